What follows belongs to an exercise in optimizing a design on an open flow for small area, a short achievable clock period and few clock cycles; a production flow would make more cautious choices. At most, simulation tests tie the RTL to the original design; equivalence was not proved. The runs stand in the order in which they began. Some may have run side by side, so a run need not build on the results above it, and the first need not be the original design. Not every run is shown, and edits may drop behaviour that the tests do not exercise. No functional check of the RTL was part of run 3. Power figures rest on the tool's default switching activity, not on a simulated workload.

===== flow/constraint.sdc =====
create_clock -name core_clock -period 7.5 [get_ports {i_clk}]
set_input_delay 1.5000 -clock core_clock [delete_from_list [all_inputs] [get_ports {i_clk}]]
set_output_delay 1.5000 -clock core_clock [all_outputs]
set_load 0.01 [all_outputs]

===== flow/design.v =====
`default_nettype none
package llss_pkg;
    localparam int CAPACITY_DEF = 64;
    localparam logic [6:0] NIL = 7'h7F;
    typedef enum logic [3:0] {
        REQ_INS_FRONT = 4'd0,
        REQ_INS_REAR  = 4'd1,
        REQ_LIST      = 4'd2,
        REQ_COUNT     = 4'd3,
        REQ_DEL_VALUE = 4'd4,
        REQ_DEL_REAR  = 4'd5,
        REQ_DEL_FRONT = 4'd6,
        REQ_INS_AFTER = 4'd7,
        REQ_REVERSE   = 4'd8
    } t_req;
    localparam logic [1:0] ST_OK       = 2'd0;
    localparam logic [1:0] ST_EMPTY    = 2'd1;
    localparam logic [1:0] ST_NOTFOUND = 2'd2;
    localparam logic [1:0] ST_FULL     = 2'd3;
    typedef enum logic [3:0] {
        S_IDLE,
        S_READ,
        S_WAIT,
        S_STEP,
        S_WRITE,
        S_LREAD,
        S_LWAIT,
        S_LOUT,
        S_OUT
    } t_state;
    typedef struct packed {
        logic        rd_en;
        logic [5:0]  rd_addr;
        logic        wr_data_en;
        logic        wr_next_en;
        logic [5:0]  wr_addr;
        logic [31:0] wr_data;
        logic [6:0]  wr_next;
    } t_mem_req;
endpackage
`default_nettype wire
`default_nettype none
module llss_node_store #(
    parameter int CAPACITY = llss_pkg::CAPACITY_DEF
) (
    input  wire logic              i_clk,
    input  wire llss_pkg::t_mem_req i_req,
    output logic [31:0]            o_rd_data,
    output logic [6:0]             o_rd_next
);
    localparam int AW = $clog2(CAPACITY);
    logic [31:0] r_data [CAPACITY];
    logic [6:0]  r_next [CAPACITY];
    always_ff @(posedge i_clk) begin
        if (i_req.wr_data_en) r_data[i_req.wr_addr[AW-1:0]] <= i_req.wr_data;
        if (i_req.wr_next_en) r_next[i_req.wr_addr[AW-1:0]] <= i_req.wr_next;
        if (i_req.rd_en) begin
            o_rd_data <= r_data[i_req.rd_addr[AW-1:0]];
            o_rd_next <= r_next[i_req.rd_addr[AW-1:0]];
        end
    end
endmodule
`default_nettype wire
`default_nettype none
module linked_list_sequence_store #(
    parameter int CAPACITY = llss_pkg::CAPACITY_DEF
) (
    input  wire logic               i_clk,
    input  wire logic               i_rst_n,
    input  wire logic               i_valid,
    output logic                    o_ready,
    input  wire logic [3:0]         i_req_type,
    input  wire logic signed [31:0] i_elem_value,
    input  wire logic signed [31:0] i_anchor_value,
    output logic                    o_valid,
    input  wire logic               i_ready,
    output logic signed [31:0]      o_out_value,
    output logic [1:0]              o_status,
    output logic [6:0]              o_node_total,
    output logic                    o_last_flag
);
    localparam int AW = $clog2(CAPACITY);
    localparam logic [6:0] CAP7 = 7'(CAPACITY);
    localparam logic [6:0] NIL_C = llss_pkg::NIL;
    llss_pkg::t_state   r_state, n_state;
    llss_pkg::t_mem_req s_mem;
    logic [31:0] s_rd_data;
    logic [6:0]  s_rd_next;
    logic [CAPACITY-1:0] r_free, n_free;
    logic [6:0] r_head, n_head, r_tail, n_tail, r_count, n_count;
    logic [3:0] r_req, n_req;
    logic [31:0] r_ev, n_ev, r_av, n_av;
    logic [6:0] r_cur, n_cur, r_prev, n_prev;
    logic [6:0] r_steps, n_steps;
    logic       r_rev, n_rev;  
    logic [31:0] r_oval, n_oval;
    logic [1:0]  r_ost, n_ost;
    logic        r_olast, n_olast, r_ovalid, n_ovalid;
    logic [6:0] s_free_idx;
    always_comb begin
        s_free_idx = NIL_C;
        for (int i = CAPACITY - 1; i >= 0; i--)
            if (r_free[i]) s_free_idx = 7'(i);
    end
    function automatic logic is_nil(input logic [6:0] p);
        is_nil = p >= CAP7;
    endfunction
    llss_node_store #(.CAPACITY(CAPACITY)) u_store (
        .i_clk(i_clk), .i_req(s_mem), .o_rd_data(s_rd_data), .o_rd_next(s_rd_next)
    );
    always_ff @(posedge i_clk) begin
        if (!i_rst_n) begin
            r_state  <= llss_pkg::S_IDLE;
            r_free   <= '1;
            r_head   <= NIL_C;
            r_tail   <= NIL_C;
            r_count  <= '0;
            r_ovalid <= 1'b0;
        end else begin
            r_state  <= n_state;
            r_free   <= n_free;
            r_head   <= n_head;
            r_tail   <= n_tail;
            r_count  <= n_count;
            r_ovalid <= n_ovalid;
        end
        r_req <= n_req; r_ev <= n_ev; r_av <= n_av; r_cur <= n_cur;
        r_prev <= n_prev; r_steps <= n_steps; r_rev <= n_rev;
        r_oval <= n_oval; r_ost <= n_ost; r_olast <= n_olast;
    end
    assign o_ready      = (r_state == llss_pkg::S_IDLE) && !r_ovalid;
    assign o_valid      = r_ovalid;
    assign o_out_value  = r_oval;
    assign o_status     = r_ost;
    assign o_node_total = r_count;
    assign o_last_flag  = r_olast;
    always_comb begin
        logic empty, full, done;
        empty = is_nil(r_head);
        full  = r_count >= CAP7;
        done  = 1'b0;
        n_state = r_state; n_free = r_free; n_head = r_head; n_tail = r_tail;
        n_count = r_count; n_req = r_req; n_ev = r_ev; n_av = r_av;
        n_cur = r_cur; n_prev = r_prev; n_steps = r_steps; n_rev = r_rev;
        n_oval = r_oval; n_ost = r_ost; n_olast = r_olast;
        n_ovalid = r_ovalid && !i_ready;
        s_mem = '0;
        unique case (r_state)
            llss_pkg::S_IDLE: begin
                if (i_valid && o_ready) begin
                    n_req = i_req_type; n_ev = i_elem_value; n_av = i_anchor_value;
                    n_cur = r_head; n_prev = NIL_C; n_steps = '0;
                    n_oval = '0; n_olast = 1'b1; n_ost = llss_pkg::ST_OK;
                    n_state = llss_pkg::S_OUT;
                    unique case (i_req_type)
                        llss_pkg::REQ_INS_FRONT, llss_pkg::REQ_INS_REAR,
                        llss_pkg::REQ_INS_AFTER: begin
                            if (full) n_ost = llss_pkg::ST_FULL;
                            else if (i_req_type == llss_pkg::REQ_INS_FRONT || empty) begin
                                s_mem.wr_data_en = 1'b1; s_mem.wr_next_en = 1'b1;
                                s_mem.wr_addr = s_free_idx[5:0];
                                s_mem.wr_data = i_elem_value;
                                s_mem.wr_next = empty ? NIL_C : r_head;
                                n_free[s_free_idx[AW-1:0]] = 1'b0;
                                n_count = r_count + 7'd1;
                                n_head = s_free_idx;
                                if (empty) n_tail = s_free_idx;
                            end else if (i_req_type == llss_pkg::REQ_INS_REAR) begin
                                s_mem.wr_data_en = 1'b1; s_mem.wr_next_en = 1'b1;
                                s_mem.wr_addr = s_free_idx[5:0];
                                s_mem.wr_data = i_elem_value; s_mem.wr_next = NIL_C;
                                n_free[s_free_idx[AW-1:0]] = 1'b0;
                                n_count = r_count + 7'd1;
                                n_prev = s_free_idx;
                                n_state = llss_pkg::S_WRITE;  
                            end else n_state = llss_pkg::S_READ;
                        end
                        llss_pkg::REQ_COUNT: ;
                        llss_pkg::REQ_LIST, llss_pkg::REQ_REVERSE: begin
                            if (empty) n_ost = llss_pkg::ST_EMPTY;
                            else begin
                                n_rev = i_req_type == llss_pkg::REQ_REVERSE;
                                n_state = n_rev ? llss_pkg::S_READ : llss_pkg::S_LREAD;
                            end
                        end
                        llss_pkg::REQ_DEL_VALUE, llss_pkg::REQ_DEL_REAR,
                        llss_pkg::REQ_DEL_FRONT: begin
                            if (empty) n_ost = llss_pkg::ST_EMPTY;
                            else n_state = llss_pkg::S_READ;
                        end
                        default: n_state = llss_pkg::S_IDLE;
                    endcase
                end
            end
            llss_pkg::S_READ: begin
                s_mem.rd_en = 1'b1; s_mem.rd_addr = r_cur[5:0];
                n_state = llss_pkg::S_WAIT;
            end
            llss_pkg::S_WAIT: n_state = llss_pkg::S_STEP;
            llss_pkg::S_STEP: begin
                n_steps = r_steps + 7'd1;
                n_state = llss_pkg::S_READ;
                unique case (r_req)
                    llss_pkg::REQ_DEL_FRONT: begin
                        n_oval = s_rd_data; n_head = s_rd_next;
                        if (is_nil(s_rd_next)) n_tail = NIL_C;
                        n_free[r_cur[AW-1:0]] = 1'b1; n_count = r_count - 7'd1;
                        n_state = llss_pkg::S_OUT;
                    end
                    llss_pkg::REQ_DEL_REAR: begin
                        if (is_nil(s_rd_next) || n_steps >= CAP7) begin
                            n_oval = s_rd_data;
                            if (is_nil(r_prev)) n_head = NIL_C;
                            else begin
                                s_mem.wr_next_en = 1'b1; s_mem.wr_addr = r_prev[5:0];
                                s_mem.wr_next = NIL_C;
                            end
                            n_tail = r_prev;
                            n_free[r_cur[AW-1:0]] = 1'b1; n_count = r_count - 7'd1;
                            n_state = llss_pkg::S_OUT;
                        end else begin
                            n_prev = r_cur; n_cur = s_rd_next;
                        end
                    end
                    llss_pkg::REQ_DEL_VALUE: begin
                        if (s_rd_data == r_ev) begin
                            n_oval = s_rd_data;
                            if (is_nil(r_prev)) n_head = s_rd_next;
                            else begin
                                s_mem.wr_next_en = 1'b1; s_mem.wr_addr = r_prev[5:0];
                                s_mem.wr_next = s_rd_next;
                            end
                            if (r_cur == r_tail) n_tail = r_prev;
                            n_free[r_cur[AW-1:0]] = 1'b1; n_count = r_count - 7'd1;
                            n_state = llss_pkg::S_OUT;
                        end else begin
                            n_prev = r_cur; n_cur = s_rd_next;
                            done = is_nil(s_rd_next) || n_steps >= CAP7;
                            if (done) begin
                                n_ost = llss_pkg::ST_NOTFOUND; n_state = llss_pkg::S_OUT;
                            end
                        end
                    end
                    llss_pkg::REQ_INS_AFTER: begin
                        if (s_rd_data == r_av) begin
                            s_mem.wr_data_en = 1'b1; s_mem.wr_next_en = 1'b1;
                            s_mem.wr_addr = s_free_idx[5:0];
                            s_mem.wr_data = r_ev; s_mem.wr_next = s_rd_next;
                            n_free[s_free_idx[AW-1:0]] = 1'b0;
                            n_count = r_count + 7'd1;
                            if (r_cur == r_tail) n_tail = s_free_idx;
                            n_prev = s_free_idx;
                            n_state = llss_pkg::S_WRITE;
                        end else begin
                            n_cur = s_rd_next;
                            if (is_nil(s_rd_next) || n_steps >= CAP7) begin
                                n_ost = llss_pkg::ST_NOTFOUND; n_state = llss_pkg::S_OUT;
                            end
                        end
                    end
                    default: begin  
                        s_mem.wr_next_en = 1'b1; s_mem.wr_addr = r_cur[5:0];
                        s_mem.wr_next = r_prev;
                        n_prev = r_cur; n_cur = s_rd_next;
                        if (is_nil(s_rd_next) || n_steps >= CAP7) begin
                            n_tail = r_head; n_head = r_cur; n_cur = r_cur;
                            n_steps = '0; n_state = llss_pkg::S_LREAD;
                        end
                    end
                endcase
            end
            llss_pkg::S_WRITE: begin
                s_mem.wr_next_en = 1'b1;
                s_mem.wr_addr = (r_req == llss_pkg::REQ_INS_REAR) ? r_tail[5:0] : r_cur[5:0];
                s_mem.wr_next = r_prev;
                if (r_req == llss_pkg::REQ_INS_REAR) n_tail = r_prev;
                n_state = llss_pkg::S_OUT;
            end
            llss_pkg::S_LREAD: begin
                if (!r_ovalid) begin
                    s_mem.rd_en = 1'b1; s_mem.rd_addr = r_cur[5:0];
                    n_state = llss_pkg::S_LWAIT;
                end
            end
            llss_pkg::S_LWAIT: n_state = llss_pkg::S_LOUT;
            llss_pkg::S_LOUT: begin
                n_steps = r_steps + 7'd1;
                n_oval = s_rd_data; n_ost = llss_pkg::ST_OK;
                n_olast = is_nil(s_rd_next) || n_steps >= CAP7;
                n_ovalid = 1'b1; n_cur = s_rd_next;
                n_state = n_olast ? llss_pkg::S_IDLE : llss_pkg::S_LREAD;
            end
            llss_pkg::S_OUT: begin
                n_ovalid = 1'b1; n_state = llss_pkg::S_IDLE;
            end
            default: n_state = llss_pkg::S_IDLE;
        endcase
    end
endmodule
`default_nettype wire

===== flow/config.mk =====
export PLATFORM = sky130hd
export DESIGN_NAME = linked_list_sequence_store
export DESIGN_NICKNAME = linked_list_sequence_store
export VERILOG_FILES = /design/flow/design.v
export SDC_FILE = /design/flow/constraint.sdc
export NUM_CORES = 4
export LEC_CHECK = 0
export CAP_MARGIN = 20
export CORE_MARGIN = 2
export CORE_UTILIZATION = 50
export SLEW_MARGIN = 20

===== flow/run.sh =====
#!/bin/bash
# synth_recipe.tcl (not shown) runs the flow's synth.tcl, then flattens the netlist and writes it again
# the make line also repeats each setting of config.mk as NAME=value (left out here)
make -C /OpenROAD-flow-scripts/flow DESIGN_CONFIG=/design/flow/config.mk WORK_HOME=/design/flow/orfs CLKGATE_MAP_FILE= SYNTH_SCRIPT=/design/flow/synth_recipe.tcl finish

==> impl_metrics.yaml, run 1 <==
run_status:
  status: "finished clean"
sta:
  drv_slew: 0
  setup_violations: 0
  fin_crit_ps: 5950
  tightest_slew_ps: 1250
  final.setup.tns_ps: 0
  max_slew_margin_pct: 15.7
  period_share_pct: 79.3
  rsz0062_at_grt: "false"
  hold_violations: 0
  fin_ws_ps: 1550
  fmax_mhz: 168
  clock_skew_ps: 67.2
worst_setup_path:
  startpoint_type: "flop"
  cpMaxStageDelayCell: "and3_4"
  critical_path_buf_inv_count: 2
  end_kind: "flop"
  r2r-start: "r_state[0]"
  critical_path_class: "reg -> reg"
  r2r_slack_ps: 1550
  crit_required_ps: 7920
  path_cells: "nor2b_4, buf_4, and3_4, buf_4, mux4_2, nand2_1, and3_1, a31oi_1, a22oi_1, o221ai_1"
  r2r_cells: 10
  critPathTopFamily: "compound AO/OA/AOI/OAI gates"
  crit_start: "r_state[0]"
  cp_data_arrival_time_ps: 6360
  r2r_end: "u_store.o_rd_data[21]"
  critPathMostFrequentCell: "buf_4"
  path_max_fanout: 69
  slowest_delay_ps: 810
min_path:
  worstHoldPathCells: 2
  hp-class: "reg -> reg"
  hold_start: "r_tail[6]"
  hold_path_end: "r_tail[6]"
route:
  wl_met1_mm: 140
  dr.pass1.iters: 6
  routed-wl-met2_mm: 149
  ant_nets: 0
  wl_mm: 332
  top_layer: "met5"
  drt_iter0_markers: 10500
  vias_per_cell: 6.18
  num_vias: 73600
  drc: 0
  wire_per_inst_um: 27.9
  wl_met3_mm: 33.5
layout:
  mostFrequentLayoutCells: "edfxtp_1, nand2_1, nand3_1, nor2_1, a21oi_1"
  register_area_um2: 81600
  final_common_cell: "edfxtp_1"
  fin_cells: 11900
  area.growth.synth_to_final_pct: 12.8
  nNetsFinal: 8782
  fillers: 18000
  layout-drive-gt1-share_pct: 10.1
  multiInputGateArea_um2: 29800
die:
  io_pins: 116
  die_y_um: 480
  core_um2: 225000
  fp.dieW_um: 480
  start_util_pct: 50.3
  die_area_um2: 230000
  rows: 174
grt:
  grt_pass1_vias: 69300
  grt_max_degree: 126
  grt_pass1_wl_mm: 480
  overflow: 0
  track_usage_pct: 28.3
  grt_antenna_before_repair: 20
place:
  dp.cells: 11400
  dpl.hpwl_mm: 195
  port_buffers: 115
  dp_slack_ps: 1120
  gp_congestion: 0.893
cts:
  cts_root_buf: "clkbuf_16"
  clock_latency_ps: 940
  tritoncts: "built"
  numCtsBuffers: 303
  cts_max_level: 5
  cts_setup_buffers: 0
  clockBufferDepth: 4
  clkTransAtPathRegs_ps: 60
  hold_buffers: 0
  cts_resized: 0
  cts_sinks: 2749
logic_synthesis:
  syn_area_um2: 113000
  synth_edf_count: 2659
  synthCells: 8689
  synth_nets: 8771
  ys_async_sr_fraction_pct: 0
  synthFlopType: "edfxtp_1"
  synth_seq_cells: 2749
  ys_seq_area_share_pct: 72.1
  synth.avg_cell_area_um2: 13.0
  ys_types: 86
  yosysWarningCount: 2
job:
  drv_cap: 0
power_and_ir_drop:
  ir_drop_mv: 0.266
  leakagePower_nw: 43.1
  powerDensity_nw_per_um2: 336
-- flip-flops by register name (all words and copies together) (netlist names), 2 cells and up --
signal             count
r_count                7
r_steps                7
u_store.o_rd_next      7
r_ost                  2
u_store.r_next       448
r_free                64
r_req                  4
r_head                 7
u_store.o_rd_data     32
r_state                4
r_cur                  7
r_av                  32
r_ev                  32
r_oval                32
r_prev                 7
r_tail                 7
u_store.r_data      2048
-- power by group --
group | internal, mW | switching [mW]
clock network | 8.14 | 5.88
registers | 18.1 | 0.556
logic | 2.87 | 7.26
total | 29.1 | 13.7
-- metal layers --
| metal | up-vias | track usage, % |
|---|---|---|
| met4 | 4 | 8.37 |
| met3 | 509 | 5.73 |
| li1 | 32300 | - |
| met1 | 37100 | 42.3 |
| met2 | 3672 | 42.2 |
| met5 | - | 0 |
-- kinds of logic after synthesis --
| group | synth area share (%) |
|---|---|
| and+or+nand+nor | 15.6 |
| DFF | 72.1 |
| AOI/OAI and AO/OA | 6.05 |
| buffers and inverters | 2.26 |
| muxes | 3.11 |
| xor gates and xnor gates | 0.681 |
| adders and majority gates | 0.119 |
-- per-stage QoR --
| stage | cell area, um2 | utilization (%) | hold WS, ps | power (mW) |
|---|---|---|---|---|
| after global placement | 118000 | 52.6 | 478 | 28.9 |
| final | 128000 | 56.8 | 495 | 42.8 |
| after global routing | 128000 | 56.8 | 530 | 44.3 |
| after detailed placement | 118000 | 52.7 | 483 | 29.0 |
| after floorplan | 113000 | - | 462 | 24.6 |
| after CTS | 128000 | 56.7 | 498 | 42.9 |
-- synthesized netlist by cell type, drive strengths merged, types with 41 or more instances --
cell    instances  share of area (%)
edfxtp       2659                 71
nand2        1818                6.0
nand3         963                4.3
clkbuf        514                1.7
nor2          498                1.7
a21oi         354                1.6
o21ai         222               0.98
nor3          217               0.97
nand3b        153                1.0
mux4          152                3.0
a31oi         136               0.75
and3          120               0.66
buf           110               0.45
o211ai         99               0.66
dfxtp          90                1.6
xor2           79               0.61
o221ai         51               0.39
a22oi          41               0.27
nor4           41               0.25
-- worst max path at each step --
stage                             to  slack [ps]  cells past startpoint
3_5_place_dp   u_store.r_data[43][1]        1120                     10
6_report       u_store.o_rd_data[21]        1550                     10
4_1_cts        u_store.o_rd_data[21]        1760                     10
5_1_grt        u_store.r_data[43][5]        1560                     10
2_1_floorplan  u_store.r_data[56][0]        1120                     10
3_3_place_gp   u_store.r_data[43][1]        1190                     10
-- worst reg2reg max path, stage by stage (launching register included) --
cell and delay, ps:
dfxtp_1 560, nor2b_4 220, buf_4 720, and3_4 870, buf_4 500, mux4_2 570, nand2_1 80, and3_1 210
a31oi_1 150, a22oi_1 790, o221ai_1 790
-- area by class of cell --
| class | count | share of cell area, % |
|---|---|---|
| flip-flops and latches | 2749 | 64.0 |
| multi-input cells | 5285 | 23.3 |
| clock buffers | 382 | 6.29 |
| well taps | 2992 | 2.93 |
| repair buffers | 330 | 2.54 |
| clock inverters | 130 | 0.833 |
| inverters | 31 | 0.0912 |
| diodes | 5 | 0.00980 |
Testbench counts, summed over its fixed seeds: cycles 538,084.
==> run 2, diff against run 1 <==
==> flow/design.v (replaced) <==
`default_nettype none
package llss_pkg;
    localparam int CAPACITY_DEF = 64;
    localparam logic [3:0] REQ_INS_FRONT = 4'd0;
    localparam logic [3:0] REQ_INS_REAR  = 4'd1;
    localparam logic [3:0] REQ_LIST      = 4'd2;
    localparam logic [3:0] REQ_COUNT     = 4'd3;
    localparam logic [3:0] REQ_DEL_VALUE = 4'd4;
    localparam logic [3:0] REQ_DEL_REAR  = 4'd5;
    localparam logic [3:0] REQ_DEL_FRONT = 4'd6;
    localparam logic [3:0] REQ_INS_AFTER = 4'd7;
    localparam logic [3:0] REQ_REVERSE   = 4'd8;
    localparam logic [1:0] ST_OK       = 2'd0;
    localparam logic [1:0] ST_EMPTY    = 2'd1;
    localparam logic [1:0] ST_NOTFOUND = 2'd2;
    localparam logic [1:0] ST_FULL     = 2'd3;
endpackage
`default_nettype wire
`default_nettype none
module llss_node_store #(
    parameter int CAPACITY = 64
) (
    input  wire logic                 i_clk,
    input  wire logic [CAPACITY-1:0]  i_wr,      
    input  wire logic [CAPACITY-1:0]  i_up,      
    input  wire logic [CAPACITY-1:0]  i_dn,      
    input  wire logic [31:0]          i_wr_data,
    input  wire logic [31:0]          i_probe,
    output logic [CAPACITY-1:0]       o_eq,      
    input  wire logic [$clog2(CAPACITY)-1:0] i_rd_idx,
    output logic [31:0]               o_rd_data
);
    logic [31:0] r_slot [CAPACITY];
    for (genvar i = 0; i < CAPACITY; i++) begin : g_slot
        logic [31:0] s_lo, s_hi;
        assign s_lo = (i == 0) ? i_wr_data : r_slot[(i == 0) ? 0 : i - 1];
        assign s_hi = (i == CAPACITY - 1) ? i_wr_data : r_slot[(i == CAPACITY - 1) ? i : i + 1];
        always_ff @(posedge i_clk) begin
            if (i_wr[i])      r_slot[i] <= i_wr_data;
            else if (i_up[i]) r_slot[i] <= s_lo;
            else if (i_dn[i]) r_slot[i] <= s_hi;
        end
        assign o_eq[i] = r_slot[i] == i_probe;
    end
    assign o_rd_data = r_slot[i_rd_idx];
endmodule
`default_nettype wire
`default_nettype none
module linked_list_sequence_store #(
    parameter int CAPACITY = llss_pkg::CAPACITY_DEF
) (
    input  wire logic               i_clk,
    input  wire logic               i_rst_n,
    input  wire logic               i_valid,
    output logic                    o_ready,
    input  wire logic [3:0]         i_req_type,
    input  wire logic signed [31:0] i_elem_value,
    input  wire logic signed [31:0] i_anchor_value,
    output logic                    o_valid,
    input  wire logic               i_ready,
    output logic signed [31:0]      o_out_value,
    output logic [1:0]              o_status,
    output logic [6:0]              o_node_total,
    output logic                    o_last_flag
);
    localparam int N  = CAPACITY;
    localparam int AW = $clog2(CAPACITY);
    function automatic logic [N-1:0] or_up(input logic [N-1:0] x);
        logic [N-1:0] y;
        y = x;
        for (int d = 1; d < N; d = d * 2) y = y | (y << d);
        or_up = y;
    endfunction
    function automatic logic [N-1:0] or_down(input logic [N-1:0] x);
        logic [N-1:0] y;
        y = x;
        for (int d = 1; d < N; d = d * 2) y = y | (y >> d);
        or_down = y;
    endfunction
    logic          r_qv;             
    logic [3:0]    r_qt;
    logic [31:0]   r_qev;
    logic [N-1:0]  r_qm;             
    logic [6:0]    r_lrem;           
    logic [AW-1:0] r_ridx;           
    logic [N-1:0]  r_v;              
    logic [6:0]    r_cnt;
    logic          r_rev;
    logic          r_ordy;
    logic          r_o0v, r_o1v;
    logic [41:0]   r_o0, r_o1;       
    logic [N-1:0] s_wr, s_up, s_dn, s_eq;
    logic [31:0]  s_probe, s_rd;
    assign s_probe = (i_req_type == llss_pkg::REQ_INS_AFTER) ? i_anchor_value : i_elem_value;
    llss_node_store #(.CAPACITY(N)) u_store (
        .i_clk(i_clk), .i_wr(s_wr), .i_up(s_up), .i_dn(s_dn),
        .i_wr_data(r_qev), .i_probe(s_probe), .o_eq(s_eq),
        .i_rd_idx(r_ridx), .o_rd_data(s_rd)
    );
    logic ex, empty, full, found;
    logic is_ins, is_del, is_list, has_resp, do_ins, do_del, q_done;
    logic [N-1:0] asc, desc_n, ge, ge_ins, ge_del, v_next;
    logic [6:0]  cnt_next;
    logic [31:0] res_val;
    logic [1:0]  res_st;
    logic        res_last;
    always_comb begin
        ex    = r_qv && !r_o1v;
        empty = !r_v[0];
        full  = r_v[N-1];
        asc    = or_up(r_qm);
        desc_n = ~(or_down(r_qm) >> 1);    
        found  = asc[N-1];
        is_ins  = r_qt == llss_pkg::REQ_INS_FRONT || r_qt == llss_pkg::REQ_INS_REAR ||
                  r_qt == llss_pkg::REQ_INS_AFTER;
        is_del  = r_qt == llss_pkg::REQ_DEL_VALUE || r_qt == llss_pkg::REQ_DEL_REAR ||
                  r_qt == llss_pkg::REQ_DEL_FRONT;
        is_list = r_qt == llss_pkg::REQ_LIST || r_qt == llss_pkg::REQ_REVERSE;
        has_resp = r_qt <= llss_pkg::REQ_REVERSE;
        if (r_qt == llss_pkg::REQ_INS_AFTER)
            ge_ins = empty ? '1 : r_rev ? desc_n : (asc << 1);
        else if ((r_qt == llss_pkg::REQ_INS_REAR) != r_rev)
            ge_ins = ~r_v;                      
        else
            ge_ins = '1;                        
        if (r_qt == llss_pkg::REQ_DEL_VALUE)
            ge_del = r_rev ? desc_n : asc;
        else if ((r_qt == llss_pkg::REQ_DEL_REAR) != r_rev)
            ge_del = ~(r_v >> 1);               
        else
            ge_del = '1;                        
        do_ins = ex && is_ins && !full &&
                 (r_qt != llss_pkg::REQ_INS_AFTER || empty || found);
        do_del = ex && is_del && !empty && (r_qt != llss_pkg::REQ_DEL_VALUE || found);
        ge   = is_ins ? ge_ins : ge_del;
        s_wr = do_ins ? (ge & ~(ge << 1)) : '0;
        s_up = do_ins ? (ge << 1) : '0;
        s_dn = do_del ? ge : '0;
        cnt_next = r_cnt + 7'(do_ins) - 7'(do_del);
        v_next   = do_ins ? {r_v[N-2:0], 1'b1} : do_del ? {1'b0, r_v[N-1:1]} : r_v;
        res_val  = '0;
        res_st   = llss_pkg::ST_OK;
        res_last = 1'b1;
        if (is_ins) begin
            if (full) res_st = llss_pkg::ST_FULL;
            else if (!do_ins) res_st = llss_pkg::ST_NOTFOUND;
        end else if (is_list) begin
            if (empty) res_st = llss_pkg::ST_EMPTY;
            else begin
                res_val  = s_rd;
                res_last = r_lrem == 7'd1;
            end
        end else if (is_del) begin
            if (empty) res_st = llss_pkg::ST_EMPTY;
            else if (!do_del) res_st = llss_pkg::ST_NOTFOUND;
            else res_val = (r_qt == llss_pkg::REQ_DEL_VALUE) ? r_qev : s_rd;
        end
        q_done = ex && !(is_list && r_lrem > 7'd1);
    end
    logic          acc, cw, rev_new;
    logic [N-1:0]  cm;
    logic [6:0]    cnt_m1;
    logic [AW-1:0] ridx_new;
    always_comb begin
        acc = i_valid && r_ordy;
        cw = r_qev == s_probe;
        for (int i = 0; i < N; i++) begin
            if (s_wr[i]) cm[i] = cw;
            else if (s_up[i]) cm[i] = (i == 0) ? cw : s_eq[(i == 0) ? 0 : i - 1];
            else if (s_dn[i]) cm[i] = (i == N - 1) ? cw : s_eq[(i == N - 1) ? i : i + 1];
            else cm[i] = s_eq[i];
        end
        cm = cm & v_next;
        rev_new  = r_rev ^ (i_req_type == llss_pkg::REQ_REVERSE);
        cnt_m1   = cnt_next - 7'd1;
        ridx_new = (rev_new != (i_req_type == llss_pkg::REQ_DEL_REAR)) ? cnt_m1[AW-1:0] : '0;
    end
    logic        q_v_n, o1v_n, take, res_v;
    logic [41:0] res;
    logic [3:0]  qt_n;
    logic [6:0]  lrem_n;
    always_comb begin
        take  = r_o0v && i_ready;
        res_v = ex && has_resp;
        res   = {res_val, res_st, cnt_next, res_last};
        q_v_n = acc || (r_qv && !q_done);
        qt_n  = acc ? i_req_type : r_qt;
        lrem_n = acc ? cnt_next : (ex && is_list) ? r_lrem - 7'd1 : r_lrem;
        o1v_n = r_o1v ? !take : (res_v && r_o0v && !take);
    end
    always_ff @(posedge i_clk) begin
        if (!i_rst_n) begin
            r_qv   <= 1'b0;
            r_v    <= '0;
            r_cnt  <= '0;
            r_rev  <= 1'b0;
            r_ordy <= 1'b1;
            r_o0v  <= 1'b0;
            r_o1v  <= 1'b0;
        end else begin
            r_qv  <= q_v_n;
            r_v   <= v_next;
            r_cnt <= cnt_next;
            if (acc) r_rev <= rev_new;
            r_ordy <= !q_v_n ||
                      (!o1v_n && !((qt_n == llss_pkg::REQ_LIST || qt_n == llss_pkg::REQ_REVERSE) &&
                                   lrem_n > 7'd1));
            r_o1v <= o1v_n;
            if (r_o1v) begin
                if (take) r_o0v <= 1'b1;
            end else if (res_v) r_o0v <= 1'b1;
            else if (take) r_o0v <= 1'b0;
        end
        if (acc) begin
            r_qt  <= i_req_type;
            r_qev <= i_elem_value;
            r_qm  <= cm;
        end
        r_lrem <= lrem_n;
        if (acc) r_ridx <= ridx_new;
        else if (ex && is_list) r_ridx <= r_rev ? r_ridx - 1'b1 : r_ridx + 1'b1;
        if (r_o1v) begin
            if (take) r_o0 <= r_o1;
        end else if (res_v) begin
            if (!r_o0v || take) r_o0 <= res;
            else r_o1 <= res;
        end
    end
    assign o_ready      = r_ordy;
    assign o_valid      = r_o0v;
    assign o_out_value  = r_o0[41:10];
    assign o_status     = r_o0[9:8];
    assign o_node_total = r_o0[7:1];
    assign o_last_flag  = r_o0[0];
endmodule
`default_nettype wire
==> run 2 against run 1 <==
  * The run now fails in 5_1_grt
  * Synthesized cell count is 130% higher
  * Area after synthesis increased by 54%
==> impl_metrics.yaml, run 2 <==
logic_synthesis:
  synth.avg_cell_area_um2: 8.87
  synthCells: 19700
  synth.largest_area_cell: "edfxtp_1"
  syn_area_um2: 174000
  synth_top_area_share_pct: 38.5
  yosys-top-cells-count: "edfxtp_1, nor2_1, a21oi_1"
  yosysMostFrequentCell: "edfxtp_1"
  yosysWarningCount: 3
  synth_seq_cells: 2321
  synth_edf_count: 2234
  ys_types: 115
  synthFlopType: "edfxtp_1"
  ys_async_sr_fraction_pct: 0
  ys_seq_area_share_pct: 39.5
  synth_top_cells_by_area: "edfxtp_1, o22ai_1, a21oi_1"
  synth_nets: 19800
grt:
  grt_pass1_wl_mm: 2690
  grt_max_degree: 154
  overflow: 42000
  track_usage_pct: 112
  grt_pass1_vias: 248000
die:
  die_y_um: 595
  io_pins: 116
  fp.dieW_um: 595
  rows: 216
  start_util_pct: 50.3
place:
  dp.cells: 24000
  port_buffers: 115
  dp_slack_ps: 960
  gp_congestion: 1.76
  dpl.hpwl_mm: 1450
cts:
  cts_setup_buffers: 0
  clockBufferDepth: 4
  cts_root_buf: "clkbuf_16"
  cts_sinks: 2321
  numCtsBuffers: 279
  cts_resized: 0
  hold_buffers: 0
  cts_max_level: 5
run_status:
  haltStage: "5_1_grt"
  error: "[ERROR GRT-0116] Global routing finished with congestion. Check the congestion regions in the DRC Viewer."
  status: "aborted with a tool error"
## run 2: cell types whose count changed after synthesis, sizes merged, moves of 740 or more
cell | previous run | this run
a21oi | 354 | 1657
a22oi | 41 | 1074
clkbuf | 514 | 1324
nor2 | 498 | 1778
o22ai | 5 | 1453
xnor2 | 9 | 858
xor2 | 79 | 819
## run 2: cells by family after synthesis
logic type	after synthesis	share of synthesized area, %
XOR/XNOR	1677	8.42
flip-flops	2321	39.5
adder cells (fa/ha/maj)	16	0.119
AND/OR/NAND/NOR	5276	14.4
multiplexers	703	4.12
buffers and inverters	2576	5.89
AO/OA/AOI/OAI	7105	27.6
## run 2: power groups by stage
| stage | combinational [mW] | sequential (mW) | clock [mW] |
|---|---|---|---|
| CTS | 11.7 | 17.2 | 14.0 |
| global placement | 11.4 | 17.5 | 0 |
| floorplan | 5.16 | 16.0 | 0 |
| detailed placement | 11.6 | 17.5 | 0 |
## run 2: worst min-delay path by stage
stage	from	to	slack (ps)	cells after the start
after global placement	r_o1[2]	r_o0[2]	510	2
after detailed placement	r_o1[32]	r_o0[32]	530	1
after floorplan	r_v[43]	r_v[42]	500	2
after CTS	r_o1[15]	r_o0[15]	540	1
## run 2: metrics by stage
| stage | util, % | instance area, um2 | power, mW | setup TNS [ps] |
|---|---|---|---|---|
| after floorplan | - | 174000 | 21.2 | 0 |
| after global placement | 54.2 | 188000 | 28.9 | -1200 |
| after detailed placement | 54.3 | 188000 | 29.0 | 0 |
| after CTS | 56.9 | 197000 | 42.8 | 0 |
## run 2: layer usage
| metal | GRT usage [%] | overflow |
|---|---|---|
| met5 | 102 | 850 |
| met4 | 110 | 6009 |
| met3 | 105 | 5932 |
| met2 | 126 | 20900 |
| met1 | 107 | 8287 |
Testbench counts for the RTL of run 2, summed over its fixed seeds: cycles 73,010.
==> run 3, diff against run 2 <==
==> flow/design.v (replaced) <==
`default_nettype none
package llss_pkg;
    localparam int CAPACITY_DEF = 64;
    localparam logic [3:0] REQ_INS_FRONT = 4'd0;
    localparam logic [3:0] REQ_INS_REAR  = 4'd1;
    localparam logic [3:0] REQ_LIST      = 4'd2;
    localparam logic [3:0] REQ_COUNT     = 4'd3;
    localparam logic [3:0] REQ_DEL_VALUE = 4'd4;
    localparam logic [3:0] REQ_DEL_REAR  = 4'd5;
    localparam logic [3:0] REQ_DEL_FRONT = 4'd6;
    localparam logic [3:0] REQ_INS_AFTER = 4'd7;
    localparam logic [3:0] REQ_REVERSE   = 4'd8;
    localparam logic [1:0] ST_OK       = 2'd0;
    localparam logic [1:0] ST_EMPTY    = 2'd1;
    localparam logic [1:0] ST_NOTFOUND = 2'd2;
    localparam logic [1:0] ST_FULL     = 2'd3;
endpackage
`default_nettype wire
`default_nettype none
module llss_node_store #(
    parameter int CAPACITY = 64
) (
    input  wire logic                 i_clk,
    input  wire logic [CAPACITY-1:0]  i_wr,      
    input  wire logic [CAPACITY-1:0]  i_up,      
    input  wire logic [CAPACITY-1:0]  i_dn,      
    input  wire logic [31:0]          i_wr_data,
    input  wire logic [31:0]          i_probe,
    output logic [CAPACITY-1:0]       o_eq,      
    input  wire logic [CAPACITY-1:0]  i_rd_sel,  
    output logic [31:0]               o_rd_data
);
    logic [31:0] r_slot [CAPACITY];
    logic [CAPACITY-1:0] s_hold;
    logic [31:0] s_rd [CAPACITY];
    assign s_hold = ~(i_wr | i_up | i_dn);
    for (genvar i = 0; i < CAPACITY; i++) begin : g_slot
        logic [31:0] s_lo, s_hi;
        assign s_lo = (i == 0) ? i_wr_data : r_slot[(i == 0) ? 0 : i - 1];
        assign s_hi = (i == CAPACITY - 1) ? i_wr_data : r_slot[(i == CAPACITY - 1) ? i : i + 1];
        always_ff @(posedge i_clk)
            r_slot[i] <= ({32{i_wr[i]}} & i_wr_data) | ({32{i_up[i]}} & s_lo) |
                         ({32{i_dn[i]}} & s_hi) | ({32{s_hold[i]}} & r_slot[i]);
        assign o_eq[i] = r_slot[i] == i_probe;
        assign s_rd[i] = {32{i_rd_sel[i]}} & r_slot[i];
    end
    always_comb begin
        o_rd_data = '0;
        for (int i = 0; i < CAPACITY; i++) o_rd_data = o_rd_data | s_rd[i];
    end
endmodule
`default_nettype wire
`default_nettype none
module linked_list_sequence_store #(
    parameter int CAPACITY = llss_pkg::CAPACITY_DEF
) (
    input  wire logic               i_clk,
    input  wire logic               i_rst_n,
    input  wire logic               i_valid,
    output logic                    o_ready,
    input  wire logic [3:0]         i_req_type,
    input  wire logic signed [31:0] i_elem_value,
    input  wire logic signed [31:0] i_anchor_value,
    output logic                    o_valid,
    input  wire logic               i_ready,
    output logic signed [31:0]      o_out_value,
    output logic [1:0]              o_status,
    output logic [6:0]              o_node_total,
    output logic                    o_last_flag
);
    localparam int N = CAPACITY;
    function automatic logic [N-1:0] or_up(input logic [N-1:0] x);
        logic [N-1:0] y;
        y = x;
        for (int d = 1; d < N; d = d * 2) y = y | (y << d);
        or_up = y;
    endfunction
    function automatic logic [N-1:0] or_down(input logic [N-1:0] x);
        logic [N-1:0] y;
        y = x;
        for (int d = 1; d < N; d = d * 2) y = y | (y >> d);
        or_down = y;
    endfunction
    function automatic logic [N-1:0] follow(input logic [N-1:0] m, input logic [N-1:0] wr,
                                            input logic [N-1:0] up, input logic [N-1:0] dn,
                                            input logic new_eq);
        follow = (m & ~(wr | up | dn)) | ((m << 1) & up) | ((m >> 1) & dn) |
                 ({N{new_eq}} & wr);
    endfunction
    function automatic logic is_list_t(input logic [3:0] t);
        is_list_t = t == llss_pkg::REQ_LIST || t == llss_pkg::REQ_REVERSE;
    endfunction
    logic [N-1:0] r_v;               
    logic [6:0]   r_cnt;
    logic         r_rev;
    logic         r_ordy;
    logic         c_v;
    logic [3:0]   c_t;
    logic [31:0]  c_ev, c_av;
    logic         p_v;
    logic [3:0]   p_t;
    logic [31:0]  p_ev;
    logic [N-1:0] p_m;               
    logic         p_cw;              
    logic         e_v;
    logic         e_ins, e_del;      
    logic [N-1:0] e_ge;              
    logic [31:0]  e_ev;
    logic         e_resp;            
    logic         e_multi;           
    logic [1:0]   e_st;
    logic [6:0]   e_tot;
    logic         e_vrd, e_vev;      
    logic [N-1:0] e_rsel;            
    logic [6:0]   e_lrem;            
    logic         r_o0v, r_o1v;
    logic [41:0]  r_o0, r_o1;        
    logic [N-1:0] s_wr, s_up, s_dn, s_eq;
    logic [31:0]  s_probe, s_rd;
    assign s_probe = (c_t == llss_pkg::REQ_INS_AFTER) ? c_av : c_ev;
    llss_node_store #(.CAPACITY(N)) u_store (
        .i_clk(i_clk), .i_wr(s_wr), .i_up(s_up), .i_dn(s_dn),
        .i_wr_data(e_ev), .i_probe(s_probe), .o_eq(s_eq),
        .i_rd_sel(e_rsel), .o_rd_data(s_rd)
    );
    logic         ex, e_done, e_free;
    logic [N-1:0] v_next;
    logic [6:0]   cnt_next;
    logic [41:0]  res;
    always_comb begin
        ex   = e_v && !r_o1v;
        s_wr = (ex && e_ins) ? (e_ge & ~(e_ge << 1)) : '0;
        s_up = (ex && e_ins) ? (e_ge << 1) : '0;
        s_dn = (ex && e_del) ? e_ge : '0;
        v_next   = (ex && e_ins) ? {r_v[N-2:0], 1'b1} : (ex && e_del) ? {1'b0, r_v[N-1:1]} : r_v;
        cnt_next = r_cnt + 7'(ex && e_ins) - 7'(ex && e_del);
        res = {e_vrd ? s_rd : e_vev ? e_ev : 32'd0, e_st, e_tot,
               e_multi ? e_lrem == 7'd1 : 1'b1};
        e_done = ex && !(e_multi && e_lrem > 7'd1);
        e_free = !e_v || e_done;
    end
    logic         p_adv, p_free;
    logic [N-1:0] pm, asc, desc_n, ge_ins, ge_del, last_slot;
    logic         found, empty, full, is_ins, is_del, do_ins, do_del, rev_p;
    logic [1:0]   st;
    always_comb begin
        p_adv  = p_v && e_free;
        p_free = !p_v || p_adv;
        pm     = follow(p_m, s_wr, s_up, s_dn, p_cw);
        asc    = or_up(pm);
        desc_n = ~(or_down(pm) >> 1);    
        found  = asc[N-1];
        empty  = !v_next[0];
        full   = v_next[N-1];
        last_slot = v_next & ~(v_next >> 1);
        rev_p  = r_rev ^ (p_t == llss_pkg::REQ_REVERSE);
        is_ins = p_t == llss_pkg::REQ_INS_FRONT || p_t == llss_pkg::REQ_INS_REAR ||
                 p_t == llss_pkg::REQ_INS_AFTER;
        is_del = p_t == llss_pkg::REQ_DEL_VALUE || p_t == llss_pkg::REQ_DEL_REAR ||
                 p_t == llss_pkg::REQ_DEL_FRONT;
        if (p_t == llss_pkg::REQ_INS_AFTER)
            ge_ins = empty ? '1 : r_rev ? desc_n : (asc << 1);
        else if ((p_t == llss_pkg::REQ_INS_REAR) != r_rev)
            ge_ins = ~v_next;                   
        else
            ge_ins = '1;                        
        if (p_t == llss_pkg::REQ_DEL_VALUE)
            ge_del = r_rev ? desc_n : asc;
        else if ((p_t == llss_pkg::REQ_DEL_REAR) != r_rev)
            ge_del = ~(v_next >> 1);            
        else
            ge_del = '1;                        
        do_ins = is_ins && !full && (p_t != llss_pkg::REQ_INS_AFTER || empty || found);
        do_del = is_del && !empty && (p_t != llss_pkg::REQ_DEL_VALUE || found);
        st = llss_pkg::ST_OK;
        if (is_ins) begin
            if (full) st = llss_pkg::ST_FULL;
            else if (!do_ins) st = llss_pkg::ST_NOTFOUND;
        end else if (is_del || is_list_t(p_t)) begin
            if (empty) st = llss_pkg::ST_EMPTY;
            else if (is_del && !do_del) st = llss_pkg::ST_NOTFOUND;
        end
    end
    logic         c_adv, c_free;
    logic [N-1:0] cm;
    logic [31:0]  next_e_ev;
    always_comb begin
        c_adv  = c_v && p_free;
        c_free = !c_v || c_adv;
        cm     = follow(s_eq, s_wr, s_up, s_dn, e_ev == s_probe) & v_next;
        next_e_ev = p_adv ? p_ev : e_ev;
    end
    logic take, res_v, o1v_n, c_v_n, p_v_n, e_v_n, e_single_n;
    always_comb begin
        take  = r_o0v && i_ready;
        res_v = ex && e_resp;
        o1v_n = r_o1v ? !take : (res_v && r_o0v && !take);
        c_v_n = (r_ordy && i_valid) || (c_v && !c_adv);
        p_v_n = c_adv || (p_v && !p_adv);
        e_v_n = p_adv || (e_v && !e_done);
        e_single_n = p_adv ? !(is_list_t(p_t) && !empty && cnt_next > 7'd1)
                           : !(e_multi && e_lrem > (ex ? 7'd2 : 7'd1));
    end
    always_ff @(posedge i_clk) begin
        if (!i_rst_n) begin
            c_v    <= 1'b0;
            p_v    <= 1'b0;
            e_v    <= 1'b0;
            r_v    <= '0;
            r_cnt  <= '0;
            r_rev  <= 1'b0;
            r_ordy <= 1'b1;
            r_o0v  <= 1'b0;
            r_o1v  <= 1'b0;
        end else begin
            c_v   <= c_v_n;
            p_v   <= p_v_n;
            e_v   <= e_v_n;
            r_v   <= v_next;
            r_cnt <= cnt_next;
            if (p_adv) r_rev <= rev_p;
            r_ordy <= !c_v_n || !p_v_n || !e_v_n || (e_single_n && !o1v_n);
            r_o1v <= o1v_n;
            if (r_o1v) begin
                if (take) r_o0v <= 1'b1;
            end else if (res_v) r_o0v <= 1'b1;
            else if (take) r_o0v <= 1'b0;
        end
        if (r_ordy) begin
            c_t  <= i_req_type;
            c_ev <= i_elem_value;
            c_av <= i_anchor_value;
        end
        if (c_adv) begin
            p_t  <= c_t;
            p_ev <= c_ev;
            p_m  <= cm;
            p_cw <= next_e_ev == s_probe;
        end else if (p_v) begin
            p_m  <= pm;
        end
        if (p_adv) begin
            e_ins   <= do_ins;
            e_del   <= do_del;
            e_ge    <= is_ins ? ge_ins : ge_del;
            e_ev    <= p_ev;
            e_resp  <= p_t <= llss_pkg::REQ_REVERSE;
            e_multi <= is_list_t(p_t) && !empty;
            e_st    <= st;
            e_tot   <= cnt_next + 7'(do_ins) - 7'(do_del);
            e_vrd   <= !empty && (is_list_t(p_t) || p_t == llss_pkg::REQ_DEL_REAR ||
                                  p_t == llss_pkg::REQ_DEL_FRONT);
            e_vev   <= p_t == llss_pkg::REQ_DEL_VALUE && do_del;
            e_rsel  <= (rev_p != (p_t == llss_pkg::REQ_DEL_REAR)) ? last_slot : N'(1);
            e_lrem  <= cnt_next;
        end else if (ex && e_multi) begin
            e_rsel  <= r_rev ? (e_rsel >> 1) : (e_rsel << 1);
            e_lrem  <= e_lrem - 7'd1;
        end
        if (r_o1v) begin
            if (take) r_o0 <= r_o1;
        end else if (res_v) begin
            if (!r_o0v || take) r_o0 <= res;
            else r_o1 <= res;
        end
    end
    assign o_ready      = r_ordy;
    assign o_valid      = r_o0v;
    assign o_out_value  = r_o0[41:10];
    assign o_status     = r_o0[9:8];
    assign o_node_total = r_o0[7:1];
    assign o_last_flag  = r_o0[0];
endmodule
`default_nettype wire
--- a/flow/config.mk
+++ b/flow/config.mk
@@ -6,6 +6,8 @@
 export NUM_CORES = 4
 export LEC_CHECK = 0
+export ABC_CLOCK_PERIOD_IN_PS = 3000
 export CAP_MARGIN = 20
 export CORE_MARGIN = 2
-export CORE_UTILIZATION = 50
+export CORE_UTILIZATION = 30
+export SETUP_SLACK_MARGIN = 4.0
 export SLEW_MARGIN = 20
==> run 3 against run 2 <==
  * The flow again stops in 5_1_grt
  * Synthesized cell count fell by 12%
  * Area after synthesis is 15% lower
==> impl_metrics.yaml, run 3 <==
place:
  dp_slack_ps: 908
  port_buffers: 115
  dp.cells: 23600
  gp_congestion: 1.36
  dpl.hpwl_mm: 1430
logic_synthesis:
  syn_area_um2: 148000
  yosys-top-cells-count: "nand2_1, dfxtp_1, a222oi_1"
  synth.largest_area_cell: "dfxtp_1"
  yosysWarningCount: 4
  synthFlopType: "dfxtp_1"
  ys_async_sr_fraction_pct: 0
  synth_edf_count: 403
  yosysMostFrequentCell: "nand2_1"
  ys_types: 100
  synth_top_cells_by_area: "dfxtp_1, a222oi_1, nand2_1"
  synth_top_area_share_pct: 29.2
  synth_seq_cells: 2561
  synth.avg_cell_area_um2: 8.51
  ys_seq_area_share_pct: 37.4
  synth_nets: 17500
  synthCells: 17400
grt:
  grt_max_degree: 96
  overflow: 1720
  grt_pass1_wl_mm: 2800
  grt_pass1_vias: 214000
  track_usage_pct: 83.9
cts:
  cts_max_level: 5
  cts_root_buf: "clkbuf_16"
  cts_sinks: 2561
  numCtsBuffers: 331
  hold_buffers: 0
  clockBufferDepth: 4
die:
  io_pins: 116
  start_util_pct: 30.2
  fp.dieW_um: 706
  die_y_um: 706
  rows: 257
run_status:
  status: "aborted with a tool error"
  error: "[ERROR GRT-0116] Global routing finished with congestion. Check the congestion regions in the DRC Viewer."
  haltStage: "5_1_grt"
run 3: changes by cell type after synthesis, sizes merged, moves of 297 or more:
cell,change
nor2,-1497
a21oi,-1464
nand2,+3227
mux2i,-509
edfxtp,-1831
xor2,-423
inv,-506
o21ai,-588
a22oi,-673
buf,-297
o22ai,-1346
a222oi,+1729
dfxtp,+2071
xnor2,+872
run 3: cells by family after synthesis:
family | Yosys count | synth area share [%]
flops | 2561 | 37.4
mux | 130 | 0.910
buf+inv | 2006 | 5.28
simple gates | 6513 | 19.4
xor+xnor | 2126 | 12.6
compound gates | 4032 | 24.2
fa+ha+maj | 28 | 0.245
run 3: what timing repair did:
item / 4_1_cts
setup endpoints to repair: 1438
setup buffers: 599
pin swaps: 344
resized for setup: 1317
cloned: 63
run 3: worst max path at each step:
stage	slack, ps	endpoint	depth (start not counted)	startpoint
4_1_cts	2320	e_tot[6]	24	e_v
3_3_place_gp	-1210	p_m[14]	11	c_t[0]
2_1_floorplan	2820	e_tot[6]	23	e_ins
3_5_place_dp	910	e_tot[6]	19	e_ins
run 3: per-layer routing:
layer | overflow | track usage (%)
met1 | 72 | 86.8
met2 | 902 | 91.1
met3 | 102 | 78.0
met4 | 620 | 76.0
met5 | 24 | 60.3
run 3: stage by stage:
step	setup TNS, ps	cell area [um2]
CTS	0	190000
detailed placement	0	164000
global placement	-3180	164000
floorplan	0	148000
run 3: power by group through the flow:
stage / clock, mW / combinational (mW) / sequential (mW)
2_1_floorplan: 0 / 9.59 / 20.7
3_3_place_gp: 0 / 24.4 / 28.9
3_5_place_dp: 0 / 24.3 / 28.9
4_1_cts: 17.5 / 26.1 / 28.6
==> run 4, diff against run 3 <==
--- a/flow/design.v
+++ b/flow/design.v
@@ -97,4 +97,5 @@
     logic         c_v;
     logic [3:0]   c_t;
+    logic         c_after, c_search;   
     logic [31:0]  c_ev, c_av;
     logic         p_v;
@@ -103,6 +104,9 @@
     logic [N-1:0] p_m;               
     logic         p_cw;              
+    logic         p_search;
     logic         e_v;
     logic         e_ins, e_del;      
+    logic         e_mod;             
+    logic         e_last;            
     logic [N-1:0] e_ge;              
     logic [31:0]  e_ev;
@@ -110,5 +114,4 @@
     logic         e_multi;           
     logic [1:0]   e_st;
-    logic [6:0]   e_tot;
     logic         e_vrd, e_vev;      
     logic [N-1:0] e_rsel;            
@@ -118,5 +121,5 @@
     logic [N-1:0] s_wr, s_up, s_dn, s_eq;
     logic [31:0]  s_probe, s_rd;
-    assign s_probe = (c_t == llss_pkg::REQ_INS_AFTER) ? c_av : c_ev;
+    assign s_probe = c_after ? c_av : c_ev;
     llss_node_store #(.CAPACITY(N)) u_store (
         .i_clk(i_clk), .i_wr(s_wr), .i_up(s_up), .i_dn(s_dn),
@@ -126,5 +129,5 @@
     logic         ex, e_done, e_free;
     logic [N-1:0] v_next;
-    logic [6:0]   cnt_next;
+    logic [6:0]   cnt_next, cnt_up, cnt_dn;
     logic [41:0]  res;
     always_comb begin
@@ -134,8 +137,9 @@
         s_dn = (ex && e_del) ? e_ge : '0;
         v_next   = (ex && e_ins) ? {r_v[N-2:0], 1'b1} : (ex && e_del) ? {1'b0, r_v[N-1:1]} : r_v;
-        cnt_next = r_cnt + 7'(ex && e_ins) - 7'(ex && e_del);
-        res = {e_vrd ? s_rd : e_vev ? e_ev : 32'd0, e_st, e_tot,
-               e_multi ? e_lrem == 7'd1 : 1'b1};
-        e_done = ex && !(e_multi && e_lrem > 7'd1);
+        cnt_up   = r_cnt + 7'd1;
+        cnt_dn   = r_cnt - 7'd1;
+        cnt_next = (ex && e_ins) ? cnt_up : (ex && e_del) ? cnt_dn : r_cnt;
+        res = {e_vrd ? s_rd : e_vev ? e_ev : 32'd0, e_st, cnt_next, e_last};
+        e_done = ex && e_last;
         e_free = !e_v || e_done;
     end
@@ -145,9 +149,9 @@
     logic [1:0]   st;
     always_comb begin
-        p_adv  = p_v && e_free;
+        p_adv  = p_v && (!e_v || (!r_o1v && e_last && !(p_search && e_mod)));
         p_free = !p_v || p_adv;
         pm     = follow(p_m, s_wr, s_up, s_dn, p_cw);
-        asc    = or_up(pm);
-        desc_n = ~(or_down(pm) >> 1);    
+        asc    = or_up(p_m);
+        desc_n = ~(or_down(p_m) >> 1);   
         found  = asc[N-1];
         empty  = !v_next[0];
@@ -191,5 +195,5 @@
         next_e_ev = p_adv ? p_ev : e_ev;
     end
-    logic take, res_v, o1v_n, c_v_n, p_v_n, e_v_n, e_single_n;
+    logic take, res_v, o1v_n, c_v_n, p_v_n, e_v_n, e_last_n, p_wait_n;
     always_comb begin
         take  = r_o0v && i_ready;
@@ -199,6 +203,8 @@
         p_v_n = c_adv || (p_v && !p_adv);
         e_v_n = p_adv || (e_v && !e_done);
-        e_single_n = p_adv ? !(is_list_t(p_t) && !empty && cnt_next > 7'd1)
-                           : !(e_multi && e_lrem > (ex ? 7'd2 : 7'd1));
+        p_wait_n = (c_adv ? c_search : p_search) &&
+                   (p_adv ? (do_ins || do_del) : (e_v && !e_done && e_mod));
+        e_last_n = p_adv ? !(is_list_t(p_t) && !empty && cnt_next > 7'd1)
+                         : (ex && e_multi) ? e_lrem == 7'd2 : e_last;
     end
     always_ff @(posedge i_clk) begin
@@ -220,5 +226,5 @@
             r_cnt <= cnt_next;
             if (p_adv) r_rev <= rev_p;
-            r_ordy <= !c_v_n || !p_v_n || !e_v_n || (e_single_n && !o1v_n);
+            r_ordy <= !c_v_n || !p_v_n || !e_v_n || (e_last_n && !o1v_n && !p_wait_n);
             r_o1v <= o1v_n;
             if (r_o1v) begin
@@ -229,4 +235,7 @@
         if (r_ordy) begin
             c_t  <= i_req_type;
+            c_after  <= i_req_type == llss_pkg::REQ_INS_AFTER;
+            c_search <= i_req_type == llss_pkg::REQ_INS_AFTER ||
+                        i_req_type == llss_pkg::REQ_DEL_VALUE;
             c_ev <= i_elem_value;
             c_av <= i_anchor_value;
@@ -234,4 +243,5 @@
         if (c_adv) begin
             p_t  <= c_t;
+            p_search <= c_search;
             p_ev <= c_ev;
             p_m  <= cm;
@@ -243,4 +253,5 @@
             e_ins   <= do_ins;
             e_del   <= do_del;
+            e_mod   <= do_ins || do_del;
             e_ge    <= is_ins ? ge_ins : ge_del;
             e_ev    <= p_ev;
@@ -248,5 +259,4 @@
             e_multi <= is_list_t(p_t) && !empty;
             e_st    <= st;
-            e_tot   <= cnt_next + 7'(do_ins) - 7'(do_del);
             e_vrd   <= !empty && (is_list_t(p_t) || p_t == llss_pkg::REQ_DEL_REAR ||
                                   p_t == llss_pkg::REQ_DEL_FRONT);
@@ -258,4 +268,5 @@
             e_lrem  <= e_lrem - 7'd1;
         end
+        e_last <= e_last_n;
         if (r_o1v) begin
             if (take) r_o0 <= r_o1;
--- a/flow/config.mk
+++ b/flow/config.mk
@@ -6,8 +6,8 @@
 export NUM_CORES = 4
 export LEC_CHECK = 0
-export ABC_CLOCK_PERIOD_IN_PS = 3000
 export CAP_MARGIN = 20
 export CORE_MARGIN = 2
-export CORE_UTILIZATION = 30
+export CORE_UTILIZATION = 35
+export PLACE_DENSITY = 0.42
 export SETUP_SLACK_MARGIN = 4.0
 export SLEW_MARGIN = 20
==> run 4 against run 3 <==
  * Area after synthesis down 0.98%
  * The run again fails in 5_1_grt
  * Synthesized cell count fell by 1.6%
==> impl_metrics.yaml, run 4 <==
run_status:
  status: "aborted with a tool error"
  haltStage: "5_1_grt"
  error: "[ERROR GRT-0116] Global routing finished with congestion. Check the congestion regions in the DRC Viewer."
logic_synthesis:
  synth_top_cells_by_area: "dfxtp_1, a222oi_1, xnor2_1"
  yosysMostFrequentCell: "nand2_1"
  synthFlopType: "dfxtp_1"
  synth.avg_cell_area_um2: 8.56
  synth_top_area_share_pct: 29.5
  synth_edf_count: 399
  yosysWarningCount: 4
  ys_async_sr_fraction_pct: 0
  synthCells: 17100
  synth.largest_area_cell: "dfxtp_1"
  ys_seq_area_share_pct: 37.7
  synth_seq_cells: 2559
  synth_nets: 17200
  yosys-top-cells-count: "nand2_1, dfxtp_1, xnor2_1"
  ys_types: 80
  syn_area_um2: 147000
grt:
  grt_pass1_wl_mm: 2570
  track_usage_pct: 88.0
  overflow: 4751
  grt_pass1_vias: 210000
  grt_max_degree: 80
cts:
  cts_root_buf: "clkbuf_16"
  clockBufferDepth: 4
  cts_max_level: 5
  hold_buffers: 0
  numCtsBuffers: 314
  cts_sinks: 2559
die:
  io_pins: 116
  rows: 237
  die_y_um: 651
  fp.dieW_um: 651
  start_util_pct: 35.2
place:
  dpl.hpwl_mm: 1310
  dp_slack_ps: 2320
  gp_congestion: 1.32
  port_buffers: 115
[run 4: cell types whose count changed after synthesis, moves of 61 or more]
cell	previous run	this run
nand3_1	120	59
buf_4	8	111
clkbuf_1	1575	1495
xor2_1	396	8
nor3_1	112	259
xnor2_1	1730	2087
buf_1	219	91
and3_1	118	41
a2111oi_0	2	63
nand4_1	399	297
nor4_1	467	581
a22o_1	339	410
o21ai_0	210	125
[run 4: cell families after synthesis]
family / after synthesis / synth area share, %
flops: 2559 / 37.7
fa+ha+maj: 4 / 0.0342
buf+inv: 1925 / 5.47
compound gates: 3972 / 24.0
simple gates: 6463 / 19.3
mux: 106 / 0.985
xor+xnor: 2095 / 12.5
[run 4: stage by stage]
step	instance area [um2]	instances	total power, mW
CTS	175000	23000	56.5
detailed placement	160000	22300	39.8
global placement	160000	22200	39.8
floorplan	147000	17100	24.7
[run 4: routing by layer]
| metal | track usage [%] | overflow |
|---|---|---|
| met5 | 63.1 | 20 |
| met4 | 83.0 | 1505 |
| met3 | 81.1 | 251 |
| met2 | 95.7 | 2773 |
| met1 | 90.1 | 202 |
[run 4: repair_timing]
action	CTS
setup buffers	171
endpoints found under the setup margin	488
gates resized for setup	441
gates cloned	29
pin swaps	92
[run 4: worst min path at each step]
stage / from / end / slack (ps)
CTS: c_t[1] / p_t[1] / 420
detailed placement: c_t[1] / p_t[1] / 410
global placement: c_t[3] / p_t[3] / 410
floorplan: c_t[0] / p_t[0] / 400
[run 4: power groups by stage]
stage | combinational [mW] | clock [mW] | sequential, mW
after floorplan | 6.40 | 0 | 18.3
after global placement | 15.9 | 0 | 24.0
after detailed placement | 15.9 | 0 | 23.9
after CTS | 16.6 | 16.4 | 23.6
Testbench counts for the RTL of run 4, summed over its fixed seeds: cycles 73,878.
==> run 5, diff against run 4 <==
--- a/flow/config.mk
+++ b/flow/config.mk
@@ -8,6 +8,6 @@
 export CAP_MARGIN = 20
 export CORE_MARGIN = 2
-export CORE_UTILIZATION = 35
-export PLACE_DENSITY = 0.42
+export CORE_UTILIZATION = 25
+export PLACE_DENSITY = 0.3
 export SETUP_SLACK_MARGIN = 4.0
 export SLEW_MARGIN = 20
==> run 5 against run 4 <==
  * The run again fails in 5_1_grt
  * Area after synthesis unchanged
  * Synthesized cell count unchanged
==> impl_metrics.yaml, run 5 <==
cts:
  cts_max_level: 5
  hold_buffers: 0
  cts_sinks: 2559
  cts_root_buf: "clkbuf_16"
  clockBufferDepth: 4
  numCtsBuffers: 341
logic_synthesis:
  synth.largest_area_cell: "dfxtp_1"
  synth_compound_area_share_pct: 24.0
  synthMuxAreaShare_pct: 0.985
  ys_types: 80
  yosys.area_share.adder_pct: 0.0342
  synthXorXnorAreaFrac_pct: 12.5
  yosysMostFrequentCell: "nand2_1"
  yosys-top-cells-count: "nand2_1, dfxtp_1, xnor2_1"
  syn_area_um2: 147000
  synth_seq_cells: 2559
  synth_top_cells_by_area: "dfxtp_1, a222oi_1, xnor2_1"
  synth.avg_cell_area_um2: 8.56
  synth_nets: 17200
  ys_async_sr_fraction_pct: 0
  ys_seq_area_share_pct: 37.7
  synth_edf_count: 399
  synth_top_area_share_pct: 29.5
  synthCells: 17100
  synth_comb_area_leader: "compound AO/OA/AOI/OAI gates"
  yosysWarningCount: 4
  synthFlopType: "dfxtp_1"
  yosys.area_share.simple_pct: 19.3
run_status:
  status: "aborted with a tool error"
  error: "[ERROR GRT-0232] Routing congestion too high. Check the congestion heatmap in the GUI."
  haltStage: "5_1_grt"
die:
  start_util_pct: 25.1
  die_y_um: 770
  io_pins: 116
  fp.dieW_um: 770
  rows: 281
grt:
  grt_max_degree: 85
  track_usage_pct: 68.4
  overflow: 2
place:
  port_buffers: 115
  gp_congestion: 1.18
  dpl.hpwl_mm: 1560
  dp_slack_ps: 1900
run 5: cell counts after synthesis:
Identical to the previous run, type by type.
run 5: how the worst min path moves through the flow:
stage,to,slack (ps),start
global placement,p_t[1],410,c_t[1]
floorplan,p_t[0],400,c_t[0]
CTS,p_t[1],430,c_t[1]
detailed placement,p_t[3],420,c_t[3]
run 5: power by group through the flow:
stage               logic, mW  clock network, mW  registers [mW]
detailed placement       19.6                  0            23.5
floorplan                6.40                  0            18.3
global placement         19.7                  0            23.5
CTS                      20.7               17.8            23.2
run 5: metrics by stage:
step | util, % | cells | instance area, um2 | hold WS (ps)
CTS | 31.9 | 26000 | 187000 | 431
detailed placement | 28.5 | 24900 | 166000 | 415
global placement | 28.4 | 24900 | 166000 | 406
floorplan | - | 17100 | 147000 | 400
run 5: repair_timing:
item | in CTS
setup buffers | 344
gates resized for setup | 821
cloned | 42
pin swaps | 196
setup endpoints to repair | 1755
run 5: logic make-up after synthesis:
kind of cell               after synthesis
AOI/OAI and AO/OA                     3972
xor gates and xnor gates              2095
adders and majority gates                4
buffers and inverters                 1925
DFF                                   2559
muxes                                  106
and+or+nand+nor                       6463
run 5: routing by layer:
layer,global-route usage (%),GRT overflow
met1,69.1,0
met2,82.6,2
met3,54.0,0
met4,68.5,0
met5,26.7,0
==> run 6, diff against run 5 <==
--- a/flow/design.v
+++ b/flow/design.v
@@ -18,4 +18,53 @@
 `default_nettype wire
 `default_nettype none
+module llss_slot (
+    input  wire logic        i_clk,
+    input  wire logic        i_wr,         
+    input  wire logic        i_up,         
+    input  wire logic        i_dn,         
+    input  wire logic [31:0] i_wr_data,
+    input  wire logic [31:0] i_lo,
+    input  wire logic [31:0] i_hi,
+    output logic [31:0]      o_q,
+    input  wire logic [31:0] i_probe,
+    output logic             o_eq          
+);
+    logic hold;
+    assign hold = !(i_wr || i_up || i_dn);
+    always_ff @(posedge i_clk)
+        o_q <= ({32{i_wr}} & i_wr_data) | ({32{i_up}} & i_lo) |
+               ({32{i_dn}} & i_hi) | ({32{hold}} & o_q);
+    assign o_eq = o_q == i_probe;
+endmodule
+module llss_group (
+    input  wire logic        i_clk,
+    input  wire logic [3:0]  i_wr,
+    input  wire logic [3:0]  i_up,
+    input  wire logic [3:0]  i_dn,
+    input  wire logic [31:0] i_wr_data,
+    input  wire logic [31:0] i_lo,         
+    input  wire logic [31:0] i_hi,         
+    output logic [31:0]      o_bot,        
+    output logic [31:0]      o_top,        
+    input  wire logic [31:0] i_probe,
+    output logic [3:0]       o_eq,
+    input  wire logic [3:0]  i_rd_sel,
+    output logic [31:0]      o_rd
+);
+    logic [31:0] q [4];
+    for (genvar k = 0; k < 4; k++) begin : g_s
+        llss_slot u_slot (
+            .i_clk(i_clk), .i_wr(i_wr[k]), .i_up(i_up[k]), .i_dn(i_dn[k]),
+            .i_wr_data(i_wr_data),
+            .i_lo((k == 0) ? i_lo : q[(k == 0) ? 0 : k - 1]),
+            .i_hi((k == 3) ? i_hi : q[(k == 3) ? k : k + 1]),
+            .o_q(q[k]), .i_probe(i_probe), .o_eq(o_eq[k])
+        );
+    end
+    assign o_bot = q[0];
+    assign o_top = q[3];
+    assign o_rd = ({32{i_rd_sel[0]}} & q[0]) | ({32{i_rd_sel[1]}} & q[1]) |
+                  ({32{i_rd_sel[2]}} & q[2]) | ({32{i_rd_sel[3]}} & q[3]);
+endmodule
 module llss_node_store #(
     parameter int CAPACITY = 64
@@ -31,21 +80,22 @@
     output logic [31:0]               o_rd_data
 );
-    logic [31:0] r_slot [CAPACITY];
-    logic [CAPACITY-1:0] s_hold;
-    logic [31:0] s_rd [CAPACITY];
-    assign s_hold = ~(i_wr | i_up | i_dn);
-    for (genvar i = 0; i < CAPACITY; i++) begin : g_slot
-        logic [31:0] s_lo, s_hi;
-        assign s_lo = (i == 0) ? i_wr_data : r_slot[(i == 0) ? 0 : i - 1];
-        assign s_hi = (i == CAPACITY - 1) ? i_wr_data : r_slot[(i == CAPACITY - 1) ? i : i + 1];
-        always_ff @(posedge i_clk)
-            r_slot[i] <= ({32{i_wr[i]}} & i_wr_data) | ({32{i_up[i]}} & s_lo) |
-                         ({32{i_dn[i]}} & s_hi) | ({32{s_hold[i]}} & r_slot[i]);
-        assign o_eq[i] = r_slot[i] == i_probe;
-        assign s_rd[i] = {32{i_rd_sel[i]}} & r_slot[i];
+    localparam int NG = CAPACITY / 4;
+    logic [31:0] bot [NG];
+    logic [31:0] top [NG];
+    logic [31:0] rd [NG];
+    for (genvar g = 0; g < NG; g++) begin : g_grp
+        llss_group u_grp (
+            .i_clk(i_clk), .i_wr(i_wr[4*g +: 4]), .i_up(i_up[4*g +: 4]), .i_dn(i_dn[4*g +: 4]),
+            .i_wr_data(i_wr_data),
+            .i_lo((g == 0) ? i_wr_data : top[(g == 0) ? 0 : g - 1]),
+            .i_hi((g == NG - 1) ? i_wr_data : bot[(g == NG - 1) ? g : g + 1]),
+            .o_bot(bot[g]), .o_top(top[g]),
+            .i_probe(i_probe), .o_eq(o_eq[4*g +: 4]),
+            .i_rd_sel(i_rd_sel[4*g +: 4]), .o_rd(rd[g])
+        );
     end
     always_comb begin
         o_rd_data = '0;
-        for (int i = 0; i < CAPACITY; i++) o_rd_data = o_rd_data | s_rd[i];
+        for (int g = 0; g < NG; g++) o_rd_data = o_rd_data | rd[g];
     end
 endmodule
@@ -97,6 +147,6 @@
     logic         c_v;
     logic [3:0]   c_t;
-    logic         c_after, c_search;   
-    logic [31:0]  c_ev, c_av;
+    logic         c_search;          
+    logic [31:0]  c_ev, c_pr;        
     logic         p_v;
     logic [3:0]   p_t;
@@ -117,9 +167,12 @@
     logic [N-1:0] e_rsel;            
     logic [6:0]   e_lrem;            
+    logic         r_ex;              
+    logic         f_v;
+    logic [41:0]  f_res;             
     logic         r_o0v, r_o1v;
-    logic [41:0]  r_o0, r_o1;        
+    logic [41:0]  r_o0, r_o1;
     logic [N-1:0] s_wr, s_up, s_dn, s_eq;
     logic [31:0]  s_probe, s_rd;
-    assign s_probe = c_after ? c_av : c_ev;
+    assign s_probe = c_pr;
     llss_node_store #(.CAPACITY(N)) u_store (
         .i_clk(i_clk), .i_wr(s_wr), .i_up(s_up), .i_dn(s_dn),
@@ -132,5 +185,5 @@
     logic [41:0]  res;
     always_comb begin
-        ex   = e_v && !r_o1v;
+        ex   = r_ex;
         s_wr = (ex && e_ins) ? (e_ge & ~(e_ge << 1)) : '0;
         s_up = (ex && e_ins) ? (e_ge << 1) : '0;
@@ -149,5 +202,5 @@
     logic [1:0]   st;
     always_comb begin
-        p_adv  = p_v && (!e_v || (!r_o1v && e_last && !(p_search && e_mod)));
+        p_adv  = p_v && (!e_v || (r_ex && e_last && !(p_search && e_mod)));
         p_free = !p_v || p_adv;
         pm     = follow(p_m, s_wr, s_up, s_dn, p_cw);
@@ -195,9 +248,12 @@
         next_e_ev = p_adv ? p_ev : e_ev;
     end
-    logic take, res_v, o1v_n, c_v_n, p_v_n, e_v_n, e_last_n, p_wait_n;
+    logic take, res_v, f_mv, f_v_n, o0v_n, o1v_n, c_v_n, p_v_n, e_v_n, e_last_n, p_wait_n;
     always_comb begin
         take  = r_o0v && i_ready;
         res_v = ex && e_resp;
-        o1v_n = r_o1v ? !take : (res_v && r_o0v && !take);
+        f_mv  = f_v && (!r_o1v || take);
+        f_v_n = res_v || (f_v && !f_mv);
+        o0v_n = (r_o0v && !take) || r_o1v || f_v;
+        o1v_n = r_o1v ? (!take || f_v) : (f_v && r_o0v && !take);
         c_v_n = (r_ordy && i_valid) || (c_v && !c_adv);
         p_v_n = c_adv || (p_v && !p_adv);
@@ -217,4 +273,6 @@
             r_rev  <= 1'b0;
             r_ordy <= 1'b1;
+            r_ex   <= 1'b0;
+            f_v    <= 1'b0;
             r_o0v  <= 1'b0;
             r_o1v  <= 1'b0;
@@ -226,18 +284,17 @@
             r_cnt <= cnt_next;
             if (p_adv) r_rev <= rev_p;
-            r_ordy <= !c_v_n || !p_v_n || !e_v_n || (e_last_n && !o1v_n && !p_wait_n);
+            r_ordy <= !c_v_n || !p_v_n || !e_v_n ||
+                      (e_last_n && (!f_v_n || !o1v_n) && !p_wait_n);
+            r_ex  <= e_v_n && (!f_v_n || !o1v_n);
+            f_v   <= f_v_n;
+            r_o0v <= o0v_n;
             r_o1v <= o1v_n;
-            if (r_o1v) begin
-                if (take) r_o0v <= 1'b1;
-            end else if (res_v) r_o0v <= 1'b1;
-            else if (take) r_o0v <= 1'b0;
         end
         if (r_ordy) begin
             c_t  <= i_req_type;
-            c_after  <= i_req_type == llss_pkg::REQ_INS_AFTER;
             c_search <= i_req_type == llss_pkg::REQ_INS_AFTER ||
                         i_req_type == llss_pkg::REQ_DEL_VALUE;
             c_ev <= i_elem_value;
-            c_av <= i_anchor_value;
+            c_pr <= (i_req_type == llss_pkg::REQ_INS_AFTER) ? i_anchor_value : i_elem_value;
         end
         if (c_adv) begin
@@ -269,10 +326,7 @@
         end
         e_last <= e_last_n;
-        if (r_o1v) begin
-            if (take) r_o0 <= r_o1;
-        end else if (res_v) begin
-            if (!r_o0v || take) r_o0 <= res;
-            else r_o1 <= res;
-        end
+        if (res_v) f_res <= res;
+        if (!r_o0v || take) r_o0 <= r_o1v ? r_o1 : f_res;
+        if (r_o1v ? take : !(!r_o0v || take)) r_o1 <= f_res;
     end
     assign o_ready      = r_ordy;
--- a/flow/config.mk
+++ b/flow/config.mk
@@ -7,7 +7,11 @@
 export LEC_CHECK = 0
 export CAP_MARGIN = 20
+export CELL_PAD_IN_SITES_DETAIL_PLACEMENT = 1
+export CELL_PAD_IN_SITES_GLOBAL_PLACEMENT = 1
 export CORE_MARGIN = 2
-export CORE_UTILIZATION = 25
-export PLACE_DENSITY = 0.3
+export CORE_UTILIZATION = 30
+export PLACE_DENSITY = 0.4
 export SETUP_SLACK_MARGIN = 4.0
 export SLEW_MARGIN = 20
+export SYNTH_HIERARCHICAL = 1
+export SYNTH_MINIMUM_KEEP_SIZE = 0
==> run 6 against run 5 <==
  * The run now finishes clean
  * Synthesized cell count is 0.85% lower
  * Area after synthesis grew 3.1%
==> impl_metrics.yaml, run 6 <==
run_status:
  status: "finished clean"
layout:
  area.growth.synth_to_final_pct: 13.8
  final_area_um2: 172000
  layout-drive-gt1-share_pct: 11.1
  largest_reg_flops: 2048
  nNetsFinal: 17000
  mostFrequentLayoutCells: "nand2_1, a222oi_1, dfxtp_1, xor2_1, a22oi_1"
  fin_cells: 24000
  final_common_cell: "nand2_1"
place:
  gp_congestion: 1.01
  port_buffers: 115
  placed_area_um2: 158000
  dpl.hpwl_mm: 756
  dp.cells: 23100
logic_synthesis:
  synth_edf_count: 440
  synth_top_area_share_pct: 28.7
  ys_async_sr_fraction_pct: 0
  syn_area_um2: 151000
  ys_seq_area_share_pct: 37.4
  yosys-top-cells-count: "nand2_1, dfxtp_1, a222oi_1"
  synthCells: 17000
  synth.largest_area_cell: "dfxtp_1"
  synthFlopType: "dfxtp_1"
  yosysMostFrequentCell: "nand2_1"
  ys_types: 91
  synth_seq_cells: 2602
  synth_nets: 17100
  synth.avg_cell_area_um2: 8.90
  yosysWarningCount: 14
  synth_top_cells_by_area: "dfxtp_1, a222oi_1, nand2_1"
cts:
  cts_root_buf: "clkbuf_16"
  cts_max_level: 5
  tritoncts: "built"
  clock_latency_ps: 1030
  clockBufferDepth: 4
  numCtsBuffers: 350
  hold_buffers: 0
  cts_sinks: 2602
  clkTransAtPathRegs_ps: 60
sta:
  period_share_pct: 49.4
  hold_violations: 0
  fmax_mhz: 270
  clock_skew_ps: 42.9
  rsz0062_at_grt: "true"
  drv_slew: 0
  setup_violations: 0
  whs_ps: 416
  final.setup.tns_ps: 0
  fin_crit_ps: 3710
  tightest_slew_ps: 1260
  max_slew_margin_pct: 16.0
die:
  start_util_pct: 30.1
  io_pins: 116
  fp.dieW_um: 714
  core_um2: 501000
  rows: 260
  die_y_um: 714
  die_area_um2: 509000
route:
  ant_nets: 0
  top_layer: "met5"
  wire_per_inst_um: 44.7
  wl_mm: 1070
  wl_met1_mm: 394
  drt_iter0_markers: 27800
  drc: 0
  dr.pass1.iters: 12
  num_vias: 161000
  wl_met3_mm: 85.6
  vias_per_cell: 6.72
  routed-wl-met2_mm: 479
power_and_ir_drop:
  power_mw: 68.4
  leakagePower_nw: 73.6
  p_sw_share_pct: 48.2
  pwr-share-seq_pct: 40.7
  clock_power_share_pct: 26.1
  power.switching_mw: 33.0
  intPower_mw: 35.4
  ir_drop_mv: 0.222
  powerDensity_nw_per_um2: 398
  combPwrFrac_pct: 33.2
worst_setup_path:
  startpoint_type: "flop"
  slowest_delay_ps: 500
  r2r_cells: 10
  cpMaxStageDelayCell: "nor4_2"
  critical_path_class: "reg -> reg"
  path_cells: "buf_4, buf_12, xor2_1, nor4_2, nand4_1, nor2_1, a22o_1, a221o_1, a21oi_1, a31oi_1"
  end_kind: "flop"
  cp_data_arrival_time_ps: 4540
  crit_required_ps: 8330
  path_max_fanout: 38
min_path:
  worstHoldPathCells: 0
  hp-class: "reg -> reg"
grt:
  grt_max_degree: 106
  overflow: 0
  grt_pass1_vias: 158000
  track_usage_pct: 40.0
  grt_pass1_wl_mm: 1420
  grt_antenna_before_repair: 90
job:
  drv_cap: 0
## run 6: area by class of cell
class / instances / area, um2
Fill cell: 57100 / 329000
Multi-Input combinational cell: 12900 / 85700
Sequential cell: 2602 / 56600
Clock buffer: 522 / 10300
Timing Repair Buffer: 1009 / 9010
Tap cell: 6681 / 8360
Clock inverter: 127 / 1470
Inverter: 68 / 283
Antenna cell: 49 / 123
Timing Repair inverter: 1 / 8.76
## run 6: what timing repair did
action,CTS,global route
setup endpoints to repair,1437,474
pin swaps,17,15
setup buffers,59,54
resized for setup,165,71
cloned,3,2
## run 6: path summary, 6_finish.rpt
path	slack (ps)	from	endpoint
worst max register to register	3790	c_pr[1]	p_m[25]
worst max-delay path	3790	c_pr[1]	p_m[25]
worst min-delay path	420	c_ev[23]	p_ev[23]
worst min register to register	420	c_ev[23]	p_ev[23]
## run 6: power groups by stage
stage,Combinational [mW],Clock (mW),Sequential (mW)
CTS,21.8,18.1,27.5
global placement,20.9,0,27.7
global route,23.3,18.6,27.9
finish,22.7,17.8,27.9
floorplan,9.12,0,23.6
detailed placement,21.4,0,27.8
## run 6: metal layers
| layer | vias up | track usage (%) |
|---|---|---|
| met5 | - | 0 |
| met4 | 24 | 35.0 |
| met3 | 2815 | 8.11 |
| met2 | 9682 | 63.4 |
| met1 | 83500 | 45.9 |
| li1 | 65100 | - |
## run 6: worst max-delay path: cells and delay by family (launching register included)
family | cells | cell delay, ps
compound gates | 4 | 600
xor+xnor | 1 | 390
buf+inv | 2 | 430
flops | 1 | 360
simple gates | 3 | 1290
## run 6: cells by family after synthesis
group	share of synthesized area [%]
and+or+nand+nor	19.3
AOI/OAI and AO/OA	22.7
DFF	37.4
xor gates and xnor gates	12.3
buffers and inverters	6.97
muxes	1.30
adders and majority gates	0.0398
other	0.00248
## run 6: Yosys stat by module (local to each module, per instance), excerpt
| module | flops+latches | copies in the design | cells inside |
|---|---|---|---|
| llss_slot | 32 | 64 | 187 |
| linked_list_sequence_store | 554 | 1 | 3123 |
| llss_group | 0 | 16 | 108 |
## run 6: stage by stage
stage	setup WS (ps)	utilization (%)
after floorplan	3530	-
after global placement	2480	31.4
after detailed placement	3210	31.5
after CTS	3810	34.1
after global routing	3970	34.3
final	3790	34.3
Testbench counts for the RTL of run 6, summed over its fixed seeds: cycles 73,886.

static timing again, ports no longer ideal:
How much do the figures lean on ideal ports? The routed layouts below were timed once more, with nothing changed but the port constraints. Step 1 sets driving cells, clkbuf_16 on the clock port and buf_2 on the other inputs (assumed; they add their load-dependent delay and slew). Step 2, shift: input delay + t, output delay - t, t = (earliest + latest rising clock arrival at the registers) / 2. This alone moves slack from input paths to output paths. Three values: no drivers, after step 1, after step 2; two values: the first two.
| run | t (ns) | slack for setup (ns) | worst slew at a driven data input, ns | pins driven straight from the clock port |
|---|---|---|---|---|
| run 1 | 1.000 | 1.553 / 1.553 / 1.139 | 0.10 | 1 |
| run 6 | 1.129 | 3.792 / 3.792 / 3.409 | 0.16 | 1 |
After both steps setup and hold are still met in every run listed. For run 1, which loses most, drivers alone change the setup slack by 0.000 ns; drivers and shift together by -0.414 ns.
